Source: an optimization exercise on an open RTL-to-GDS flow (aim: small area, a short achievable clock period and few clock cycles per item). Production flows keep margins and buffers that such runs may drop.
Function was checked by simulation only, so behaviour that the tests miss may differ from the original.
Order is by start time. A run may have started before the one above it ended, and the first run may already hold edits.
The series may have gaps, and a smaller design here may also do less where the tests do not look.

**flow/config.mk**
```make
export PLATFORM = sky130hd
export DESIGN_NAME = aesDecryptTop
export DESIGN_NICKNAME = aesDecryptTop
export VERILOG_FILES = /design/flow/design.v
export SDC_FILE = /design/flow/constraint.sdc
export NUM_CORES = 4
export LEC_CHECK = 0
export CAP_MARGIN = 20
export CORE_MARGIN = 2
export CORE_UTILIZATION = 40
export SETUP_SLACK_MARGIN = 5
export SLEW_MARGIN = 20
```
**flow/constraint.sdc**
```tcl
create_clock -name core_clock -period 8.0 [get_ports {clock}]
set_input_delay 1.6000 -clock core_clock [delete_from_list [all_inputs] [get_ports {clock}]]
set_output_delay 1.6000 -clock core_clock [all_outputs]
set_load 0.01 [all_outputs]
```
**flow/design.v**
```verilog
package aesTypesPkg;
    localparam int blockBytes = 16;
    localparam int numRounds = 10;
    localparam int keyStoreBytes = 176;
    typedef logic [7:0] aesByte;
    typedef logic [8*blockBytes-1:0] aesBlock;
    typedef logic [3:0] roundIndex;
    typedef logic [7:0] keyAddr;
endpackage
`timescale 1ns/1ps
import aesTypesPkg::*;
module aesDecryptTop (
    input  logic       clock,
    input  logic       arstN,
    input  logic       keyWrite,
    input  logic [7:0] keyAddress,
    input  logic [7:0] keyByte,
    input  logic       inValid,
    input  logic [7:0] inByte,
    output logic       outValid,
    output logic [7:0] outByte,
    output logic       busy
);
    function automatic logic [3:0] gf16Mul(input logic [3:0] a, input logic [3:0] b);
        logic [6:0] p;
        p = '0;
        for (int i = 0; i < 4; i++) if (b[i]) p = p ^ (7'(a) << i);
        gf16Mul = p[3:0] ^ {p[6:4], 1'b0} ^ {1'b0, p[6:4]};
    endfunction
    function automatic logic [3:0] gf16Inv(input logic [3:0] a);
        case (a)
            4'd0: gf16Inv = 4'd0;
            4'd1: gf16Inv = 4'd1;
            4'd2: gf16Inv = 4'd9;
            4'd3: gf16Inv = 4'd14;
            4'd4: gf16Inv = 4'd13;
            4'd5: gf16Inv = 4'd11;
            4'd6: gf16Inv = 4'd7;
            4'd7: gf16Inv = 4'd6;
            4'd8: gf16Inv = 4'd15;
            4'd9: gf16Inv = 4'd2;
            4'd10: gf16Inv = 4'd12;
            4'd11: gf16Inv = 4'd5;
            4'd12: gf16Inv = 4'd10;
            4'd13: gf16Inv = 4'd4;
            4'd14: gf16Inv = 4'd3;
            4'd15: gf16Inv = 4'd8;
            default: gf16Inv = 4'd0;
        endcase
    endfunction
    function automatic logic [3:0] gf16Sq(input logic [3:0] a);
        gf16Sq = gf16Mul(a, a);
    endfunction
    function automatic logic [11:0] sboxFront(input logic [7:0] x);
        logic [7:0] t;
        t[0] = x[1] ^ x[5] ^ x[6] ^ 1;
        t[1] = x[1] ^ x[4] ^ x[7] ^ 1;
        t[2] = x[1] ^ x[4] ^ 1;
        t[3] = x[0] ^ x[1] ^ x[2] ^ x[3] ^ x[5] ^ x[6];
        t[4] = x[0] ^ x[1] ^ x[2] ^ x[4] ^ x[5] ^ x[6] ^ x[7];
        t[5] = x[3] ^ x[4] ^ x[5] ^ x[6];
        t[6] = x[0] ^ x[4] ^ x[5] ^ x[6] ^ 1;
        t[7] = x[1] ^ x[2] ^ x[6] ^ x[7];
        sboxFront = {t[7:4], t[7:4] ^ t[3:0], gf16Inv(gf16Mul(gf16Sq(t[7:4]), 4'd8) ^ gf16Mul(t[3:0], t[7:4] ^ t[3:0]))};
    endfunction
    function automatic logic [7:0] sboxBack(input logic [11:0] f);
        logic [7:0] r;
        r = {gf16Mul(f[11:8], f[3:0]), gf16Mul(f[7:4], f[3:0])};
        sboxBack[0] = r[0] ^ r[7];
        sboxBack[1] = r[4] ^ r[5] ^ r[7];
        sboxBack[2] = r[1];
        sboxBack[3] = r[1] ^ r[6] ^ r[7];
        sboxBack[4] = r[1] ^ r[3] ^ r[6] ^ r[7];
        sboxBack[5] = r[2] ^ r[4] ^ r[6];
        sboxBack[6] = r[1] ^ r[2] ^ r[3] ^ r[7];
        sboxBack[7] = r[2] ^ r[4] ^ r[6] ^ r[7];
    endfunction
    function automatic logic [7:0] gfDouble(input logic [7:0] b);
        gfDouble = {b[6:0], 1'b0} ^ (b[7] ? 8'h1b : 8'h00);
    endfunction
    function automatic logic [31:0] invMixColumn(input logic [31:0] col);
        logic [7:0] a [4];
        logic [7:0] u, v, t;
        logic [31:0] result;
        for (int i = 0; i < 4; i++) a[i] = col[8*i +: 8];
        u = gfDouble(gfDouble(a[0] ^ a[2]));
        v = gfDouble(gfDouble(a[1] ^ a[3]));
        a[0] = a[0] ^ u;
        a[1] = a[1] ^ v;
        a[2] = a[2] ^ u;
        a[3] = a[3] ^ v;
        t = a[0] ^ a[1] ^ a[2] ^ a[3];
        for (int i = 0; i < 4; i++) begin
            result[8*i +: 8] = a[i] ^ t ^ gfDouble(a[i] ^ a[(i+1)%4]);
        end
        invMixColumn = result;
    endfunction
    function automatic logic [127:0] invShiftBlock(input logic [127:0] blk);
        logic [127:0] result;
        for (int r = 0; r < 4; r++) begin
            for (int c = 0; c < 4; c++) begin
                result[8*(r + 4*c) +: 8] = blk[8*(r + 4*((c - r + 4) % 4)) +: 8];
            end
        end
        invShiftBlock = result;
    endfunction
    logic [127:0] keyRow [numRounds + 1];
    logic         wrPending;
    logic         wrCommit;
    logic [7:0]   wrAddr;
    logic [7:0]   wrData;
    logic [127:0] inShift;
    logic [3:0]   inCount;
    logic         blockFull;
    logic [3:0]   gapCount;
    logic [127:0] stage0;
    logic [191:0] stage1;
    logic [127:0] stage2;
    logic         valid0, valid1, valid2;
    logic [3:0]   round0, round1, round2;
    logic [127:0] roundKey;
    logic [127:0] outShift;
    logic [3:0]   outCount;
    logic         outActive;
    logic accept;
    logic keyAccept;
    logic inFlight;
    logic loopBusy;
    logic enterNow;
    logic finish;
    assign accept    = inValid && !busy;
    assign keyAccept = keyWrite && !busy;
    assign inFlight  = valid0 || valid1 || valid2;
    assign loopBusy  = valid2 && (round2 != 4'd0);
    assign enterNow  = blockFull && (gapCount == 4'd0) && !loopBusy;
    assign finish    = valid2 && (round2 == 4'd0);
    logic       blockFullNext;
    logic [3:0] gapCountNext;
    logic       wrPendingNext;
    logic       inFlightNext;
    logic       enterNext;
    always_comb begin
        if (accept && (inCount == 4'(blockBytes - 1))) begin
            blockFullNext = 1'b1;
        end else if (enterNow) begin
            blockFullNext = 1'b0;
        end else begin
            blockFullNext = blockFull;
        end
        if (enterNow) begin
            gapCountNext = 4'(blockBytes - 1);
        end else if (gapCount != 4'd0) begin
            gapCountNext = gapCount - 4'd1;
        end else begin
            gapCountNext = gapCount;
        end
        if (keyAccept) begin
            wrPendingNext = 32'(keyAddress) < keyStoreBytes;
        end else if (!inFlight) begin
            wrPendingNext = 1'b0;
        end else begin
            wrPendingNext = wrPending;
        end
        inFlightNext = enterNow || loopBusy || valid0 || valid1;
        enterNext    = blockFullNext && (gapCountNext == 4'd0) && !(valid1 && (round1 != 4'd0));
    end
    always_ff @(posedge clock or negedge arstN) begin
        if (!arstN) begin
            inCount   <= '0;
            blockFull <= 1'b0;
            gapCount  <= '0;
            wrPending <= 1'b0;
            wrCommit  <= 1'b0;
            busy      <= 1'b0;
        end else begin
            if (accept) begin
                inCount <= inCount + 4'd1;
            end
            blockFull <= blockFullNext;
            gapCount  <= gapCountNext;
            wrPending <= wrPendingNext;
            wrCommit  <= wrPendingNext && !inFlightNext;
            busy      <= (blockFullNext && !enterNext) || (wrPendingNext && inFlightNext);
        end
    end
    always_ff @(posedge clock) begin
        if (keyAccept) begin
            wrAddr <= keyAddress;
            wrData <= keyByte;
        end
        for (int r = 0; r <= numRounds; r++) begin
            for (int b = 0; b < blockBytes; b++) begin
                if (wrCommit && (wrAddr == 8'(r * blockBytes + b))) begin
                    keyRow[r][8*b +: 8] <= wrData;
                end
            end
        end
    end
    logic [127:0] keyRead;
    always_comb begin
        keyRead = '0;
        for (int r = 0; r <= numRounds; r++) begin
            keyRead = keyRead | (keyRow[r] & {128{round0 == 4'(r)}});
        end
    end
    always_ff @(posedge clock) begin
        roundKey <= keyRead;
    end
    always_ff @(posedge clock) begin
        if (accept) begin
            inShift <= {inByte, inShift[127:8]};
        end
    end
    logic [127:0] entryBlock;
    logic [127:0] shifted;
    logic [191:0] front;
    logic [127:0] back;
    logic [127:0] mixed;
    always_comb begin
        for (int i = 0; i < blockBytes; i++) begin
            entryBlock[8*i +: 8] = inShift[8*i +: 8] ^ keyRow[numRounds][8*i +: 8];
        end
        shifted = invShiftBlock(stage0);
        for (int i = 0; i < blockBytes; i++) begin
            front[12*i +: 12] = sboxFront(shifted[8*i +: 8]);
            back[8*i +: 8]    = sboxBack(stage1[12*i +: 12]) ^ roundKey[8*i +: 8];
        end
        for (int c = 0; c < 4; c++) begin
            mixed[32*c +: 32] = invMixColumn(stage2[32*c +: 32]);
        end
    end
    always_ff @(posedge clock or negedge arstN) begin
        if (!arstN) begin
            valid0 <= 1'b0;
            valid1 <= 1'b0;
            valid2 <= 1'b0;
            round0 <= '0;
            round1 <= '0;
            round2 <= '0;
        end else begin
            if (enterNow) begin
                valid0 <= 1'b1;
                round0 <= 4'(numRounds - 1);
            end else begin
                valid0 <= loopBusy;
                round0 <= round2 - 4'd1;
            end
            valid1 <= valid0;
            round1 <= round0;
            valid2 <= valid1;
            round2 <= round1;
        end
    end
    always_ff @(posedge clock) begin
        stage0 <= enterNow ? entryBlock : mixed;
        stage1 <= front;
        stage2 <= back;
    end
    always_ff @(posedge clock or negedge arstN) begin
        if (!arstN) begin
            outActive <= 1'b0;
            outCount  <= '0;
        end else if (finish) begin
            outActive <= 1'b1;
            outCount  <= '0;
        end else if (outActive) begin
            outCount <= outCount + 4'd1;
            if (outCount == 4'(blockBytes - 1)) begin
                outActive <= 1'b0;
            end
        end
    end
    always_ff @(posedge clock) begin
        outShift <= finish ? stage2 : (outShift >> 8);
    end
    assign outValid = outActive;
    assign outByte  = outShift[7:0];
endmodule
```
**flow/flow/run.sh**
```bash
#!/bin/bash
# The standard layout, with Yosys's adder extraction turned off: the s-box and column-mix
# logic is all XOR/AND, and pre-mapped half-adder cells would cut ABC's delay optimisation.
set -euo pipefail
bash standard.sh ADDER_MAP_FILE= finish > standard_flow.log 2>&1
```
**flow/standard.sh**
```bash
#!/bin/bash
# synth_recipe.tcl (not shown) runs the flow's synth.tcl, then flattens the netlist and writes it again
# the make line also repeats each setting of config.mk as NAME=value (left out here)
make -C /OpenROAD-flow-scripts/flow DESIGN_CONFIG=/design/flow/config.mk WORK_HOME=/design/flow/orfs CLKGATE_MAP_FILE= SYNTH_SCRIPT=/design/flow/synth_recipe.tcl "${@:-finish}"
```
==> flow_summary.toml, run 1 <==
[timing]
fin_skew_ns = 0.04447
period_share_pct = 40.99
relSlewSlack_pct = 8.647
tightest_slew_ns = 1.365
tns_ns = 0
hold_ws_ns = 0.3776
fmax_mhz = 305.0
period_needed_ns = 3.279
drv_slew = 0
fin_ws_ns = 4.721
rsz0062_at_grt = "true"
hold_viol_final = 0
setup_viol = 0

[floorplan]
die_y_um = 512.8
ios = 38
placementRows = 186
die_area_mm2 = 0.2630
design.core.area_mm2 = 0.2572
die_w_um = 512.8
start_util_pct = 40.27

[worst_setup_path]
worstSetupPathType = "reg2reg"
crit_arrival_ns = 3.78
cp-start-kind = "register"
setup.worst_path.start = "wrCommit"
cp-end-kind = "register"
path_max_fanout = 10
cp.required_ns = 8.50
r2r_start = "wrCommit"

[routing]
drt-total-wl_mm = 301.9
dr.pass1.iters = 8
drtIter0Drc = 7909
postRouteAntennaNets = 0
via_count = 67592
viasPerCell = 5.549
wire_per_inst_um = 24.78
drc = 0

[synth]
synth_area_mm2 = 0.1036
synth_seq_cells = 2288
ys_seq_area_share_pct = 59.38
syn_inst = 8588
synth_nets = 8616
yosys-top-cells-area = "edfxtp_1, dfxtp_1, xnor2_1, nand2_1, xor2_1"
synth_area_leader_cell = "edfxtp_1"
synth.distinct_cells = 100
synthArstFlopShare_pct = 1.399
synth_top_cell_area_share_pct = 45.00
avgSynthCellArea_um2 = 12.06
ys.flop_type = "edfxtp_1"
ys_warn_count = 6
synth_enable_flop_cells = 1552

[clock_tree]
cts.sinks = 2288
clk_pin_slew_ns = 0.06
clkLatencyLatePin_ns = 0.91
clock_path_buffers = 3
cts_root_buffer = "clkbuf_16"
cts_tree = "done"
numCtsBuffers = 229
cts_hold_buf = 0
h-tree-depth = 4

[status]
status = "no timing/DRC/antenna violations"

[global_routing]
grt_use_total_pct = 22.23
grt_max_degree = 177
grt-ovfl-total = 0
grt_pass1_vias = 64843
grt_antenna_before_repair = 13
grt_pass1_wl_mm = 438.8

[final_layout]
drive_gt1_share_pct = 12.53
fillers = 22790
mostFrequentLayoutCells = "edfxtp_1, xnor2_1, nand2_1, dfxtp_1, xor2_1"
synthToLayoutAreaGrowth_pct = 14.46
fin_cells = 12182
final_common_cell = "edfxtp_1"
fin_nets = 8614

[place]
place_congestion = 0.8959
dp_slack_ns = 3.573
port_buffers = 37
dp_cells = 11607
detailed_place_hpwl_mm = 193.9

[worst_hold_path]
worstHoldStart = "round1[2]"
hp-class = "reg2reg"

[job]
maxCapViolations = 0
-- critical path, cell delays in order, from the launching register on --
cell and delay, ns:
dfrtp_1 0.58, nand2_1 0.10, nor2_1 0.61, nand3_1 0.65, nor2_1 0.93
-- layer usage --
layer	track usage, %	vias to the layer above	wire [um]
li1	-	30581	-
met1	31.28	33812	129800
met2	35.39	2752	139500
met3	3.634	437	24040
met4	6.179	10	8492
met5	0	-	68
-- logic make-up (layout without fill, tap and decap cells) --
kind of cell / after synthesis / after routing / synth area share [%]
flops: 2288 / 2288 / 59.38
simple gates: 2128 / 2130 / 8.785
xor+xnor: 2112 / 2112 / 18.59
compound gates: 1388 / 1388 / 9.750
buf+inv: 534 / 738 / 2.060
mux: 136 / 136 / 1.414
fa+ha+maj: 2 / 2 / 0.01933
other cells: 0 / 4 / 0
-- path summary, 6_finish.rpt --
check | cells past startpoint | slack, ns | endpoint
min reg2reg | 0 | 0.38 | round2[2]
max in group asynchronous | 1 | 6.72 | busy
min in group asynchronous | 1 | 0.78 | outCount[1]
max reg2reg | 4 | 4.72 | keyRow[8][93]
min | 0 | 0.38 | round2[2]
max | 4 | 4.72 | keyRow[8][93]
-- state kept, by name, indices dropped and copies added, names as in the netlist, 4 cells and up --
register,count
outShift,128
wrAddr,8
round2,4
stage2,128
outCount,4
stage0,128
keyRow,1408
stage1,192
gapCount,4
inCount,4
round1,4
wrData,8
inShift,128
round0,4
roundKey,128
-- repair_timing --
item | 4_1_cts | 5_1_grt
gates cloned | 1 | 2
resized for setup | 315 | 263
pin swaps | 33 | 65
setup endpoints to repair | 403 | 463
setup buffers | 40 | 87
-- Yosys cell counts, types with 9 or more instances --
cell      instances
xnor2_1        1554
edfxtp_1       1552
nand2_1        1228
dfxtp_1         704
xor2_1          488
nor2_1          420
clkbuf_1        353
o21ai_0         265
a22oi_1         221
a21oi_1         181
a221oi_1        179
a22o_1          162
a222oi_1        129
nand3_1         125
mux2i_1          90
nor3_1           64
and3_1           62
inv_1            58
nand2b_1         53
buf_2            51
nor2b_1          50
buf_1            44
mux2_2           39
a211oi_1         38
dfrtp_1          32
and4_1           29
o211ai_1         29
a31oi_1          26
xnor2_2          24
o22ai_1          22
xnor3_1          21
o21ai_1          19
and2_1           16
nand3b_1         16
o31ai_1          16
buf_4            13
xor2_2           13
o221ai_1         11
inv_2            10
nor3b_1          10
o21a_1           10
or3_1            10
a21o_1            9
nand4_1           9
-- layout make-up --
cell class | instances | area, um^2 | area share, %
clock inverter | 130 | 1405 | 1.185
clock buffer | 309 | 6336 | 5.345
sequential | 2288 | 61740 | 52.08
multi-input combinational | 5768 | 42370 | 35.74
inverter | 70 | 266.5 | 0.2248
timing repair buffer | 229 | 2182 | 1.841
tap | 3384 | 4234 | 3.572
antenna | 4 | 10.01 | 0.008444
-- per-stage QoR --
step / area [um^2] / utilization [%]
after floorplan: 103600 / -
after global placement: 107100 / 41.64
after detailed placement: 107100 / 41.66
after CTS: 116400 / 45.25
after global routing: 118500 / 46.09
final: 118500 / 46.10
Testbench counts, summed over its fixed seeds: cycles 4,472, blocks 256.
Power of run 1 is not shown: default switching activity piles up to over one toggle a cycle in this logic, so the estimate is an artifact.
==> run 2, diff against run 1 <==
--- a/flow/design.v
+++ b/flow/design.v
@@ -108,5 +108,6 @@
     logic         wrPending;
     logic         wrCommit;
-    logic [7:0]   wrAddr;
+    logic [numRounds:0]  wrRow;
+    logic [blockBytes-1:0] wrByte;
     logic [7:0]   wrData;
     logic [127:0] inShift;
@@ -119,8 +120,7 @@
     logic         valid0, valid1, valid2;
     logic [3:0]   round0, round1, round2;
-    logic [127:0] roundKey;
+    logic [numRounds:0] keySel;
     logic [127:0] outShift;
     logic [3:0]   outCount;
-    logic         outActive;
     logic accept;
     logic keyAccept;
@@ -129,6 +129,7 @@
     logic enterNow;
     logic finish;
-    assign accept    = inValid && !busy;
-    assign keyAccept = keyWrite && !busy;
+    logic idle;
+    assign accept    = inValid && idle;
+    assign keyAccept = keyWrite && idle;
     assign inFlight  = valid0 || valid1 || valid2;
     assign loopBusy  = valid2 && (round2 != 4'd0);
@@ -173,4 +174,5 @@
             wrCommit  <= 1'b0;
             busy      <= 1'b0;
+            idle      <= 1'b1;
         end else begin
             if (accept) begin
@@ -181,15 +183,21 @@
             wrPending <= wrPendingNext;
             wrCommit  <= wrPendingNext && !inFlightNext;
-            busy      <= (blockFullNext && !enterNext) || (wrPendingNext && inFlightNext);
+            busy      <= (blockFullNext && !enterNext) || wrPendingNext;
+            idle      <= !((blockFullNext && !enterNext) || wrPendingNext);
         end
     end
     always_ff @(posedge clock) begin
         if (keyAccept) begin
-            wrAddr <= keyAddress;
+            for (int r = 0; r <= numRounds; r++) begin
+                wrRow[r] <= keyAddress[7:4] == 4'(r);
+            end
+            for (int b = 0; b < blockBytes; b++) begin
+                wrByte[b] <= keyAddress[3:0] == 4'(b);
+            end
             wrData <= keyByte;
         end
         for (int r = 0; r <= numRounds; r++) begin
             for (int b = 0; b < blockBytes; b++) begin
-                if (wrCommit && (wrAddr == 8'(r * blockBytes + b))) begin
+                if (wrCommit && wrRow[r] && wrByte[b]) begin
                     keyRow[r][8*b +: 8] <= wrData;
                 end
@@ -197,20 +205,21 @@
         end
     end
-    logic [127:0] keyRead;
+    always_ff @(posedge clock) begin
+        for (int r = 0; r <= numRounds; r++) begin
+            keySel[r] <= round0 == 4'(r);
+        end
+    end
+    logic [127:0] roundKey;
     always_comb begin
-        keyRead = '0;
+        roundKey = '0;
         for (int r = 0; r <= numRounds; r++) begin
-            keyRead = keyRead | (keyRow[r] & {128{round0 == 4'(r)}});
-        end
-    end
-    always_ff @(posedge clock) begin
-        roundKey <= keyRead;
+            roundKey = roundKey | (keyRow[r] & {128{keySel[r]}});
+        end
     end
     always_ff @(posedge clock) begin
         if (accept) begin
-            inShift <= {inByte, inShift[127:8]};
-        end
-    end
-    logic [127:0] entryBlock;
+            inShift <= {inByte ^ keyRow[numRounds][8*inCount +: 8], inShift[127:8]};
+        end
+    end
     logic [127:0] shifted;
     logic [191:0] front;
@@ -218,7 +227,4 @@
     logic [127:0] mixed;
     always_comb begin
-        for (int i = 0; i < blockBytes; i++) begin
-            entryBlock[8*i +: 8] = inShift[8*i +: 8] ^ keyRow[numRounds][8*i +: 8];
-        end
         shifted = invShiftBlock(stage0);
         for (int i = 0; i < blockBytes; i++) begin
@@ -253,19 +259,25 @@
     end
     always_ff @(posedge clock) begin
-        stage0 <= enterNow ? entryBlock : mixed;
+        stage0 <= enterNow ? inShift : mixed;
         stage1 <= front;
         stage2 <= back;
     end
+    logic outIdle;
+    logic outLast;
+    assign outLast = !outIdle && (outCount == 4'(blockBytes - 1));
     always_ff @(posedge clock or negedge arstN) begin
         if (!arstN) begin
-            outActive <= 1'b0;
-            outCount  <= '0;
+            outValid <= 1'b0;
+            outIdle  <= 1'b1;
+            outCount <= '0;
         end else if (finish) begin
-            outActive <= 1'b1;
-            outCount  <= '0;
-        end else if (outActive) begin
+            outValid <= 1'b1;
+            outIdle  <= 1'b0;
+            outCount <= '0;
+        end else if (!outIdle) begin
             outCount <= outCount + 4'd1;
-            if (outCount == 4'(blockBytes - 1)) begin
-                outActive <= 1'b0;
+            if (outLast) begin
+                outValid <= 1'b0;
+                outIdle  <= 1'b1;
             end
         end
@@ -274,5 +286,4 @@
         outShift <= finish ? stage2 : (outShift >> 8);
     end
-    assign outValid = outActive;
     assign outByte  = outShift[7:0];
 endmodule
==> flow_summary.toml, run 2 <==
[final_layout]
drive_gt1_share_pct = 13.53
synthToLayoutAreaGrowth_pct = 13.86
final_util_pct = 45.73
fin_nets = 8594
largest-register = "keyRow"
fillers = 23044
largest_reg_flops = 1408
final_common_cell = "edfxtp_1"
largestRegisters = "keyRow: 1408 flops, stage1: 192 flops"
mostFrequentLayoutCells = "edfxtp_1, xnor2_1, nand2_1, xor2_1, dfxtp_1"

[synth]
ys.flop_type = "edfxtp_1"
yosys-top-cells-area = "edfxtp_1, xnor2_1, dfxtp_1, xor2_1, nand2_1"
synth_top_cell_area_share_pct = 45.31
syn_inst = 8626
muxShareOfSynthArea_pct = 2.145
synthSimpleGateAreaFrac_pct = 9.391
ys_warn_count = 6
synthArstFlopShare_pct = 1.551
synth_nets = 8654
synth_compound_area_share_pct = 10.94
synth_common_cells = "edfxtp_1, xnor2_1, nand2_1"
synth_area_leader_cell = "edfxtp_1"
synth_seq_cells = 2192
avgSynthCellArea_um2 = 12.07
synth.distinct_cells = 97
yosysMostFrequentCell = "edfxtp_1"
synth_area_mm2 = 0.1041
ys_seq_area_share_pct = 57.42
synth_enable_flop_cells = 1571
synth_xor_xnor_area_share_pct = 17.61
synth_comb_area_leader = "XOR/XNOR gates"
synthAdderAreaFrac_pct = 0.04807

[floorplan]
design.core.area_mm2 = 0.2592
die_area_mm2 = 0.2644
start_util_pct = 40.16
ios = 38
placementRows = 187
die_y_um = 514.2
die_w_um = 514.2

[timing]
period_share_pct = 38.28
hold_ws_ns = 0.3706
setup_viol = 0
period_needed_ns = 3.062
tns_ns = 0
rsz0062_at_grt = "true"
tightest_slew_ns = 1.145
hold_viol_final = 0
fmax_mhz = 326.6
relSlewSlack_pct = 23.67
drv_slew = 0
fin_skew_ns = 0.06563

[worst_hold_path]
hp-class = "reg2reg"

[routing]
drc = 0
wire_per_inst_um = 24.82
dr.pass1.iters = 7
drtIter0Drc = 8101
postRouteAntennaNets = 0
via_count = 69280
viasPerCell = 5.688
drt-total-wl_mm = 302.4

[job]
maxCapViolations = 0

[global_routing]
grt-ovfl-total = 0
grt_pass1_wl_mm = 440.5
grt_pass1_vias = 65435
grt_max_degree = 177
grt_antenna_before_repair = 10
grt_use_total_pct = 22.07

[worst_setup_path]
crit_cells = 11
crit_arrival_ns = 3.81
path_buf_inv = 2
slowest_stage = "o41ai_4"
crit_family = "compound AO/OA/AOI/OAI gates"
crit_chain = "xnor2_4 -> xor2_4 -> clkinvlp_4 -> buf_4 -> nand3_1 -> a21oi_1 -> o41ai_4 -> a31oi_2 -> or2_2 -> a2111oi_2 -> a211oi_1"
cp.required_ns = 8.74
r2r_cells = 11
worstSetupPathType = "reg2reg"
setup.worst_path.start = "stage0[56]"
path_max_fanout = 6
r2r_setup_slack_ns = 4.94
r2r_start = "stage0[56]"
cp-start-kind = "register"
rr_endpoint = "stage1[39]"
crit_path_end = "stage1[39]"
cp-end-kind = "register"
max_stage_delay_ns = 0.49

[clock_tree]
cts_tree = "done"
clkLatencyLatePin_ns = 0.90
clk_pin_slew_ns = 0.06
clock_path_buffers = 3
numCtsBuffers = 225
cts.sinks = 2192
cts_root_buffer = "clkbuf_16"
h-tree-depth = 4
cts_hold_buf = 0

[place]
place_congestion = 0.9001
port_buffers = 37
detailed_place_hpwl_mm = 199.5

[status]
status = "no timing/DRC/antenna violations"
## run 2: changes by cell type in the layout (fill, tap and decap cells not counted), moves of 38 or more
cell      change
dfxtp_4      +39
and3_1      +160
a22o_1       +81
a21oi_1      +50
nor2_1      -107
xnor2_2      -38
dfxtp_1     -124
nand2_1     -128
o21ai_0      -53
a22oi_1     -157
xnor2_1     -184
nand3_1      +90
xor2_1       +60
a221oi_1     +72
## run 2: area by class of cell
class	count	area, um^2	share of cell area, %
clock inverters	136	1549	1.307
diodes	14	35.03	0.02955
well taps	3402	4257	3.591
multi-input cells	5800	44030	37.14
inverters	95	387.9	0.3272
flip-flops and latches	2192	60130	50.72
clock buffers	290	6041	5.096
repair buffers	251	2112	1.782
repair inverters	1	7.507	0.006332
## run 2: routing by layer
layer  global-route usage [%]  up-vias  share of wire, %
li1                         -    31291                 -
met1                    31.40    34787                43
met2                    35.12     2823                47
met3                    3.368      377               7.7
met4                    5.742        2               2.4
met5                        0        -            0.0043
## run 2: how the worst min path moves through the flow
stage | depth (start not counted) | end | startpoint | slack (ns)
after floorplan | 0 | round2[1] | round1[1] | 0.35
after global placement | 0 | round2[2] | round1[2] | 0.36
after detailed placement | 0 | round2[2] | round1[2] | 0.36
after CTS | 2 | outShift[72] | outShift[80] | 0.36
after global routing | 0 | round2[2] | round1[2] | 0.38
final | 2 | outShift[72] | outShift[80] | 0.37
## run 2: logic make-up (layout without fill, tap and decap cells)
kind of cell             count (synthesis)  in the layout
other                                    0             14
multiplexers                           167            167
buffers and inverters                  638            773
flip-flops                            2192           2192
adder cells (fa/ha/maj)                  5              5
XOR/XNOR                              1961           1964
AO/OA/AOI/OAI                         1508           1508
AND/OR/NAND/NOR                       2155           2156
## run 2: tightest hold or removal path, cell delays in order, from the launching register on
cell and delay (ns):
dfxtp_1 0.30, nand2_1 0.04, nand2_1 0.06
## run 2: repair_timing
| item | CTS | global route |
|---|---|---|
| resized for setup | 300 | 294 |
| cloned | 1 | 4 |
| pin swaps | 32 | 70 |
| setup endpoints to repair | 251 | 216 |
| setup buffers | 38 | 111 |
## run 2: per-stage QoR
step	setup slack, ns	area (um^2)	instances
floorplan	5.017	104100	8626
global placement	3.762	107200	11586
detailed placement	3.677	107200	11586
CTS	4.775	116200	12051
global route	4.878	118500	12171
finish	4.938	118600	12181
Testbench counts for the RTL of run 2, summed over its fixed seeds: cycles 4,472, blocks 256.
Power of run 2 is left out for the same reason.
==> run 3, diff against run 2 <==
--- a/flow/design.v
+++ b/flow/design.v
@@ -52,5 +52,5 @@
         gf16Sq = gf16Mul(a, a);
     endfunction
-    function automatic logic [11:0] sboxFront(input logic [7:0] x);
+    function automatic logic [7:0] towerIn(input logic [7:0] x);
         logic [7:0] t;
         t[0] = x[1] ^ x[5] ^ x[6] ^ 1;
@@ -62,4 +62,7 @@
         t[6] = x[0] ^ x[4] ^ x[5] ^ x[6] ^ 1;
         t[7] = x[1] ^ x[2] ^ x[6] ^ x[7];
+        towerIn = t;
+    endfunction
+    function automatic logic [11:0] sboxFront(input logic [7:0] t);
         sboxFront = {t[7:4], t[7:4] ^ t[3:0], gf16Inv(gf16Mul(gf16Sq(t[7:4]), 4'd8) ^ gf16Mul(t[3:0], t[7:4] ^ t[3:0]))};
     endfunction
@@ -76,23 +79,37 @@
         sboxBack[7] = r[2] ^ r[4] ^ r[6] ^ r[7];
     endfunction
-    function automatic logic [7:0] gfDouble(input logic [7:0] b);
-        gfDouble = {b[6:0], 1'b0} ^ (b[7] ? 8'h1b : 8'h00);
-    endfunction
-    function automatic logic [31:0] invMixColumn(input logic [31:0] col);
-        logic [7:0] a [4];
-        logic [7:0] u, v, t;
-        logic [31:0] result;
-        for (int i = 0; i < 4; i++) a[i] = col[8*i +: 8];
-        u = gfDouble(gfDouble(a[0] ^ a[2]));
-        v = gfDouble(gfDouble(a[1] ^ a[3]));
-        a[0] = a[0] ^ u;
-        a[1] = a[1] ^ v;
-        a[2] = a[2] ^ u;
-        a[3] = a[3] ^ v;
-        t = a[0] ^ a[1] ^ a[2] ^ a[3];
-        for (int i = 0; i < 4; i++) begin
-            result[8*i +: 8] = a[i] ^ t ^ gfDouble(a[i] ^ a[(i+1)%4]);
-        end
-        invMixColumn = result;
+    function automatic logic [31:0] invMixTower(input logic [31:0] c);
+        invMixTower[0] = ~(c[0] ^ c[2] ^ c[6] ^ c[7] ^ c[8] ^ c[9] ^ c[10] ^ c[11] ^ c[12] ^ c[13] ^ c[14] ^ c[15] ^ c[17] ^ c[18] ^ c[20] ^ c[25] ^ c[26] ^ c[27] ^ c[30]);
+        invMixTower[1] = ~(c[0] ^ c[1] ^ c[2] ^ c[3] ^ c[4] ^ c[5] ^ c[6] ^ c[8] ^ c[11] ^ c[14] ^ c[15] ^ c[18] ^ c[21] ^ c[23] ^ c[31]);
+        invMixTower[2] = ~(c[0] ^ c[1] ^ c[2] ^ c[3] ^ c[8] ^ c[11] ^ c[12] ^ c[18] ^ c[20] ^ c[28]);
+        invMixTower[3] = c[0] ^ c[8] ^ c[10] ^ c[12] ^ c[13] ^ c[15] ^ c[16] ^ c[19] ^ c[20] ^ c[22] ^ c[23] ^ c[25];
+        invMixTower[4] = c[3] ^ c[4] ^ c[5] ^ c[9] ^ c[12] ^ c[13] ^ c[15] ^ c[18] ^ c[20] ^ c[21] ^ c[24] ^ c[27] ^ c[30];
+        invMixTower[5] = c[0] ^ c[2] ^ c[3] ^ c[5] ^ c[7] ^ c[8] ^ c[9] ^ c[11] ^ c[14] ^ c[15] ^ c[16] ^ c[19] ^ c[21] ^ c[22] ^ c[23] ^ c[24] ^ c[25] ^ c[26] ^ c[28] ^ c[29] ^ c[30] ^ c[31];
+        invMixTower[6] = ~(c[1] ^ c[3] ^ c[5] ^ c[8] ^ c[9] ^ c[10] ^ c[14] ^ c[16] ^ c[17] ^ c[21] ^ c[22] ^ c[24] ^ c[25] ^ c[26] ^ c[27] ^ c[28] ^ c[29] ^ c[30]);
+        invMixTower[7] = c[1] ^ c[3] ^ c[5] ^ c[7] ^ c[8] ^ c[10] ^ c[11] ^ c[12] ^ c[16] ^ c[17] ^ c[18] ^ c[19] ^ c[23] ^ c[25] ^ c[26] ^ c[27] ^ c[28] ^ c[29] ^ c[30] ^ c[31];
+        invMixTower[8] = ~(c[1] ^ c[2] ^ c[3] ^ c[6] ^ c[8] ^ c[10] ^ c[14] ^ c[15] ^ c[16] ^ c[17] ^ c[18] ^ c[19] ^ c[20] ^ c[21] ^ c[22] ^ c[23] ^ c[25] ^ c[26] ^ c[28]);
+        invMixTower[9] = ~(c[7] ^ c[8] ^ c[9] ^ c[10] ^ c[11] ^ c[12] ^ c[13] ^ c[14] ^ c[16] ^ c[19] ^ c[22] ^ c[23] ^ c[26] ^ c[29] ^ c[31]);
+        invMixTower[10] = ~(c[4] ^ c[8] ^ c[9] ^ c[10] ^ c[11] ^ c[16] ^ c[19] ^ c[20] ^ c[26] ^ c[28]);
+        invMixTower[11] = c[1] ^ c[8] ^ c[16] ^ c[18] ^ c[20] ^ c[21] ^ c[23] ^ c[24] ^ c[27] ^ c[28] ^ c[30] ^ c[31];
+        invMixTower[12] = c[0] ^ c[3] ^ c[6] ^ c[11] ^ c[12] ^ c[13] ^ c[17] ^ c[20] ^ c[21] ^ c[23] ^ c[26] ^ c[28] ^ c[29];
+        invMixTower[13] = c[0] ^ c[1] ^ c[2] ^ c[4] ^ c[5] ^ c[6] ^ c[7] ^ c[8] ^ c[10] ^ c[11] ^ c[13] ^ c[15] ^ c[16] ^ c[17] ^ c[19] ^ c[22] ^ c[23] ^ c[24] ^ c[27] ^ c[29] ^ c[30] ^ c[31];
+        invMixTower[14] = ~(c[0] ^ c[1] ^ c[2] ^ c[3] ^ c[4] ^ c[5] ^ c[6] ^ c[9] ^ c[11] ^ c[13] ^ c[16] ^ c[17] ^ c[18] ^ c[22] ^ c[24] ^ c[25] ^ c[29] ^ c[30]);
+        invMixTower[15] = c[1] ^ c[2] ^ c[3] ^ c[4] ^ c[5] ^ c[6] ^ c[7] ^ c[9] ^ c[11] ^ c[13] ^ c[15] ^ c[16] ^ c[18] ^ c[19] ^ c[20] ^ c[24] ^ c[25] ^ c[26] ^ c[27] ^ c[31];
+        invMixTower[16] = ~(c[1] ^ c[2] ^ c[4] ^ c[9] ^ c[10] ^ c[11] ^ c[14] ^ c[16] ^ c[18] ^ c[22] ^ c[23] ^ c[24] ^ c[25] ^ c[26] ^ c[27] ^ c[28] ^ c[29] ^ c[30] ^ c[31]);
+        invMixTower[17] = ~(c[2] ^ c[5] ^ c[7] ^ c[15] ^ c[16] ^ c[17] ^ c[18] ^ c[19] ^ c[20] ^ c[21] ^ c[22] ^ c[24] ^ c[27] ^ c[30] ^ c[31]);
+        invMixTower[18] = ~(c[2] ^ c[4] ^ c[12] ^ c[16] ^ c[17] ^ c[18] ^ c[19] ^ c[24] ^ c[27] ^ c[28]);
+        invMixTower[19] = c[0] ^ c[3] ^ c[4] ^ c[6] ^ c[7] ^ c[9] ^ c[16] ^ c[24] ^ c[26] ^ c[28] ^ c[29] ^ c[31];
+        invMixTower[20] = c[2] ^ c[4] ^ c[5] ^ c[8] ^ c[11] ^ c[14] ^ c[19] ^ c[20] ^ c[21] ^ c[25] ^ c[28] ^ c[29] ^ c[31];
+        invMixTower[21] = c[0] ^ c[3] ^ c[5] ^ c[6] ^ c[7] ^ c[8] ^ c[9] ^ c[10] ^ c[12] ^ c[13] ^ c[14] ^ c[15] ^ c[16] ^ c[18] ^ c[19] ^ c[21] ^ c[23] ^ c[24] ^ c[25] ^ c[27] ^ c[30] ^ c[31];
+        invMixTower[22] = ~(c[0] ^ c[1] ^ c[5] ^ c[6] ^ c[8] ^ c[9] ^ c[10] ^ c[11] ^ c[12] ^ c[13] ^ c[14] ^ c[17] ^ c[19] ^ c[21] ^ c[24] ^ c[25] ^ c[26] ^ c[30]);
+        invMixTower[23] = c[0] ^ c[1] ^ c[2] ^ c[3] ^ c[7] ^ c[9] ^ c[10] ^ c[11] ^ c[12] ^ c[13] ^ c[14] ^ c[15] ^ c[17] ^ c[19] ^ c[21] ^ c[23] ^ c[24] ^ c[26] ^ c[27] ^ c[28];
+        invMixTower[24] = ~(c[0] ^ c[1] ^ c[2] ^ c[3] ^ c[4] ^ c[5] ^ c[6] ^ c[7] ^ c[9] ^ c[10] ^ c[12] ^ c[17] ^ c[18] ^ c[19] ^ c[22] ^ c[24] ^ c[26] ^ c[30] ^ c[31]);
+        invMixTower[25] = ~(c[0] ^ c[3] ^ c[6] ^ c[7] ^ c[10] ^ c[13] ^ c[15] ^ c[23] ^ c[24] ^ c[25] ^ c[26] ^ c[27] ^ c[28] ^ c[29] ^ c[30]);
+        invMixTower[26] = ~(c[0] ^ c[3] ^ c[4] ^ c[10] ^ c[12] ^ c[20] ^ c[24] ^ c[25] ^ c[26] ^ c[27]);
+        invMixTower[27] = c[0] ^ c[2] ^ c[4] ^ c[5] ^ c[7] ^ c[8] ^ c[11] ^ c[12] ^ c[14] ^ c[15] ^ c[17] ^ c[24];
+        invMixTower[28] = c[1] ^ c[4] ^ c[5] ^ c[7] ^ c[10] ^ c[12] ^ c[13] ^ c[16] ^ c[19] ^ c[22] ^ c[27] ^ c[28] ^ c[29];
+        invMixTower[29] = c[0] ^ c[1] ^ c[3] ^ c[6] ^ c[7] ^ c[8] ^ c[11] ^ c[13] ^ c[14] ^ c[15] ^ c[16] ^ c[17] ^ c[18] ^ c[20] ^ c[21] ^ c[22] ^ c[23] ^ c[24] ^ c[26] ^ c[27] ^ c[29] ^ c[31];
+        invMixTower[30] = ~(c[0] ^ c[1] ^ c[2] ^ c[6] ^ c[8] ^ c[9] ^ c[13] ^ c[14] ^ c[16] ^ c[17] ^ c[18] ^ c[19] ^ c[20] ^ c[21] ^ c[22] ^ c[25] ^ c[27] ^ c[29]);
+        invMixTower[31] = c[0] ^ c[2] ^ c[3] ^ c[4] ^ c[8] ^ c[9] ^ c[10] ^ c[11] ^ c[15] ^ c[17] ^ c[18] ^ c[19] ^ c[20] ^ c[21] ^ c[22] ^ c[23] ^ c[25] ^ c[27] ^ c[29] ^ c[31];
     endfunction
     function automatic logic [127:0] invShiftBlock(input logic [127:0] blk);
@@ -219,5 +236,5 @@
     always_ff @(posedge clock) begin
         if (accept) begin
-            inShift <= {inByte ^ keyRow[numRounds][8*inCount +: 8], inShift[127:8]};
+            inShift <= {towerIn(inByte ^ keyRow[numRounds][8*inCount +: 8]), inShift[127:8]};
         end
     end
@@ -225,5 +242,5 @@
     logic [191:0] front;
     logic [127:0] back;
-    logic [127:0] mixed;
+    logic [127:0] nextState;
     always_comb begin
         shifted = invShiftBlock(stage0);
@@ -233,5 +250,5 @@
         end
         for (int c = 0; c < 4; c++) begin
-            mixed[32*c +: 32] = invMixColumn(stage2[32*c +: 32]);
+            nextState[32*c +: 32] = invMixTower(stage2[32*c +: 32]);
         end
     end
@@ -259,5 +276,5 @@
     end
     always_ff @(posedge clock) begin
-        stage0 <= enterNow ? inShift : mixed;
+        stage0 <= enterNow ? inShift : nextState;
         stage1 <= front;
         stage2 <= back;
--- a/flow/config.mk
+++ b/flow/config.mk
@@ -9,4 +9,6 @@
 export CORE_MARGIN = 2
 export CORE_UTILIZATION = 40
+export CTS_CLUSTER_DIAMETER = 100
+export CTS_CLUSTER_SIZE = 20
 export SETUP_SLACK_MARGIN = 5
 export SLEW_MARGIN = 20
==> flow_summary.toml, run 3 <==
[final_layout]
synthToLayoutAreaGrowth_pct = 7.224
fin_nets = 7559
largest_reg_flops = 1408
fillers = 22184
mostFrequentLayoutCells = "edfxtp_1, xnor2_1, nand2_1, dfxtp_1, xor2_1"
final_common_cell = "edfxtp_1"
largestRegisters = "keyRow: 1408 flops, stage1: 192 flops"
largest-register = "keyRow"
drive_gt1_share_pct = 4.918

[routing]
drc = 0
postRouteAntennaNets = 0
viasPerCell = 5.603
dr.pass1.iters = 9
wire_per_inst_um = 26.44
via_count = 60570
drt-total-wl_mm = 285.9
drtIter0Drc = 7740

[synth]
syn_inst = 7821
synth_seq_cells = 2192
ys_warn_count = 2
yosysMostFrequentCell = "edfxtp_1"
yosys-top-cells-area = "edfxtp_1, xnor2_1, dfxtp_1, xor2_1, nand2_1"
synth.distinct_cells = 78
synth_common_cells = "edfxtp_1, xnor2_1, nand2_1"
synthArstFlopShare_pct = 1.551
ys.flop_type = "edfxtp_1"
ys_seq_area_share_pct = 60.87
synth_area_leader_cell = "edfxtp_1"
synth_nets = 7849
avgSynthCellArea_um2 = 12.56
synth_top_cell_area_share_pct = 48.04
synth_enable_flop_cells = 1571
synth_area_mm2 = 0.09821

[worst_setup_path]
worstSetupPathType = "reg2out"
max_stage_delay_ns = 0.45
crit_arrival_ns = 1.38
crit_family = "flip-flops"
path_max_fanout = 1
cp-end-kind = "output pin"
crit_chain = "buf_6"
slowest_stage = "dfrtp_2"
cp-start-kind = "register"
path_buf_inv = 1
cp.required_ns = 6.40

[floorplan]
start_util_pct = 40.30
die_area_mm2 = 0.2495
ios = 38
die_y_um = 499.5
design.core.area_mm2 = 0.2437
placementRows = 181
die_w_um = 499.5

[clock_tree]
clk_pin_slew_ns = 0.08
h-tree-depth = 4
numCtsBuffers = 131
cts_tree = "done"
cts_root_buffer = "clkbuf_16"
clock_path_buffers = 3
clkLatencyLatePin_ns = 0.82
cts.sinks = 2192
cts_hold_buf = 0

[global_routing]
grt_antenna_before_repair = 13
grt_pass1_vias = 57792
grt_max_degree = 177
grt_pass1_wl_mm = 411.8
grt_use_total_pct = 22.32
grt-ovfl-total = 0

[timing]
setup_viol = 0
rsz0062_at_grt = "true"
fin_skew_ns = 0.04400
period_share_pct = 37.30
drv_slew = 0
relSlewSlack_pct = 25.54
hold_viol_final = 0
tightest_slew_ns = 1.117
tns_ns = 0
fmax_mhz = 335.1
period_needed_ns = 2.984

[place]
detailed_place_hpwl_mm = 190.3
place_congestion = 0.9283
port_buffers = 37

[job]
maxCapViolations = 0

[worst_hold_path]
hp-class = "reg2reg"

[status]
status = "no timing/DRC/antenna violations"
## run 3: changes by cell type after synthesis, moves of 46 or more
| cell | before | now |
|---|---|---|
| a21oi_1 | 252 | 119 |
| xnor2_1 | 1343 | 1475 |
| nor2_1 | 274 | 189 |
| o21ai_0 | 206 | 129 |
| nand3_1 | 219 | 144 |
| inv_1 | 83 | 28 |
| nor3_1 | 88 | 33 |
| clkbuf_1 | 394 | 447 |
| buf_2 | 70 | 23 |
| o211ai_1 | 55 | 9 |
## run 3: cell type report
cell class / count / area [um^2] / area share (%)
flip-flops and latches: 2192 / 59840 / 56.83
clock inverters: 22 / 371.6 / 0.3529
diodes: 4 / 10.01 / 0.009506
clock buffers: 185 / 3545 / 3.366
repair buffers: 111 / 1104 / 1.048
multi-input cells: 5067 / 36310 / 34.49
well taps: 3202 / 4006 / 3.805
inverters: 28 / 105.1 / 0.09981
## run 3: timing repair
action	4_1_cts	5_1_grt
endpoints found under the setup margin	194	116
gates resized for setup	62	23
setup buffers	4	10
gates cloned	4	1
pin swaps	4	8
## run 3: logic make-up after synthesis
logic type      after synthesis  synth area share (%)
flops                      2192                 60.87
xor+xnor                   2023                 18.22
buf+inv                     565                 2.274
compound gates             1026                 8.219
mux                         128                 1.780
simple gates               1885                 8.618
fa+ha+maj                     2               0.02039
## run 3: worst paths after layout
check	start	to	slack (ns)	depth (start not counted)
max	busy	busy	5.02	1
min	round1[2]	round2[2]	0.38	0
max reg2reg	keySel[4]	stage2[120]	5.03	7
min reg2reg	round1[2]	round2[2]	0.38	0
max in group asynchronous	arstN	wrCommit	6.57	2
min in group asynchronous	arstN	outCount[3]	0.89	2
## run 3: metrics by stage
step / setup slack, ns / hold slack, ns / util [%] / std cells / instance area (um^2)
2_1_floorplan: 4.841 / 0.3290 / - / 7821 / 98230
5_1_grt: 4.958 / 0.3886 / 43.21 / 10807 / 105300
4_1_cts: 4.915 / 0.3841 / 43.13 / 10795 / 105100
3_3_place_gp: 3.902 / 0.3655 / 41.48 / 10580 / 101100
6_report: 5.016 / 0.3836 / 43.21 / 10811 / 105300
3_5_place_dp: 3.821 / 0.3657 / 41.48 / 10580 / 101100
## run 3: metal layers
metal  GRT usage (%)  vias up  wire (um)
met3           3.598      394      22850
met2           35.41     2474     131600
li1                -    27143          -
met5               0        -         91
met1           31.80    30547     123700
met4           5.698       12       7591
Testbench counts for the RTL of run 3, summed over its fixed seeds: cycles 4,472, blocks 256.
Power of run 3 is left out for the same reason.
==> run 4, diff against run 3 <==
--- a/flow/design.v
+++ b/flow/design.v
@@ -68,48 +68,59 @@
     endfunction
     function automatic logic [7:0] sboxBack(input logic [11:0] f);
-        logic [7:0] r;
-        r = {gf16Mul(f[11:8], f[3:0]), gf16Mul(f[7:4], f[3:0])};
-        sboxBack[0] = r[0] ^ r[7];
-        sboxBack[1] = r[4] ^ r[5] ^ r[7];
-        sboxBack[2] = r[1];
-        sboxBack[3] = r[1] ^ r[6] ^ r[7];
-        sboxBack[4] = r[1] ^ r[3] ^ r[6] ^ r[7];
-        sboxBack[5] = r[2] ^ r[4] ^ r[6];
-        sboxBack[6] = r[1] ^ r[2] ^ r[3] ^ r[7];
-        sboxBack[7] = r[2] ^ r[4] ^ r[6] ^ r[7];
+        sboxBack = {gf16Mul(f[11:8], f[3:0]), gf16Mul(f[7:4], f[3:0])};
     endfunction
     function automatic logic [31:0] invMixTower(input logic [31:0] c);
-        invMixTower[0] = ~(c[0] ^ c[2] ^ c[6] ^ c[7] ^ c[8] ^ c[9] ^ c[10] ^ c[11] ^ c[12] ^ c[13] ^ c[14] ^ c[15] ^ c[17] ^ c[18] ^ c[20] ^ c[25] ^ c[26] ^ c[27] ^ c[30]);
-        invMixTower[1] = ~(c[0] ^ c[1] ^ c[2] ^ c[3] ^ c[4] ^ c[5] ^ c[6] ^ c[8] ^ c[11] ^ c[14] ^ c[15] ^ c[18] ^ c[21] ^ c[23] ^ c[31]);
-        invMixTower[2] = ~(c[0] ^ c[1] ^ c[2] ^ c[3] ^ c[8] ^ c[11] ^ c[12] ^ c[18] ^ c[20] ^ c[28]);
-        invMixTower[3] = c[0] ^ c[8] ^ c[10] ^ c[12] ^ c[13] ^ c[15] ^ c[16] ^ c[19] ^ c[20] ^ c[22] ^ c[23] ^ c[25];
-        invMixTower[4] = c[3] ^ c[4] ^ c[5] ^ c[9] ^ c[12] ^ c[13] ^ c[15] ^ c[18] ^ c[20] ^ c[21] ^ c[24] ^ c[27] ^ c[30];
-        invMixTower[5] = c[0] ^ c[2] ^ c[3] ^ c[5] ^ c[7] ^ c[8] ^ c[9] ^ c[11] ^ c[14] ^ c[15] ^ c[16] ^ c[19] ^ c[21] ^ c[22] ^ c[23] ^ c[24] ^ c[25] ^ c[26] ^ c[28] ^ c[29] ^ c[30] ^ c[31];
-        invMixTower[6] = ~(c[1] ^ c[3] ^ c[5] ^ c[8] ^ c[9] ^ c[10] ^ c[14] ^ c[16] ^ c[17] ^ c[21] ^ c[22] ^ c[24] ^ c[25] ^ c[26] ^ c[27] ^ c[28] ^ c[29] ^ c[30]);
-        invMixTower[7] = c[1] ^ c[3] ^ c[5] ^ c[7] ^ c[8] ^ c[10] ^ c[11] ^ c[12] ^ c[16] ^ c[17] ^ c[18] ^ c[19] ^ c[23] ^ c[25] ^ c[26] ^ c[27] ^ c[28] ^ c[29] ^ c[30] ^ c[31];
-        invMixTower[8] = ~(c[1] ^ c[2] ^ c[3] ^ c[6] ^ c[8] ^ c[10] ^ c[14] ^ c[15] ^ c[16] ^ c[17] ^ c[18] ^ c[19] ^ c[20] ^ c[21] ^ c[22] ^ c[23] ^ c[25] ^ c[26] ^ c[28]);
-        invMixTower[9] = ~(c[7] ^ c[8] ^ c[9] ^ c[10] ^ c[11] ^ c[12] ^ c[13] ^ c[14] ^ c[16] ^ c[19] ^ c[22] ^ c[23] ^ c[26] ^ c[29] ^ c[31]);
-        invMixTower[10] = ~(c[4] ^ c[8] ^ c[9] ^ c[10] ^ c[11] ^ c[16] ^ c[19] ^ c[20] ^ c[26] ^ c[28]);
-        invMixTower[11] = c[1] ^ c[8] ^ c[16] ^ c[18] ^ c[20] ^ c[21] ^ c[23] ^ c[24] ^ c[27] ^ c[28] ^ c[30] ^ c[31];
-        invMixTower[12] = c[0] ^ c[3] ^ c[6] ^ c[11] ^ c[12] ^ c[13] ^ c[17] ^ c[20] ^ c[21] ^ c[23] ^ c[26] ^ c[28] ^ c[29];
-        invMixTower[13] = c[0] ^ c[1] ^ c[2] ^ c[4] ^ c[5] ^ c[6] ^ c[7] ^ c[8] ^ c[10] ^ c[11] ^ c[13] ^ c[15] ^ c[16] ^ c[17] ^ c[19] ^ c[22] ^ c[23] ^ c[24] ^ c[27] ^ c[29] ^ c[30] ^ c[31];
-        invMixTower[14] = ~(c[0] ^ c[1] ^ c[2] ^ c[3] ^ c[4] ^ c[5] ^ c[6] ^ c[9] ^ c[11] ^ c[13] ^ c[16] ^ c[17] ^ c[18] ^ c[22] ^ c[24] ^ c[25] ^ c[29] ^ c[30]);
-        invMixTower[15] = c[1] ^ c[2] ^ c[3] ^ c[4] ^ c[5] ^ c[6] ^ c[7] ^ c[9] ^ c[11] ^ c[13] ^ c[15] ^ c[16] ^ c[18] ^ c[19] ^ c[20] ^ c[24] ^ c[25] ^ c[26] ^ c[27] ^ c[31];
-        invMixTower[16] = ~(c[1] ^ c[2] ^ c[4] ^ c[9] ^ c[10] ^ c[11] ^ c[14] ^ c[16] ^ c[18] ^ c[22] ^ c[23] ^ c[24] ^ c[25] ^ c[26] ^ c[27] ^ c[28] ^ c[29] ^ c[30] ^ c[31]);
-        invMixTower[17] = ~(c[2] ^ c[5] ^ c[7] ^ c[15] ^ c[16] ^ c[17] ^ c[18] ^ c[19] ^ c[20] ^ c[21] ^ c[22] ^ c[24] ^ c[27] ^ c[30] ^ c[31]);
-        invMixTower[18] = ~(c[2] ^ c[4] ^ c[12] ^ c[16] ^ c[17] ^ c[18] ^ c[19] ^ c[24] ^ c[27] ^ c[28]);
-        invMixTower[19] = c[0] ^ c[3] ^ c[4] ^ c[6] ^ c[7] ^ c[9] ^ c[16] ^ c[24] ^ c[26] ^ c[28] ^ c[29] ^ c[31];
-        invMixTower[20] = c[2] ^ c[4] ^ c[5] ^ c[8] ^ c[11] ^ c[14] ^ c[19] ^ c[20] ^ c[21] ^ c[25] ^ c[28] ^ c[29] ^ c[31];
-        invMixTower[21] = c[0] ^ c[3] ^ c[5] ^ c[6] ^ c[7] ^ c[8] ^ c[9] ^ c[10] ^ c[12] ^ c[13] ^ c[14] ^ c[15] ^ c[16] ^ c[18] ^ c[19] ^ c[21] ^ c[23] ^ c[24] ^ c[25] ^ c[27] ^ c[30] ^ c[31];
-        invMixTower[22] = ~(c[0] ^ c[1] ^ c[5] ^ c[6] ^ c[8] ^ c[9] ^ c[10] ^ c[11] ^ c[12] ^ c[13] ^ c[14] ^ c[17] ^ c[19] ^ c[21] ^ c[24] ^ c[25] ^ c[26] ^ c[30]);
-        invMixTower[23] = c[0] ^ c[1] ^ c[2] ^ c[3] ^ c[7] ^ c[9] ^ c[10] ^ c[11] ^ c[12] ^ c[13] ^ c[14] ^ c[15] ^ c[17] ^ c[19] ^ c[21] ^ c[23] ^ c[24] ^ c[26] ^ c[27] ^ c[28];
-        invMixTower[24] = ~(c[0] ^ c[1] ^ c[2] ^ c[3] ^ c[4] ^ c[5] ^ c[6] ^ c[7] ^ c[9] ^ c[10] ^ c[12] ^ c[17] ^ c[18] ^ c[19] ^ c[22] ^ c[24] ^ c[26] ^ c[30] ^ c[31]);
-        invMixTower[25] = ~(c[0] ^ c[3] ^ c[6] ^ c[7] ^ c[10] ^ c[13] ^ c[15] ^ c[23] ^ c[24] ^ c[25] ^ c[26] ^ c[27] ^ c[28] ^ c[29] ^ c[30]);
-        invMixTower[26] = ~(c[0] ^ c[3] ^ c[4] ^ c[10] ^ c[12] ^ c[20] ^ c[24] ^ c[25] ^ c[26] ^ c[27]);
-        invMixTower[27] = c[0] ^ c[2] ^ c[4] ^ c[5] ^ c[7] ^ c[8] ^ c[11] ^ c[12] ^ c[14] ^ c[15] ^ c[17] ^ c[24];
-        invMixTower[28] = c[1] ^ c[4] ^ c[5] ^ c[7] ^ c[10] ^ c[12] ^ c[13] ^ c[16] ^ c[19] ^ c[22] ^ c[27] ^ c[28] ^ c[29];
-        invMixTower[29] = c[0] ^ c[1] ^ c[3] ^ c[6] ^ c[7] ^ c[8] ^ c[11] ^ c[13] ^ c[14] ^ c[15] ^ c[16] ^ c[17] ^ c[18] ^ c[20] ^ c[21] ^ c[22] ^ c[23] ^ c[24] ^ c[26] ^ c[27] ^ c[29] ^ c[31];
-        invMixTower[30] = ~(c[0] ^ c[1] ^ c[2] ^ c[6] ^ c[8] ^ c[9] ^ c[13] ^ c[14] ^ c[16] ^ c[17] ^ c[18] ^ c[19] ^ c[20] ^ c[21] ^ c[22] ^ c[25] ^ c[27] ^ c[29]);
-        invMixTower[31] = c[0] ^ c[2] ^ c[3] ^ c[4] ^ c[8] ^ c[9] ^ c[10] ^ c[11] ^ c[15] ^ c[17] ^ c[18] ^ c[19] ^ c[20] ^ c[21] ^ c[22] ^ c[23] ^ c[25] ^ c[27] ^ c[29] ^ c[31];
+        invMixTower[0] = ~(c[0] ^ c[3] ^ c[4] ^ c[6] ^ c[7] ^ c[8] ^ c[10] ^ c[12] ^ c[13] ^ c[19] ^ c[20] ^ c[21] ^ c[22] ^ c[25] ^ c[26] ^ c[27] ^ c[28] ^ c[29] ^ c[30] ^ c[31]);
+        invMixTower[1] = ~(c[0] ^ c[5] ^ c[6] ^ c[7] ^ c[8] ^ c[11] ^ c[12] ^ c[17] ^ c[23] ^ c[26] ^ c[28] ^ c[30] ^ c[31]);
+        invMixTower[2] = ~(c[0] ^ c[4] ^ c[5] ^ c[6] ^ c[7] ^ c[8] ^ c[11] ^ c[15] ^ c[19] ^ c[22] ^ c[23] ^ c[25] ^ c[27] ^ c[30] ^ c[31]);
+        invMixTower[3] = c[0] ^ c[7] ^ c[8] ^ c[11] ^ c[14] ^ c[15] ^ c[16] ^ c[17] ^ c[20] ^ c[22] ^ c[23] ^ c[28] ^ c[29] ^ c[31];
+        invMixTower[4] = c[2] ^ c[3] ^ c[4] ^ c[6] ^ c[9] ^ c[11] ^ c[12] ^ c[13] ^ c[14] ^ c[15] ^ c[18] ^ c[19] ^ c[20] ^ c[23] ^ c[24] ^ c[26] ^ c[27] ^ c[30] ^ c[31];
+        invMixTower[5] = c[0] ^ c[6] ^ c[7] ^ c[8] ^ c[11] ^ c[13] ^ c[15] ^ c[16] ^ c[18] ^ c[19] ^ c[22] ^ c[24] ^ c[25] ^ c[26] ^ c[28] ^ c[29] ^ c[30] ^ c[31];
+        invMixTower[6] = ~(c[1] ^ c[2] ^ c[5] ^ c[8] ^ c[10] ^ c[11] ^ c[12] ^ c[13] ^ c[15] ^ c[16] ^ c[17] ^ c[19] ^ c[21] ^ c[22] ^ c[23] ^ c[24] ^ c[29] ^ c[30] ^ c[31]);
+        invMixTower[7] = c[1] ^ c[4] ^ c[5] ^ c[6] ^ c[7] ^ c[8] ^ c[9] ^ c[11] ^ c[15] ^ c[16] ^ c[18] ^ c[21] ^ c[26] ^ c[28] ^ c[29] ^ c[31];
+        invMixTower[8] = ~(c[1] ^ c[2] ^ c[3] ^ c[4] ^ c[5] ^ c[6] ^ c[7] ^ c[8] ^ c[11] ^ c[12] ^ c[14] ^ c[15] ^ c[16] ^ c[18] ^ c[20] ^ c[21] ^ c[27] ^ c[28] ^ c[29] ^ c[30]);
+        invMixTower[9] = ~(c[2] ^ c[4] ^ c[6] ^ c[7] ^ c[8] ^ c[13] ^ c[14] ^ c[15] ^ c[16] ^ c[19] ^ c[20] ^ c[25] ^ c[31]);
+        invMixTower[10] = ~(c[1] ^ c[3] ^ c[6] ^ c[7] ^ c[8] ^ c[12] ^ c[13] ^ c[14] ^ c[15] ^ c[16] ^ c[19] ^ c[23] ^ c[27] ^ c[30] ^ c[31]);
+        invMixTower[11] = c[4] ^ c[5] ^ c[7] ^ c[8] ^ c[15] ^ c[16] ^ c[19] ^ c[22] ^ c[23] ^ c[24] ^ c[25] ^ c[28] ^ c[30] ^ c[31];
+        invMixTower[12] = c[0] ^ c[2] ^ c[3] ^ c[6] ^ c[7] ^ c[10] ^ c[11] ^ c[12] ^ c[14] ^ c[17] ^ c[19] ^ c[20] ^ c[21] ^ c[22] ^ c[23] ^ c[26] ^ c[27] ^ c[28] ^ c[31];
+        invMixTower[13] = c[0] ^ c[1] ^ c[2] ^ c[4] ^ c[5] ^ c[6] ^ c[7] ^ c[8] ^ c[14] ^ c[15] ^ c[16] ^ c[19] ^ c[21] ^ c[23] ^ c[24] ^ c[26] ^ c[27] ^ c[30];
+        invMixTower[14] = ~(c[0] ^ c[5] ^ c[6] ^ c[7] ^ c[9] ^ c[10] ^ c[13] ^ c[16] ^ c[18] ^ c[19] ^ c[20] ^ c[21] ^ c[23] ^ c[24] ^ c[25] ^ c[27] ^ c[29] ^ c[30] ^ c[31]);
+        invMixTower[15] = c[2] ^ c[4] ^ c[5] ^ c[7] ^ c[9] ^ c[12] ^ c[13] ^ c[14] ^ c[15] ^ c[16] ^ c[17] ^ c[19] ^ c[23] ^ c[24] ^ c[26] ^ c[29];
+        invMixTower[16] = ~(c[3] ^ c[4] ^ c[5] ^ c[6] ^ c[9] ^ c[10] ^ c[11] ^ c[12] ^ c[13] ^ c[14] ^ c[15] ^ c[16] ^ c[19] ^ c[20] ^ c[22] ^ c[23] ^ c[24] ^ c[26] ^ c[28] ^ c[29]);
+        invMixTower[17] = ~(c[1] ^ c[7] ^ c[10] ^ c[12] ^ c[14] ^ c[15] ^ c[16] ^ c[21] ^ c[22] ^ c[23] ^ c[24] ^ c[27] ^ c[28]);
+        invMixTower[18] = ~(c[3] ^ c[6] ^ c[7] ^ c[9] ^ c[11] ^ c[14] ^ c[15] ^ c[16] ^ c[20] ^ c[21] ^ c[22] ^ c[23] ^ c[24] ^ c[27] ^ c[31]);
+        invMixTower[19] = c[0] ^ c[1] ^ c[4] ^ c[6] ^ c[7] ^ c[12] ^ c[13] ^ c[15] ^ c[16] ^ c[23] ^ c[24] ^ c[27] ^ c[30] ^ c[31];
+        invMixTower[20] = c[2] ^ c[3] ^ c[4] ^ c[7] ^ c[8] ^ c[10] ^ c[11] ^ c[14] ^ c[15] ^ c[18] ^ c[19] ^ c[20] ^ c[22] ^ c[25] ^ c[27] ^ c[28] ^ c[29] ^ c[30] ^ c[31];
+        invMixTower[21] = c[0] ^ c[2] ^ c[3] ^ c[6] ^ c[8] ^ c[9] ^ c[10] ^ c[12] ^ c[13] ^ c[14] ^ c[15] ^ c[16] ^ c[22] ^ c[23] ^ c[24] ^ c[27] ^ c[29] ^ c[31];
+        invMixTower[22] = ~(c[0] ^ c[1] ^ c[3] ^ c[5] ^ c[6] ^ c[7] ^ c[8] ^ c[13] ^ c[14] ^ c[15] ^ c[17] ^ c[18] ^ c[21] ^ c[24] ^ c[26] ^ c[27] ^ c[28] ^ c[29] ^ c[31]);
+        invMixTower[23] = c[0] ^ c[2] ^ c[5] ^ c[10] ^ c[12] ^ c[13] ^ c[15] ^ c[17] ^ c[20] ^ c[21] ^ c[22] ^ c[23] ^ c[24] ^ c[25] ^ c[27] ^ c[31];
+        invMixTower[24] = ~(c[0] ^ c[2] ^ c[4] ^ c[5] ^ c[11] ^ c[12] ^ c[13] ^ c[14] ^ c[17] ^ c[18] ^ c[19] ^ c[20] ^ c[21] ^ c[22] ^ c[23] ^ c[24] ^ c[27] ^ c[28] ^ c[30] ^ c[31]);
+        invMixTower[25] = ~(c[0] ^ c[3] ^ c[4] ^ c[9] ^ c[15] ^ c[18] ^ c[20] ^ c[22] ^ c[23] ^ c[24] ^ c[29] ^ c[30] ^ c[31]);
+        invMixTower[26] = ~(c[0] ^ c[3] ^ c[7] ^ c[11] ^ c[14] ^ c[15] ^ c[17] ^ c[19] ^ c[22] ^ c[23] ^ c[24] ^ c[28] ^ c[29] ^ c[30] ^ c[31]);
+        invMixTower[27] = c[0] ^ c[3] ^ c[6] ^ c[7] ^ c[8] ^ c[9] ^ c[12] ^ c[14] ^ c[15] ^ c[20] ^ c[21] ^ c[23] ^ c[24] ^ c[31];
+        invMixTower[28] = c[1] ^ c[3] ^ c[4] ^ c[5] ^ c[6] ^ c[7] ^ c[10] ^ c[11] ^ c[12] ^ c[15] ^ c[16] ^ c[18] ^ c[19] ^ c[22] ^ c[23] ^ c[26] ^ c[27] ^ c[28] ^ c[30];
+        invMixTower[29] = c[0] ^ c[3] ^ c[5] ^ c[7] ^ c[8] ^ c[10] ^ c[11] ^ c[14] ^ c[16] ^ c[17] ^ c[18] ^ c[20] ^ c[21] ^ c[22] ^ c[23] ^ c[24] ^ c[30] ^ c[31];
+        invMixTower[30] = ~(c[0] ^ c[2] ^ c[3] ^ c[4] ^ c[5] ^ c[7] ^ c[8] ^ c[9] ^ c[11] ^ c[13] ^ c[14] ^ c[15] ^ c[16] ^ c[21] ^ c[22] ^ c[23] ^ c[25] ^ c[26] ^ c[29]);
+        invMixTower[31] = c[0] ^ c[1] ^ c[3] ^ c[7] ^ c[8] ^ c[10] ^ c[13] ^ c[18] ^ c[20] ^ c[21] ^ c[23] ^ c[25] ^ c[28] ^ c[29] ^ c[30] ^ c[31];
+    endfunction
+    function automatic logic [7:0] fromTower(input logic [7:0] x);
+        fromTower[0] = x[0] ^ x[7];
+        fromTower[1] = x[4] ^ x[5] ^ x[7];
+        fromTower[2] = x[1];
+        fromTower[3] = x[1] ^ x[6] ^ x[7];
+        fromTower[4] = x[1] ^ x[3] ^ x[6] ^ x[7];
+        fromTower[5] = x[2] ^ x[4] ^ x[6];
+        fromTower[6] = x[1] ^ x[2] ^ x[3] ^ x[7];
+        fromTower[7] = x[2] ^ x[4] ^ x[6] ^ x[7];
+    endfunction
+    function automatic logic [7:0] toTower(input logic [7:0] x);
+        toTower[0] = x[0] ^ x[5] ^ x[7];
+        toTower[1] = x[2];
+        toTower[2] = x[2] ^ x[3] ^ x[4] ^ x[5] ^ x[6] ^ x[7];
+        toTower[3] = x[3] ^ x[4];
+        toTower[4] = x[4] ^ x[5] ^ x[6];
+        toTower[5] = x[1] ^ x[4] ^ x[6] ^ x[7];
+        toTower[6] = x[2] ^ x[3] ^ x[5] ^ x[7];
+        toTower[7] = x[5] ^ x[7];
     endfunction
     function automatic logic [127:0] invShiftBlock(input logic [127:0] blk);
@@ -151,5 +162,4 @@
     assign inFlight  = valid0 || valid1 || valid2;
     assign loopBusy  = valid2 && (round2 != 4'd0);
-    assign enterNow  = blockFull && (gapCount == 4'd0) && !loopBusy;
     assign finish    = valid2 && (round2 == 4'd0);
     logic       blockFullNext;
@@ -190,6 +200,6 @@
             wrPending <= 1'b0;
             wrCommit  <= 1'b0;
-            busy      <= 1'b0;
             idle      <= 1'b1;
+            enterNow  <= 1'b0;
         end else begin
             if (accept) begin
@@ -200,9 +210,12 @@
             wrPending <= wrPendingNext;
             wrCommit  <= wrPendingNext && !inFlightNext;
-            busy      <= (blockFullNext && !enterNext) || wrPendingNext;
+            enterNow  <= enterNext;
             idle      <= !((blockFullNext && !enterNext) || wrPendingNext);
         end
     end
     always_ff @(posedge clock) begin
+        busy <= arstN && ((blockFullNext && !enterNext) || wrPendingNext);
+    end
+    always_ff @(posedge clock) begin
         if (keyAccept) begin
             for (int r = 0; r <= numRounds; r++) begin
@@ -212,5 +225,5 @@
                 wrByte[b] <= keyAddress[3:0] == 4'(b);
             end
-            wrData <= keyByte;
+            wrData <= (keyAddress[7:4] == 4'(numRounds)) ? keyByte : toTower(keyByte);
         end
         for (int r = 0; r <= numRounds; r++) begin
@@ -301,5 +314,9 @@
     end
     always_ff @(posedge clock) begin
-        outShift <= finish ? stage2 : (outShift >> 8);
+        if (finish) begin
+            outShift <= {stage2[127:8], fromTower(stage2[7:0])};
+        end else begin
+            outShift <= {8'h00, outShift[127:16], fromTower(outShift[15:8])};
+        end
     end
     assign outByte  = outShift[7:0];
==> flow_summary.toml, run 4 <==
[status]
status = "no timing/DRC/antenna violations"

[final_layout]
final_common_cell = "edfxtp_1"
mostFrequentLayoutCells = "edfxtp_1, xnor2_1, nand2_1, dfxtp_1, xor2_1"
fin_nets = 7340
synthToLayoutAreaGrowth_pct = 7.189
largest-register = "keyRow"
fillers = 21903
final_util_pct = 43.08
largestRegisters = "keyRow: 1408 flops, stage1: 192 flops"
largest_reg_flops = 1408
drive_gt1_share_pct = 5.246
multiInputGateArea_mm2 = 0.03480
register_area_mm2 = 0.05988

[worst_setup_path]
crit_family = "flip-flops"
worstSetupPathType = "reg2out"
cp.required_ns = 6.40
max_stage_delay_ns = 0.46
crit_arrival_ns = 1.40
cp-start-kind = "register"
cp-end-kind = "output pin"
path_max_fanout = 2
path_buf_inv = 1
crit_chain = "buf_6"
r2r_setup_slack_ns = 5.04
rr_endpoint = "stage2[20]"
slowest_stage = "dfrtp_2"
r2r_start = "keySel[5]"
crit_cells = 1
r2r_cells = 5

[synth]
yosysMostFrequentCell = "edfxtp_1"
ys.flop_type = "edfxtp_1"
synthArstFlopShare_pct = 1.550
yosys-top-cells-area = "edfxtp_1, xnor2_1, dfxtp_1, nand2_1, xor2_1"
synth_seq_cells = 2193
synth_enable_flop_cells = 1571
synth_area_mm2 = 0.09668
ys_seq_area_share_pct = 61.85
synth_top_cell_area_share_pct = 48.79
syn_inst = 7595
synth_common_cells = "edfxtp_1, xnor2_1, nand2_1"
ys_warn_count = 2
synth.distinct_cells = 65
synth_nets = 7623
synth_area_leader_cell = "edfxtp_1"
avgSynthCellArea_um2 = 12.73

[worst_hold_path]
whs_path_depth = 0
hold_end = "round2[0]"
hp-class = "reg2reg"
worstHoldStart = "round1[0]"

[clock_tree]
clkLatencyLatePin_ns = 0.83
h-tree-depth = 4
clk_pin_slew_ns = 0.08
cts_hold_buf = 0
cts_root_buffer = "clkbuf_16"
cts.sinks = 2193
clock_path_buffers = 3
numCtsBuffers = 130
cts_tree = "done"

[job]
maxCapViolations = 0

[routing]
drt-total-wl_mm = 281.7
drc = 0
viasPerCell = 5.608
wire_per_inst_um = 26.64
dr.pass1.iters = 6
drtIter0Drc = 7213
via_count = 59321
postRouteAntennaNets = 0

[floorplan]
ios = 38
die_w_um = 495.6
placementRows = 180
start_util_pct = 40.20
design.core.area_mm2 = 0.2405
die_area_mm2 = 0.2457
die_y_um = 495.6

[timing]
hold_viol_final = 0
tns_ns = 0
setup_viol = 0
rsz0062_at_grt = "true"
relSlewSlack_pct = 26.26
tightest_slew_ns = 1.106
fin_ws_ns = 4.997
period_needed_ns = 3.003
drv_slew = 0
fmax_mhz = 333.0
period_share_pct = 37.54
fin_skew_ns = 0.05155

[global_routing]
grt_max_degree = 177
grt-ovfl-total = 0
grt_pass1_wl_mm = 406.2
grt_pass1_vias = 56637
grt_antenna_before_repair = 12
grt_use_total_pct = 22.49

[place]
place_congestion = 0.9185
port_buffers = 37
detailed_place_hpwl_mm = 187.3
dp_slack_ns = 4.146
run 4: changes by cell type after synthesis, sizes merged, moves of 12 or more:
cell / before / now
xnor2: 1480 / 1456
a21oi: 119 / 78
a22o: 246 / 224
nand2: 1103 / 1127
nand3: 145 / 124
mux2: 48 / 60
buf: 90 / 74
nor2: 189 / 105
xor2: 535 / 459
nor2b: 64 / 78
and3: 208 / 221
a221oi: 249 / 230
run 4: timing repair:
item,CTS,global route
endpoints found under the setup margin,121,84
pin swaps,3,1
resized for setup,69,8
gates cloned,1,1
setup buffers,3,0
run 4: layer usage:
metal,vias to the layer above,global-route usage [%],routed length [um]
li1,26363,-,-
met1,30090,32.73,122700
met2,2555,35.02,128900
met3,313,3.799,23850
met4,0,5.332,6350
met5,-,0,0
run 4: layout make-up:
class | count | area share (%)
diodes | 15 | 0.03622
flip-flops and latches | 2193 | 57.78
clock inverters | 19 | 0.3067
repair buffers | 103 | 0.9671
multi-input cells | 4859 | 33.58
inverters | 25 | 0.09055
clock buffers | 178 | 3.395
well taps | 3185 | 3.845
run 4: how the worst max path moves through the flow:
| stage | slack [ns] | end | from |
|---|---|---|---|
| finish | 5.00 | outValid | outValid |
| global route | 4.93 | outValid | outValid |
| CTS | 4.89 | busy | busy |
| detailed placement | 4.15 | inShift[9] | inValid |
| global placement | 4.18 | inShift[9] | inValid |
| floorplan | 4.96 | busy | inValid |
run 4: cells by family after synthesis:
family,after synthesis,share of synthesized area (%)
flip-flops,2193,61.85
XOR/XNOR,1917,17.43
AND/OR/NAND/NOR,1831,8.552
AO/OA/AOI/OAI,951,7.826
buffers and inverters,544,2.201
multiplexers,153,2.076
adder cells (fa/ha/maj),6,0.06212
run 4: stage by stage:
stage	cell area, um^2	hold WS [ns]	std cells
floorplan	96690	0.3290	7595
finish	103600	0.3876	10577
global route	103600	0.3961	10564
detailed placement	99570	0.3721	10358
global placement	99570	0.3648	10358
CTS	103500	0.3901	10559
Testbench counts for the RTL of run 4, summed over its fixed seeds: cycles 4,472, blocks 256.
Power of run 4 is left out for the same reason.
==> run 5, diff against run 4 <==
--- a/flow/config.mk
+++ b/flow/config.mk
@@ -8,7 +8,8 @@
 export CAP_MARGIN = 20
 export CORE_MARGIN = 2
-export CORE_UTILIZATION = 40
+export CORE_UTILIZATION = 50
 export CTS_CLUSTER_DIAMETER = 100
 export CTS_CLUSTER_SIZE = 20
+export PLACE_DENSITY = 0.65
 export SETUP_SLACK_MARGIN = 5
 export SLEW_MARGIN = 20
==> flow_summary.toml, run 5 <==
[status]
status = "no timing/DRC/antenna violations"

[place]
port_buffers = 37
dp_cells = 9697
dp_slack_ns = 4.209
place_congestion = 0.9266
detailed_place_hpwl_mm = 181.0

[timing]
rsz0062_at_grt = "true"
tns_ns = 0
period_needed_ns = 2.981
fin_skew_ns = 0.04713
relSlewSlack_pct = 18.68
drv_slew = 0
fin_ws_ns = 5.019
setup_viol = 0
hold_viol_final = 0
fmax_mhz = 335.5
tightest_slew_ns = 1.220
period_share_pct = 37.26

[synth]
yosys-top-cells-area = "edfxtp_1, xnor2_1, dfxtp_1, nand2_1, xor2_1"
synth_area_mm2 = 0.09668
synth_seq_cells = 2193
synth_enable_flop_cells = 1571
synth_common_cells = "edfxtp_1, xnor2_1, nand2_1"
ys_warn_count = 2
yosysMostFrequentCell = "edfxtp_1"
synthArstFlopShare_pct = 1.550
synth.distinct_cells = 65
synth_top_cell_area_share_pct = 48.79
synth_nets = 7623
ys_seq_area_share_pct = 61.85
avgSynthCellArea_um2 = 12.73
synth_area_leader_cell = "edfxtp_1"
ys.flop_type = "edfxtp_1"
syn_inst = 7595

[clock_tree]
cts_root_buffer = "clkbuf_16"
cts_tree = "done"
cts_hold_buf = 0
numCtsBuffers = 131
cts.sinks = 2193
clk_pin_slew_ns = 0.09
clock_path_buffers = 3
h-tree-depth = 4
clkLatencyLatePin_ns = 0.84

[floorplan]
die_w_um = 443.7
placementRows = 161
die_y_um = 443.7
ios = 38
die_area_mm2 = 0.1969
start_util_pct = 50.26
design.core.area_mm2 = 0.1924

[final_layout]
final_common_cell = "edfxtp_1"
synthToLayoutAreaGrowth_pct = 6.434
largest-register = "keyRow"
fillers = 15820
fin_cells = 9929
multiInputGateArea_mm2 = 0.03480
largest_reg_flops = 1408
largestRegisters = "keyRow: 1408 flops, stage1: 192 flops"
register_area_mm2 = 0.05986
drive_gt1_share_pct = 5.302
mostFrequentLayoutCells = "edfxtp_1, xnor2_1, nand2_1, dfxtp_1, xor2_1"
final_util_pct = 53.49
fin_nets = 7346

[worst_setup_path]
crit_family = "flip-flops"
crit_arrival_ns = 1.38
cp-end-kind = "output pin"
r2r_cells = 7
slowest_stage = "dfrtp_1"
setup.worst_path.start = "outValid"
cp-start-kind = "register"
path_max_fanout = 2
crit_cells = 1
r2r_setup_slack_ns = 5.04
cp.required_ns = 6.40
max_stage_delay_ns = 0.41
r2r_start = "inCount[0]"
crit_chain = "buf_2"
crit_path_end = "outValid"
path_buf_inv = 1
rr_endpoint = "inShift[123]"
worstSetupPathType = "reg2out"

[routing]
viasPerCell = 5.990
postRouteAntennaNets = 0
via_count = 59478
drc = 0
drtIter0Drc = 7947
wire_per_inst_um = 27.53
drt-total-wl_mm = 273.4
dr.pass1.iters = 8

[worst_hold_path]
hp-class = "reg2reg"
worstHoldStart = "round1[2]"

[job]
maxCapViolations = 0

[global_routing]
grt_pass1_vias = 56209
grt_max_degree = 166
grt_pass1_wl_mm = 393.4
grt_use_total_pct = 27.12
grt-ovfl-total = 0
grt_antenna_before_repair = 15
-- run 5: cell counts after synthesis --
No cell type changed its count.
-- run 5: final cells by class --
class	count	area share, %
flip-flops and latches	2193	58.17
diodes	9	0.02189
inverters	25	0.09119
clock inverters	21	0.3429
multi-input cells	4859	33.82
clock buffers	188	3.475
well taps	2526	3.071
repair buffers	108	1.010
-- run 5: per-layer routing --
metal	global-route usage, %	vias to the layer above	part of all wire (%)
li1	-	26379	-
met1	39.04	29815	42
met2	41.92	2861	46
met3	5.281	413	9.6
met4	7.546	10	2.8
met5	0	-	0.025
-- run 5: how the worst min path moves through the flow --
stage / to / slack, ns / depth (start not counted)
3_3_place_gp: round2[2] / 0.36 / 0
3_5_place_dp: round2[0] / 0.37 / 0
4_1_cts: round2[2] / 0.39 / 0
6_report: round2[2] / 0.39 / 0
5_1_grt: round2[2] / 0.40 / 0
2_1_floorplan: stage1[104] / 0.33 / 0
-- run 5: timing repair --
action	in CTS	in global routing
endpoints found under the setup margin	62	79
pin swaps	1	4
gates cloned	0	2
gates resized for setup	53	9
setup buffers	1	11
-- run 5: stage by stage --
step,hold slack [ns],instance area [um^2]
after global placement,0.3645,98750
after global routing,0.3951,102900
after floorplan,0.3290,96690
after detailed placement,0.3670,98770
after CTS,0.3916,102700
final,0.3921,102900
-- run 5: cell families (layout without fill, tap and decap cells) --
family,count (synthesis),after routing,synth area share (%)
flops,2193,2193,61.85
fa+ha+maj,6,6,0.06212
compound gates,951,951,7.826
mux,153,153,2.076
buf+inv,544,342,2.201
xor+xnor,1917,1917,17.43
simple gates,1831,1832,8.552
other cells,0,9,0
Power of run 5 is left out for the same reason.
==> run 6, diff against run 5 <==
==> flow/flow/run.sh (replaced) <==
#!/bin/bash
set -euo pipefail
bash standard.sh ADDER_MAP_FILE= SETUP_SLACK_MARGIN=5.25 finish > standard_flow.log 2>&1
--- a/flow/config.mk
+++ b/flow/config.mk
@@ -8,8 +8,6 @@
 export CAP_MARGIN = 20
 export CORE_MARGIN = 2
-export CORE_UTILIZATION = 50
+export CORE_UTILIZATION = 40
 export CTS_CLUSTER_DIAMETER = 100
 export CTS_CLUSTER_SIZE = 20
-export PLACE_DENSITY = 0.65
-export SETUP_SLACK_MARGIN = 5
 export SLEW_MARGIN = 20
==> flow_summary.toml, run 6 <==
[timing]
period_share_pct = 37.98
hold_viol_final = 0
fin_skew_ns = 0.03618
tightest_slew_ns = 1.064
rsz0062_at_grt = "true"
fmax_mhz = 329.2
setup_viol = 0
tns_ns = 0
period_needed_ns = 3.038
drv_slew = 0
relSlewSlack_pct = 29.04

[worst_setup_path]
slowest_stage = "dfrtp_2"
worstSetupPathType = "reg2out"
crit_cells = 1
cp.required_ns = 6.40
crit_arrival_ns = 1.44
crit_chain = "buf_6"
crit_family = "flip-flops"
r2r_cells = 5
max_stage_delay_ns = 0.48
path_buf_inv = 1
path_max_fanout = 2
cp-start-kind = "register"
cp-end-kind = "output pin"

[final_layout]
largest_reg_flops = 1408
mostFrequentLayoutCells = "edfxtp_1, xnor2_1, nand2_1, dfxtp_1, xor2_1"
largest-register = "keyRow"
multiInputGateArea_mm2 = 0.03509
fillers = 21804
register_area_mm2 = 0.05989
final_common_cell = "edfxtp_1"
drive_gt1_share_pct = 5.962
largestRegisters = "keyRow: 1408 flops, stage1: 192 flops"
fin_nets = 7351
synthToLayoutAreaGrowth_pct = 7.610

[routing]
drc = 0
wire_per_inst_um = 26.52
drt-total-wl_mm = 280.3
drtIter0Drc = 7464
postRouteAntennaNets = 0
dr.pass1.iters = 8
via_count = 58952
viasPerCell = 5.578

[clock_tree]
clkLatencyLatePin_ns = 0.81
cts_hold_buf = 0
numCtsBuffers = 130
h-tree-depth = 4
clk_pin_slew_ns = 0.08
clock_path_buffers = 3
cts_root_buffer = "clkbuf_16"
cts_tree = "done"
cts.sinks = 2193

[status]
status = "no timing/DRC/antenna violations"

[global_routing]
grt-ovfl-total = 0
grt_pass1_wl_mm = 403.4
grt_use_total_pct = 22.34
grt_antenna_before_repair = 10
grt_max_degree = 177
grt_pass1_vias = 55960

[synth]
syn_inst = 7595
ys_seq_area_share_pct = 61.85
yosysMostFrequentCell = "edfxtp_1"
synthArstFlopShare_pct = 1.550
synth.distinct_cells = 65
yosys-top-cells-area = "edfxtp_1, xnor2_1, dfxtp_1, nand2_1, xor2_1"
synth_top_cell_area_share_pct = 48.79
synth_enable_flop_cells = 1571
synth_area_leader_cell = "edfxtp_1"
synth_nets = 7623
avgSynthCellArea_um2 = 12.73
synth_common_cells = "edfxtp_1, xnor2_1, nand2_1"
synth_seq_cells = 2193
ys_warn_count = 2
synth_area_mm2 = 0.09668
ys.flop_type = "edfxtp_1"

[floorplan]
die_area_mm2 = 0.2457
design.core.area_mm2 = 0.2405
start_util_pct = 40.20
placementRows = 180
ios = 38
die_y_um = 495.6
die_w_um = 495.6

[place]
detailed_place_hpwl_mm = 185.5
port_buffers = 37
place_congestion = 0.8903

[job]
maxCapViolations = 0

[worst_hold_path]
whs_path_depth = 0
hp-class = "reg2reg"
run 6: cell counts after synthesis:
No cell type changed its count.
run 6: stage by stage:
step | cell area, um^2 | hold slack (ns) | setup slack [ns] | utilization, % | std cells
2_1_floorplan | 96710 | 0.3290 | 5.027 | - | 7595
3_5_place_dp | 99600 | 0.3644 | 4.057 | 41.41 | 10357
3_3_place_gp | 99600 | 0.3656 | 4.112 | 41.41 | 10357
6_report | 104000 | 0.3771 | 4.962 | 43.25 | 10569
5_1_grt | 104000 | 0.3841 | 4.925 | 43.25 | 10565
4_1_cts | 103800 | 0.3809 | 4.906 | 43.15 | 10562
run 6: final cells by class:
cell class              count  area share, %
flip-flops and latches   2193          57.56
multi-input cells        4861          33.73
well taps                3185          3.830
clock buffers             171          3.355
repair buffers            112          1.175
clock inverters            18         0.2501
inverters                  25        0.09020
diodes                      4       0.009621
run 6: path summary, 6_finish.rpt:
kind	startpoint	to	slack [ns]
max	outValid	outValid	4.96
min	round1[2]	round2[2]	0.38
max reg2reg	keySel[1]	stage2[87]	5.12
min reg2reg	round1[2]	round2[2]	0.38
max in group asynchronous	arstN	wrCommit	6.60
min in group asynchronous	arstN	inCount[1]	0.90
run 6: logic make-up after synthesis:
group | count (synthesis) | synth area share [%]
xor gates and xnor gates | 1917 | 17.43
muxes | 153 | 2.076
buffers and inverters | 544 | 2.201
and+or+nand+nor | 1831 | 8.552
AOI/OAI and AO/OA | 951 | 7.826
DFF | 2193 | 61.85
adders and majority gates | 6 | 0.06212
run 6: timing repair:
action	4_1_cts	5_1_grt
pin swaps	11	7
cloned	5	1
setup buffers	11	1
gates resized for setup	110	38
setup endpoints to repair	342	123
run 6: routing by layer:
metal / GRT usage (%) / vias to the layer above / part of all wire [%] / wire [um]
li1: - / 26387 / - / -
met5: 0 / - / 0.012 / 33
met1: 32.65 / 29819 / 44 / 122200
met3: 3.600 / 348 / 8.2 / 23040
met2: 34.62 / 2394 / 46 / 127900
met4: 5.636 / 4 / 2.6 / 7208
Power of run 6 is left out for the same reason.
==> run 7, diff against run 6 <==
--- a/flow/design.v
+++ b/flow/design.v
@@ -149,4 +149,5 @@
     logic [3:0]   round0, round1, round2;
     logic [numRounds:0] keySel;
+    logic [numRounds:0] keySelN;
     logic [127:0] outShift;
     logic [3:0]   outCount;
@@ -225,5 +226,5 @@
                 wrByte[b] <= keyAddress[3:0] == 4'(b);
             end
-            wrData <= (keyAddress[7:4] == 4'(numRounds)) ? keyByte : toTower(keyByte);
+            wrData <= (keyAddress[7:4] == 4'(numRounds)) ? towerIn(keyByte) : toTower(keyByte);
         end
         for (int r = 0; r <= numRounds; r++) begin
@@ -237,5 +238,6 @@
     always_ff @(posedge clock) begin
         for (int r = 0; r <= numRounds; r++) begin
-            keySel[r] <= round0 == 4'(r);
+            keySel[r]  <= round0 == 4'(r);
+            keySelN[r] <= round0 != 4'(r);
         end
     end
@@ -244,10 +246,10 @@
         roundKey = '0;
         for (int r = 0; r <= numRounds; r++) begin
-            roundKey = roundKey | (keyRow[r] & {128{keySel[r]}});
+            roundKey = roundKey | (keyRow[r] & {{64{!keySelN[r]}}, {64{keySel[r]}}});
         end
     end
     always_ff @(posedge clock) begin
         if (accept) begin
-            inShift <= {towerIn(inByte ^ keyRow[numRounds][8*inCount +: 8]), inShift[127:8]};
+            inShift <= {towerIn(inByte) ^ 8'h47 ^ keyRow[numRounds][8*inCount +: 8], inShift[127:8]};
         end
     end
==> flow/flow/run.sh (replaced) <==
#!/bin/bash
# The standard layout, with Yosys's adder extraction turned off: the s-box and column-mix
# logic is all XOR/AND, and pre-mapped half-adder cells would cut ABC's delay optimisation.
set -euo pipefail
bash standard.sh ADDER_MAP_FILE= finish > standard_flow.log 2>&1
--- a/flow/config.mk
+++ b/flow/config.mk
@@ -8,6 +8,8 @@
 export CAP_MARGIN = 20
 export CORE_MARGIN = 2
-export CORE_UTILIZATION = 40
+export CORE_UTILIZATION = 50
 export CTS_CLUSTER_DIAMETER = 100
 export CTS_CLUSTER_SIZE = 20
+export PLACE_DENSITY = 0.65
+export SETUP_SLACK_MARGIN = 5
 export SLEW_MARGIN = 20
==> flow_summary.toml, run 7 <==
[global_routing]
grt_pass1_vias = 56390
grt-ovfl-total = 0
grt_antenna_before_repair = 15
grt_max_degree = 173
grt_use_total_pct = 26.55
grt_pass1_wl_mm = 388.7

[clock_tree]
clock_path_buffers = 3
numCtsBuffers = 131
cts_root_buffer = "clkbuf_16"
clkLatencyLatePin_ns = 0.82
cts_tree = "done"
cts.sinks = 2204
h-tree-depth = 4
cts_hold_buf = 0
clk_pin_slew_ns = 0.08

[worst_setup_path]
rr_endpoint = "stage2[85]"
r2r_setup_slack_ns = 5.16
cp-start-kind = "register"
crit_arrival_ns = 1.35
setup.worst_path.start = "outValid"
crit_family = "flip-flops"
worstSetupPathType = "reg2out"
r2r_start = "keySelN[0]"
cp-end-kind = "output pin"
r2r_cells = 6
cp.required_ns = 6.40
max_stage_delay_ns = 0.40
path_buf_inv = 1
crit_chain = "buf_2"
slowest_stage = "dfrtp_1"
path_max_fanout = 2

[timing]
tns_ns = 0
period_share_pct = 36.83
hold_viol_final = 0
setup_viol = 0
fmax_mhz = 339.4
tightest_slew_ns = 1.109
rsz0062_at_grt = "false"
fin_ws_ns = 5.054
fin_skew_ns = 0.04617
drv_slew = 0
relSlewSlack_pct = 26.07
period_needed_ns = 2.946

[synth]
ys_warn_count = 2
ys.flop_type = "edfxtp_1"
synthArstFlopShare_pct = 1.543
ys_seq_area_share_pct = 61.51
synth_area_leader_cell = "edfxtp_1"
synth_nets = 7592
avgSynthCellArea_um2 = 12.90
synth.distinct_cells = 83
synth_common_cells = "edfxtp_1, xnor2_1, nand2_1"
synth_enable_flop_cells = 1571
yosysMostFrequentCell = "edfxtp_1"
yosys-top-cells-area = "edfxtp_1, xnor2_1, dfxtp_1, nand2_1, xor2_1"
synth_top_cell_area_share_pct = 48.35
synth_area_mm2 = 0.09758
syn_inst = 7564
synth_seq_cells = 2204

[routing]
drtIter0Drc = 6871
drt-total-wl_mm = 267.5
wire_per_inst_um = 26.94
viasPerCell = 5.902
top_layer = "met5"
postRouteAntennaNets = 0
via_count = 58615
wl_met1_mm = 114.0
drc = 0
dr.pass1.iters = 7
route.met2.wl_mm = 122.9
wl_met3_mm = 22.12

[floorplan]
die_w_um = 445.8
start_util_pct = 50.20
design.core.area_mm2 = 0.1944
placementRows = 162
die_y_um = 445.8
ios = 38
die_area_mm2 = 0.1987

[worst_hold_path]
hold_end = "round2[1]"
hp-class = "reg2reg"
worstHoldStart = "round1[1]"
whs_path_depth = 0

[final_layout]
multiInputGateArea_mm2 = 0.03531
largest_reg_flops = 1408
final_util_pct = 53.20
fin_nets = 7334
synthToLayoutAreaGrowth_pct = 5.976
mostFrequentLayoutCells = "edfxtp_1, xnor2_1, nand2_1, dfxtp_1, xor2_1"
largestRegisters = "keyRow: 1408 flops, stage1: 192 flops"
final_common_cell = "edfxtp_1"
drive_gt1_share_pct = 5.877
largest-register = "keyRow"
fillers = 16031
register_area_mm2 = 0.06005

[job]
maxCapViolations = 0

[place]
dp_slack_ns = 4.021
place_congestion = 0.9346
port_buffers = 37
detailed_place_hpwl_mm = 178.1

[status]
status = "no timing/DRC/antenna violations"
==> run 7: final cells by class <==
cell class	count	share of cell area [%]
multi-input combinational	4824	34.15
antenna	5	0.01210
tap	2542	3.076
sequential	2204	58.07
timing repair buffer	100	0.8046
clock inverter	16	0.2468
inverter	45	0.1694
clock buffer	196	3.477
==> run 7: worst max path at each step <==
stage	endpoint	slack, ns	depth (start not counted)
after floorplan	keyRow[0][0]	5.06	0
after global placement	inShift[27]	4.08	3
after detailed placement	inShift[31]	4.02	3
after CTS	busy	4.87	1
after global routing	outValid	5.01	1
final	outValid	5.05	1
==> run 7: logic make-up after synthesis <==
kind of cell | synth area share [%]
compound gates | 7.683
xor+xnor | 18.35
fa+ha+maj | 0.05257
buf+inv | 2.336
flops | 61.51
mux | 1.864
simple gates | 8.204
==> run 7: repair_timing <==
action                     4_1_cts  5_1_grt
resized for setup               42        6
pin swaps                        1        0
cloned                           2        0
setup endpoints to repair      116       53
setup buffers                    0        1
==> run 7: stage by stage <==
step	cells	hold slack [ns]	instance area (um^2)
after CTS	9925	0.3854	103400
after floorplan	7564	0.3258	97600
final	9932	0.3858	103400
after global placement	9711	0.3644	99520
after global routing	9928	0.4045	103400
after detailed placement	9711	0.3666	99520
==> run 7: metal layers <==
layer / vias to the layer above / track usage [%]
met4: 10 / 8.297
met2: 2476 / 41.44
met3: 384 / 4.563
met5: - / 0
met1: 29464 / 37.89
li1: 26281 / -
Testbench counts for the RTL of run 7, summed over its fixed seeds: cycles 4,472, blocks 256.
Power of run 7 is left out for the same reason.
==> run 8, diff against run 7 <==
--- a/flow/config.mk
+++ b/flow/config.mk
@@ -8,8 +8,8 @@
 export CAP_MARGIN = 20
 export CORE_MARGIN = 2
-export CORE_UTILIZATION = 50
+export CORE_UTILIZATION = 55
 export CTS_CLUSTER_DIAMETER = 100
 export CTS_CLUSTER_SIZE = 20
-export PLACE_DENSITY = 0.65
+export PLACE_DENSITY = 0.7
 export SETUP_SLACK_MARGIN = 5
 export SLEW_MARGIN = 20
==> flow_summary.toml, run 8 <==
[global_routing]
grt_max_degree = 113
grt_pass1_vias = 56459
grt_use_total_pct = 28.69
grt_pass1_wl_mm = 381.7
grt-ovfl-total = 0
grt_antenna_before_repair = 7

[timing]
tightest_slew_ns = 1.173
drv_slew = 0
hold_viol_final = 0
setup_viol = 0
fmax_mhz = 338.5
period_needed_ns = 2.954
fin_skew_ns = 0.03813
tns_ns = 0
relSlewSlack_pct = 21.79
period_share_pct = 36.93
hold_ws_ns = 0.3787
rsz0062_at_grt = "false"

[synth]
synth_enable_flop_cells = 1571
synth.distinct_cells = 83
muxShareOfSynthArea_pct = 1.864
synthAdderAreaFrac_pct = 0.05257
synth_comb_area_leader = "XOR/XNOR gates"
synth_nets = 7592
synth_compound_area_share_pct = 7.683
avgSynthCellArea_um2 = 12.90
yosysMostFrequentCell = "edfxtp_1"
ys.flop_type = "edfxtp_1"
yosys-top-cells-area = "edfxtp_1, xnor2_1, dfxtp_1, nand2_1, xor2_1"
synthSimpleGateAreaFrac_pct = 8.204
synth_seq_cells = 2204
synthArstFlopShare_pct = 1.543
ys_seq_area_share_pct = 61.51
ys_warn_count = 2
synth_area_mm2 = 0.09758
syn_inst = 7564
synth_common_cells = "edfxtp_1, xnor2_1, nand2_1"
synth_area_leader_cell = "edfxtp_1"
synth_xor_xnor_area_share_pct = 18.35
synth_top_cell_area_share_pct = 48.35

[place]
port_buffers = 37
place_congestion = 0.9439
dpl_cell_area_mm2 = 0.09926
detailed_place_hpwl_mm = 173.5

[routing]
drtIter0Drc = 8056
dr.pass1.iters = 7
viasPerCell = 6.040
postRouteAntennaNets = 0
via_count = 58717
drt-total-wl_mm = 262.0
drc = 0
wire_per_inst_um = 26.95

[final_layout]
mostFrequentLayoutCells = "edfxtp_1, xnor2_1, nand2_1, dfxtp_1, xor2_1"
synthToLayoutAreaGrowth_pct = 5.748
largest-register = "keyRow"
largest_reg_flops = 1408
largestRegisters = "keyRow: 1408 flops, stage1: 192 flops"
final_util_pct = 58.53
design_area_mm2 = 0.1032
fin_nets = 7331
final_common_cell = "edfxtp_1"
drive_gt1_share_pct = 5.874

[worst_setup_path]
crit_family = "flip-flops"
crit_chain = "clkdlybuf4s15_1"
slowest_stage = "dfxtp_1"
crit_arrival_ns = 1.35
max_stage_delay_ns = 0.31
cp-start-kind = "register"
worstSetupPathType = "reg2out"
path_buf_inv = 1
cp-end-kind = "output pin"
path_max_fanout = 1
cp.required_ns = 6.40

[clock_tree]
cts.sinks = 2204
numCtsBuffers = 130
clock_path_buffers = 3
h-tree-depth = 4
cts_root_buffer = "clkbuf_16"
clkLatencyLatePin_ns = 0.82
clk_pin_slew_ns = 0.08
cts_tree = "done"
cts_hold_buf = 0

[status]
status = "no timing/DRC/antenna violations"

[floorplan]
placementRows = 154
design.core.area_mm2 = 0.1763
die_w_um = 425.2
ios = 38
die_y_um = 425.2
start_util_pct = 55.35
die_area_mm2 = 0.1808

[worst_hold_path]
hp-class = "reg2reg"

[job]
maxCapViolations = 0
==> run 8: changes by cell type in the layout (fill, tap and decap cells not counted), sizes merged, moves of 3 or more <==
cell | before | now
buf | 73 | 68
clkdlybuf4s15 | 0 | 4
diode | 5 | 10
clkbuf | 197 | 184
clkinv | 7 | 10
==> run 8: routing by layer <==
layer	GRT usage (%)	part of all wire (%)
met5	0	0.0046
met3	6.724	10
met1	40.25	41
met4	9.196	3.2
met2	44.28	46
==> run 8: worst paths after layout <==
path                       cells past startpoint             to   startpoint  slack, ns
max                                            1     outByte[0]  outShift[0]       5.05
min                                            0      round2[2]    round1[2]       0.38
max reg2reg                                    2  keyRow[3][42]     wrCommit       5.19
min reg2reg                                    0      round2[2]    round1[2]       0.38
max in group asynchronous                      2       enterNow        arstN       6.66
min in group asynchronous                      2         valid1        arstN       0.89
==> run 8: through the flow <==
step | std cells | worst slack, ns
detailed placement | 9508 | 3.902
finish | 9722 | 5.046
CTS | 9710 | 4.868
floorplan | 7564 | 5.063
global route | 9712 | 5.007
global placement | 9508 | 3.895
==> run 8: logic make-up (layout without fill, tap and decap cells) <==
kind of cell | after synthesis | in the layout
flip-flops | 2204 | 2204
XOR/XNOR | 1983 | 1983
AND/OR/NAND/NOR | 1790 | 1791
AO/OA/AOI/OAI | 920 | 920
buffers and inverters | 538 | 345
multiplexers | 124 | 124
adder cells (fa/ha/maj) | 5 | 5
other | 0 | 10
==> run 8: cell type report <==
cell class | count | area [um^2]
antenna | 10 | 25.02
clock buffer | 183 | 3558
clock inverter | 18 | 292.8
fill | 13778 | 73120
inverter | 45 | 170.2
multi-input combinational | 4823 | 35310
sequential | 2204 | 60060
tap | 2340 | 2928
timing repair buffer | 99 | 845.8
==> run 8: timing repair <==
| action | CTS | global route |
|---|---|---|
| endpoints found under the setup margin | 80 | 76 |
| pin swaps | 0 | 1 |
| resized for setup | 39 | 7 |
| setup buffers | 1 | 0 |
| gates cloned | 0 | 1 |
Power of run 8 is left out for the same reason.
==> run 9, diff against run 8 <==
==> flow/flow/run.sh (replaced) <==
#!/bin/bash
set -euo pipefail
bash standard.sh ADDER_MAP_FILE= SETUP_SLACK_MARGIN=5.25 finish > standard_flow.log 2>&1
--- a/flow/config.mk
+++ b/flow/config.mk
@@ -8,8 +8,7 @@
 export CAP_MARGIN = 20
 export CORE_MARGIN = 2
-export CORE_UTILIZATION = 55
+export CORE_UTILIZATION = 50
 export CTS_CLUSTER_DIAMETER = 100
 export CTS_CLUSTER_SIZE = 20
-export PLACE_DENSITY = 0.7
-export SETUP_SLACK_MARGIN = 5
+export PLACE_DENSITY = 0.65
 export SLEW_MARGIN = 20
==> flow_summary.toml, run 9 <==
[routing]
drtIter0Drc = 7521
drc = 0
drt-total-wl_mm = 268.2
postRouteAntennaNets = 0
dr.pass1.iters = 8
via_count = 58786
wire_per_inst_um = 26.91
viasPerCell = 5.896

[synth]
ys_warn_count = 2
yosysMostFrequentCell = "edfxtp_1"
ys.flop_type = "edfxtp_1"
synth_nets = 7592
synth_common_cells = "edfxtp_1, xnor2_1, nand2_1"
synth_area_mm2 = 0.09758
synth_enable_flop_cells = 1571
synthArstFlopShare_pct = 1.543
synth.distinct_cells = 83
synth_area_leader_cell = "edfxtp_1"
avgSynthCellArea_um2 = 12.90
synth_seq_cells = 2204
ys_seq_area_share_pct = 61.51
syn_inst = 7564
yosys-top-cells-area = "edfxtp_1, xnor2_1, dfxtp_1, nand2_1, xor2_1"
synth_top_cell_area_share_pct = 48.35

[final_layout]
final_common_cell = "edfxtp_1"
synthToLayoutAreaGrowth_pct = 6.382
largest-register = "keyRow"
largest_reg_flops = 1408
drive_gt1_share_pct = 6.226
mostFrequentLayoutCells = "edfxtp_1, xnor2_1, nand2_1, dfxtp_1, xor2_1"
fin_nets = 7349
largestRegisters = "keyRow: 1408 flops, stage1: 192 flops"
fillers = 16064

[worst_setup_path]
cp-end-kind = "output pin"
max_stage_delay_ns = 0.43
worstSetupPathType = "reg2out"
crit_chain = "buf_6"
path_max_fanout = 2
crit_family = "flip-flops"
cp.required_ns = 6.40
cp-start-kind = "register"
slowest_stage = "dfrtp_1"
crit_arrival_ns = 1.36
path_buf_inv = 1

[floorplan]
placementRows = 162
start_util_pct = 50.20
die_w_um = 445.8
die_area_mm2 = 0.1987
design.core.area_mm2 = 0.1944
die_y_um = 445.8
ios = 38

[timing]
fmax_mhz = 338.3
fin_skew_ns = 0.04772
tns_ns = 0
period_needed_ns = 2.956
fin_ws_ns = 5.044
rsz0062_at_grt = "true"
setup_viol = 0
hold_viol_final = 0
drv_slew = 0
period_share_pct = 36.95
relSlewSlack_pct = 29.06
tightest_slew_ns = 1.064

[job]
maxCapViolations = 0

[clock_tree]
cts_hold_buf = 0
cts_root_buffer = "clkbuf_16"
numCtsBuffers = 131
cts.sinks = 2204
clk_pin_slew_ns = 0.08
cts_tree = "done"
clock_path_buffers = 3
h-tree-depth = 4
clkLatencyLatePin_ns = 0.83

[worst_hold_path]
hp-class = "reg2reg"

[global_routing]
grt_antenna_before_repair = 8
grt_max_degree = 181
grt_pass1_wl_mm = 389.8
grt_pass1_vias = 55958
grt-ovfl-total = 0
grt_use_total_pct = 26.66

[status]
status = "no timing/DRC/antenna violations"

[place]
detailed_place_hpwl_mm = 179.9
dp_slack_ns = 4.197
port_buffers = 37
place_congestion = 0.9173
run 9: final timing paths:
path                       startpoint     endpoint  slack [ns]  depth (start not counted)
max reg2reg                 keySel[8]   stage2[49]        5.25                          6
min in group asynchronous       arstN  gapCount[0]        0.85                          2
min                         round1[3]    round2[3]        0.38                          0
min reg2reg                 round1[3]    round2[3]        0.38                          0
max in group asynchronous       arstN      outIdle        6.73                          2
max                          outValid     outValid        5.04                          1
run 9: stage by stage:
stage | util, % | cell area (um^2) | hold WS, ns | cells
2_1_floorplan | - | 97620 | 0.3258 | 7564
3_3_place_gp | 51.23 | 99580 | 0.3595 | 9715
3_5_place_dp | 51.23 | 99580 | 0.3658 | 9715
4_1_cts | 53.31 | 103600 | 0.3830 | 9949
5_1_grt | 53.39 | 103800 | 0.3895 | 9963
6_report | 53.40 | 103800 | 0.3784 | 9970
run 9: what timing repair did:
| item | 4_1_cts | 5_1_grt |
|---|---|---|
| resized for setup | 62 | 19 |
| gates cloned | 1 | 1 |
| setup endpoints to repair | 24 | 923 |
| setup buffers | 1 | 11 |
| hold endpoints to repair | 0 | 0 |
run 9: cell type report:
cell class | instances | area, um^2 | area share (%)
Antenna cell | 8 | 20.02 | 0.01929
Clock buffer | 213 | 3649 | 3.515
Clock inverter | 19 | 324.1 | 0.3122
Inverter | 45 | 178.9 | 0.1724
Multi-Input combinational cell | 4823 | 35340 | 34.04
Sequential cell | 2204 | 60060 | 57.85
Tap cell | 2542 | 3181 | 3.064
Timing Repair Buffer | 116 | 1060 | 1.021
run 9: layer usage:
layer	vias to the layer above	global-route usage (%)	share of wire [%]
met3	280	4.174	8.1
met2	2423	42.03	47
met4	0	5.806	2.1
li1	26347	-	-
met5	-	0	0
met1	29736	38.96	43
run 9: kinds of logic after synthesis:
| family | share of synthesized area [%] |
|---|---|
| AO/OA/AOI/OAI | 7.683 |
| XOR/XNOR | 18.35 |
| adder cells (fa/ha/maj) | 0.05257 |
| buffers and inverters | 2.336 |
| flip-flops | 61.51 |
| multiplexers | 1.864 |
| AND/OR/NAND/NOR | 8.204 |
Power of run 9 is left out for the same reason.
==> run 10, diff against run 9 <==
==> flow/flow/run.sh (replaced) <==
#!/bin/bash
# The standard layout, with Yosys's adder extraction turned off: the s-box and column-mix
# logic is all XOR/AND, and pre-mapped half-adder cells would cut ABC's delay optimisation.
set -euo pipefail
bash standard.sh ADDER_MAP_FILE= finish > standard_flow.log 2>&1
--- a/flow/config.mk
+++ b/flow/config.mk
@@ -10,5 +10,6 @@
 export CORE_UTILIZATION = 50
 export CTS_CLUSTER_DIAMETER = 100
-export CTS_CLUSTER_SIZE = 20
+export CTS_CLUSTER_SIZE = 25
 export PLACE_DENSITY = 0.65
+export SETUP_SLACK_MARGIN = 5
 export SLEW_MARGIN = 20
==> flow_summary.toml, run 10 <==
[status]
status = "no timing/DRC/antenna violations"

[worst_setup_path]
path_buf_inv = 1
cp.required_ns = 6.40
max_stage_delay_ns = 0.42
worstSetupPathType = "reg2out"
crit_chain = "buf_2"
slowest_stage = "dfrtp_1"
crit_family = "flip-flops"
crit_arrival_ns = 1.35
cp-start-kind = "register"
path_max_fanout = 2
cp-end-kind = "output pin"

[floorplan]
die_y_um = 445.8
die_area_mm2 = 0.1987
design.core.area_mm2 = 0.1944
start_util_pct = 50.20
die_w_um = 445.8
placementRows = 162
ios = 38

[synth]
synth_area_leader_cell = "edfxtp_1"
ys_warn_count = 2
yosys-top-cells-area = "edfxtp_1, xnor2_1, dfxtp_1, nand2_1, xor2_1"
synthArstFlopShare_pct = 1.543
synth_compound_area_share_pct = 7.683
muxShareOfSynthArea_pct = 1.864
synth_comb_area_leader = "XOR/XNOR gates"
synthAdderAreaFrac_pct = 0.05257
synth_enable_flop_cells = 1571
ys.flop_type = "edfxtp_1"
synthSimpleGateAreaFrac_pct = 8.204
synth_seq_cells = 2204
syn_inst = 7564
synth_common_cells = "edfxtp_1, xnor2_1, nand2_1"
synth.distinct_cells = 83
synth_area_mm2 = 0.09758
synth_top_cell_area_share_pct = 48.35
synth_xor_xnor_area_share_pct = 18.35
synth_nets = 7592
avgSynthCellArea_um2 = 12.90
yosysMostFrequentCell = "edfxtp_1"
ys_seq_area_share_pct = 61.51

[routing]
drc = 0
drt-total-wl_mm = 266.2
postRouteAntennaNets = 0
wire_per_inst_um = 26.86
viasPerCell = 5.896
drtIter0Drc = 6949
dr.pass1.iters = 9
via_count = 58422

[place]
place_congestion = 0.9346
detailed_place_hpwl_mm = 178.1
port_buffers = 37

[final_layout]
largestRegisters = "keyRow: 1408 flops, stage1: 192 flops"
largest-register = "keyRow"
fin_nets = 7303
multiInputGateArea_mm2 = 0.03531
register_area_mm2 = 0.06005
mostFrequentLayoutCells = "edfxtp_1, xnor2_1, nand2_1, dfxtp_1, xor2_1"
largest_reg_flops = 1408
fillers = 16070
drive_gt1_share_pct = 5.490
final_util_pct = 52.85
final_common_cell = "edfxtp_1"
synthToLayoutAreaGrowth_pct = 5.276

[clock_tree]
h-tree-depth = 3
cts_root_buffer = "clkbuf_16"
clkLatencyLatePin_ns = 0.80
numCtsBuffers = 102
cts_hold_buf = 0
clk_pin_slew_ns = 0.10
cts_tree = "done"
clock_path_buffers = 3
postCtsSetupBuffers = 0
cts.sinks = 2204

[global_routing]
grt_antenna_before_repair = 13
grt_pass1_wl_mm = 387.2
grt_use_total_pct = 26.40
grt-ovfl-total = 0
grt_max_degree = 173
grt_pass1_vias = 56075

[worst_hold_path]
hp-class = "reg2reg"

[timing]
rsz0062_at_grt = "false"
fin_skew_ns = 0.04180
period_needed_ns = 2.950
fmax_mhz = 339.0
setup_viol = 0
tightest_slew_ns = 1.104
hold_viol_final = 0
period_share_pct = 36.87
tns_ns = 0
drv_slew = 0
relSlewSlack_pct = 26.42

[job]
maxCapViolations = 0
-- run 10: cell counts after synthesis --
Identical to the previous run, type by type.
-- run 10: layout make-up --
type,instances,share of cell area (%)
Multi-Input combinational cell,4824,34.37
Timing Repair Buffer,98,0.7856
Antenna cell,8,0.01949
Inverter,45,0.1705
Clock inverter,12,0.2205
Tap cell,2542,3.096
Sequential cell,2204,58.46
Clock buffer,176,2.878
-- run 10: final timing paths --
path / start / end / slack [ns] / depth (start not counted)
setup / recovery: outValid / outValid / 5.05 / 1
hold / removal: round1[1] / round2[1] / 0.39 / 0
setup reg to reg: keySelN[0] / stage2[66] / 5.17 / 6
hold reg to reg: round1[1] / round2[1] / 0.39 / 0
max in group asynchronous: arstN / wrCommit / 6.48 / 1
min in group asynchronous: arstN / gapCount[3] / 0.89 / 1
-- run 10: cells by family (layout without fill, tap and decap cells) --
group | after synthesis | after routing
flip-flops | 2204 | 2204
XOR/XNOR | 1983 | 1983
AND/OR/NAND/NOR | 1790 | 1792
AO/OA/AOI/OAI | 920 | 920
buffers and inverters | 538 | 331
multiplexers | 124 | 124
adder cells (fa/ha/maj) | 5 | 5
other | 0 | 8
-- run 10: repair_timing --
| item | in CTS | in global routing |
|---|---|---|
| resized for setup | 43 | 6 |
| gates cloned | 2 | 0 |
| pin swaps | 1 | 0 |
| setup endpoints to repair | 116 | 60 |
| hold endpoints to repair | 0 | 0 |
-- run 10: per-stage QoR --
stage                     instance area [um^2]  cells  setup slack (ns)  hold slack (ns)
after detailed placement                 99520   9711             4.021           0.3666
after floorplan                          97600   7564             5.063           0.3258
after CTS                               102700   9901             4.890           0.3884
final                                   102700   9909             5.050           0.3863
after global routing                    102700   9902             5.015           0.4084
after global placement                   99520   9711             4.078           0.3644
-- run 10: layer usage --
layer,up-vias,GRT usage [%],share of wire [%]
met2,2438,41.29,46
li1,26180,-,-
met4,8,8.162,3.0
met5,-,0,0.020
met1,29458,37.82,43
met3,338,4.242,8.2
Power of run 10 is left out for the same reason.

==> separate check: timing with driven ports <==
Ports are ideal in the flow. The routed layouts listed here were re-timed in OpenROAD.
Step 1 assumes that a clkbuf_16 drives the clock port and a buf_2 every other input.
Step 2, shift: input delay + t, output delay - t, t = (earliest + latest rising clock arrival at the registers) / 2. This alone moves slack from input paths to output paths.
a / b / c = ideal / step 1 / step 2; a / b = the first two.
| run | t, ns | setup WS [ns] | hold slack, ns | worst setup path at the end | cell pins on the clock port's net |
|---|---|---|---|---|---|
| run 1 | 0.970 | 4.721 / 4.721 / 4.463 | 0.378 / 0.378 / 0.378 | input to register | 1 |
| run 2 | 0.962 | 4.938 / 4.854 / 4.184 | 0.371 / 0.371 / 0.371 | input to register | 1 |
| run 3 | 0.887 | 5.016 / 4.925 / 4.346 | 0.384 / 0.384 / 0.384 | input to register | 1 |
| run 4 | 0.891 | 4.997 / 4.906 / 4.129 | 0.388 / 0.388 / 0.388 | input to register | 1 |
| run 5 | 0.905 | 5.019 / 4.924 / 4.250 | 0.392 / 0.392 / 0.392 | input to register | 1 |
| run 6 | 0.894 | 4.962 / 4.865 / 4.407 | 0.377 / 0.377 / 0.377 | input to register | 1 |
| run 7 | 0.887 | 5.054 / 4.964 / 4.345 | 0.386 / 0.386 / 0.386 | input to register | 1 |
| run 8 | 0.894 | 5.046 / 4.958 / 4.310 | 0.379 / 0.379 / 0.379 | input to register | 1 |
| run 9 | 0.897 | 5.044 / 4.952 / 4.521 | 0.378 / 0.378 / 0.378 | input to register | 1 |
| run 10 | 0.861 | 5.050 / 4.963 / 4.335 | 0.386 / 0.386 / 0.386 | input to register | 1 |
After both steps every run listed still meets setup and hold. For run 4, which loses most, drivers alone change the setup slack by -0.091 ns; drivers and shift together by -0.868 ns.
